Background: an optimization exercise with open tools, aiming at small area, a short achievable clock period and few clock cycles per item. Do not read the settings as production practice.
Function was checked by simulation only, so behaviour that the tests miss may differ from the original.
Order is by start time. A run may have started before the one above it ended, and the first run may already hold edits.
Not every run is shown, and edits may drop behaviour that the tests do not exercise.
Power and IR drop assume default switching activity.

[flow/design.v]
`timescale 1ns / 1ps
package rps_pkg;
    localparam logic [1:0] ACT_RESTART = 2'd0;
    localparam logic [1:0] ACT_SHUFFLE = 2'd1;
    localparam logic [1:0] ACT_READ    = 2'd2;
    typedef struct packed {
        logic [1:0]  action;
        logic [15:0] random_word;
        logic [7:0]  read_index;
    } t_in;
    typedef struct packed {
        logic [7:0] element_value;
        logic       shuffle_complete;
        logic       error_flag;
    } t_out;
    typedef enum logic [2:0] {
        ST_CLEAR,
        ST_IDLE,
        ST_WAIT_DIV,
        ST_RD_V,
        ST_SWAP_V,
        ST_READ_WAIT,
        ST_FINISH
    } t_state;
endpackage
`timescale 1ns / 1ps
module rps_ram #(
    parameter int WIDTH = 8,
    parameter int DEPTH = 256
) (
    input  logic                     i_clk,
    input  logic                     i_we,
    input  logic [$clog2(DEPTH)-1:0] i_waddr,
    input  logic [WIDTH-1:0]         i_wdata,
    input  logic                     i_re,
    input  logic [$clog2(DEPTH)-1:0] i_raddr,
    output logic [WIDTH-1:0]         o_rdata
);
    logic [WIDTH-1:0] r_mem [DEPTH];
    logic [WIDTH-1:0] r_rdata;
    always_ff @(posedge i_clk) begin
        if (i_we) begin
            r_mem[i_waddr] <= i_wdata;
        end
        if (i_re) begin
            r_rdata <= r_mem[i_raddr];
        end
    end
    assign o_rdata = r_rdata;
endmodule
`timescale 1ns / 1ps
module rps_divider #(
    parameter int DW = 16,
    parameter int RW = 9
) (
    input  logic          i_clk,
    input  logic          i_rst_n,
    input  logic          i_start,
    input  logic [DW-1:0] i_dividend,
    input  logic [RW-1:0] i_divisor,
    output logic          o_done,
    output logic [RW-1:0] o_rem
);
    localparam int CW = $clog2(DW + 1);
    logic [DW-1:0] r_dvd, n_dvd;
    logic [RW-1:0] r_div, n_div;
    logic [RW-1:0] r_rem, n_rem;
    logic [CW-1:0] r_cnt, n_cnt;
    logic          r_done, n_done;
    logic [RW:0]   trial;
    always_comb begin
        n_dvd  = r_dvd;
        n_div  = r_div;
        n_rem  = r_rem;
        n_cnt  = r_cnt;
        n_done = 1'b0;
        trial  = {r_rem, r_dvd[DW-1]};
        if (i_start) begin
            n_dvd = i_dividend;
            n_div = i_divisor;
            n_rem = '0;
            n_cnt = CW'(DW);
        end else if (r_cnt != '0) begin
            if (trial >= {1'b0, r_div}) begin
                n_rem = RW'(trial - {1'b0, r_div});
            end else begin
                n_rem = trial[RW-1:0];
            end
            n_dvd  = {r_dvd[DW-2:0], 1'b0};
            n_cnt  = r_cnt - CW'(1);
            n_done = (r_cnt == CW'(1));
        end
    end
    always_ff @(posedge i_clk) begin
        if (!i_rst_n) begin
            r_cnt  <= '0;
            r_done <= 1'b0;
        end else begin
            r_cnt  <= n_cnt;
            r_done <= n_done;
        end
        r_dvd <= n_dvd;
        r_div <= n_div;
        r_rem <= n_rem;
    end
    assign o_done = r_done;
    assign o_rem  = r_rem;
endmodule
`timescale 1ns / 1ps
module random_permutation_shuffler #(
    parameter int FIELD_SIZE = 256,
    parameter int WORD_BITS  = 16
) (
    input  logic          i_clk,
    input  logic          i_rst_n,
    input  logic          i_in_valid,
    output logic          o_in_ready,
    input  rps_pkg::t_in  i_in_data,
    output logic          o_out_valid,
    input  logic          i_out_ready,
    output rps_pkg::t_out o_out_data,
    input  logic          i_cfg_valid,
    output logic          o_cfg_ready,
    input  logic [7:0]    i_cfg_data
);
    localparam int AW = $clog2(FIELD_SIZE);
    localparam int SW = $clog2(FIELD_SIZE + 1);
    localparam int IW = (SW > 9) ? SW : 9;
    rps_pkg::t_state        r_state, n_state;
    logic [AW-1:0] r_addr, n_addr;        
    logic          r_pend, n_pend;        
    logic [SW-1:0] r_step, n_step;
    logic [7:0]    r_vlen;
    logic [AW-1:0] r_s_val, n_s_val;      
    logic [AW-1:0] r_v, n_v;              
    logic [7:0]    r_elem, n_elem;
    logic          r_err, n_err;
    rps_pkg::t_out          r_out, n_out;
    logic          r_out_valid, n_out_valid;
    logic          mem_we;
    logic [AW-1:0] mem_waddr;
    logic [AW-1:0] mem_wdata;
    logic          mem_re;
    logic [AW-1:0] mem_raddr;
    logic [AW-1:0] mem_rdata;
    logic          div_start;
    logic          div_done;
    logic [SW-1:0] div_rem;
    logic          in_fire;
    logic [IW-1:0] idx_p1;
    logic          read_ok;
    logic          out_free;
    rps_ram #(
        .WIDTH (AW),
        .DEPTH (FIELD_SIZE)
    ) u_table (
        .i_clk   (i_clk),
        .i_we    (mem_we),
        .i_waddr (mem_waddr),
        .i_wdata (mem_wdata),
        .i_re    (mem_re),
        .i_raddr (mem_raddr),
        .o_rdata (mem_rdata)
    );
    rps_divider #(
        .DW (WORD_BITS),
        .RW (SW)
    ) u_div (
        .i_clk      (i_clk),
        .i_rst_n    (i_rst_n),
        .i_start    (div_start),
        .i_dividend (WORD_BITS'(i_in_data.random_word)),
        .i_divisor  (r_step + SW'(1)),
        .o_done     (div_done),
        .o_rem      (div_rem)
    );
    assign o_in_ready  = (r_state == rps_pkg::ST_IDLE);
    assign o_cfg_ready = 1'b1;
    assign in_fire     = i_in_valid && o_in_ready;
    assign out_free    = !r_out_valid || i_out_ready;
    assign idx_p1  = IW'(i_in_data.read_index) + IW'(1);
    assign read_ok = (i_in_data.read_index < r_vlen) && (idx_p1 < IW'(FIELD_SIZE));
    always_comb begin
        n_state     = r_state;
        n_addr      = r_addr;
        n_pend      = r_pend;
        n_step      = r_step;
        n_s_val     = r_s_val;
        n_v         = r_v;
        n_elem      = r_elem;
        n_err       = r_err;
        n_out       = r_out;
        n_out_valid = r_out_valid;
        mem_we      = 1'b0;
        mem_waddr   = r_addr;
        mem_wdata   = r_addr;
        mem_re      = 1'b0;
        mem_raddr   = r_step[AW-1:0];
        div_start   = 1'b0;
        if (r_out_valid && i_out_ready) begin
            n_out_valid = 1'b0;
        end
        unique case (r_state)
            rps_pkg::ST_CLEAR: begin
                mem_we = 1'b1;
                n_addr = r_addr + AW'(1);
                if (r_addr == AW'(FIELD_SIZE - 1)) begin
                    n_addr  = '0;
                    n_state = r_pend ? rps_pkg::ST_FINISH : rps_pkg::ST_IDLE;
                    n_pend  = 1'b0;
                end
            end
            rps_pkg::ST_IDLE: begin
                if (in_fire) begin
                    n_elem = '0;
                    n_err  = 1'b0;
                    unique case (i_in_data.action)
                        rps_pkg::ACT_RESTART: begin
                            n_step  = '0;
                            n_addr  = '0;
                            n_pend  = 1'b1;
                            n_state = rps_pkg::ST_CLEAR;
                        end
                        rps_pkg::ACT_SHUFFLE: begin
                            if (r_step == SW'(FIELD_SIZE)) begin
                                n_err   = 1'b1;
                                n_state = rps_pkg::ST_FINISH;
                            end else begin
                                mem_re    = 1'b1;
                                mem_raddr = r_step[AW-1:0];
                                div_start = 1'b1;
                                n_state   = rps_pkg::ST_WAIT_DIV;
                            end
                        end
                        rps_pkg::ACT_READ: begin
                            if (read_ok) begin
                                mem_re    = 1'b1;
                                mem_raddr = idx_p1[AW-1:0];
                                n_state   = rps_pkg::ST_READ_WAIT;
                            end else begin
                                n_err   = 1'b1;
                                n_state = rps_pkg::ST_FINISH;
                            end
                        end
                        default: begin
                            n_err   = 1'b1;
                            n_state = rps_pkg::ST_FINISH;
                        end
                    endcase
                end
            end
            rps_pkg::ST_WAIT_DIV: begin
                if (div_done) begin
                    n_s_val   = mem_rdata;
                    n_v       = div_rem[AW-1:0];
                    mem_re    = 1'b1;
                    mem_raddr = div_rem[AW-1:0];
                    n_state   = rps_pkg::ST_RD_V;
                end
            end
            rps_pkg::ST_RD_V: begin
                mem_we    = 1'b1;
                mem_waddr = r_step[AW-1:0];
                mem_wdata = mem_rdata;
                n_state   = rps_pkg::ST_SWAP_V;
            end
            rps_pkg::ST_SWAP_V: begin
                mem_we    = 1'b1;
                mem_waddr = r_v;
                mem_wdata = r_s_val;
                n_step    = r_step + SW'(1);
                n_state   = rps_pkg::ST_FINISH;
            end
            rps_pkg::ST_READ_WAIT: begin
                n_elem  = 8'(mem_rdata);
                n_state = rps_pkg::ST_FINISH;
            end
            rps_pkg::ST_FINISH: begin
                if (out_free) begin
                    n_out.element_value    = r_elem;
                    n_out.shuffle_complete = (r_step == SW'(FIELD_SIZE));
                    n_out.error_flag       = r_err;
                    n_out_valid            = 1'b1;
                    n_state                = rps_pkg::ST_IDLE;
                end
            end
            default: begin
                n_state = rps_pkg::ST_IDLE;
            end
        endcase
    end
    always_ff @(posedge i_clk) begin
        if (!i_rst_n) begin
            r_state     <= rps_pkg::ST_CLEAR;
            r_addr      <= '0;
            r_pend      <= 1'b0;
            r_step      <= '0;
            r_vlen      <= 8'd255;
            r_out_valid <= 1'b0;
        end else begin
            r_state     <= n_state;
            r_addr      <= n_addr;
            r_pend      <= n_pend;
            r_step      <= n_step;
            r_out_valid <= n_out_valid;
            if (i_cfg_valid) begin
                r_vlen <= i_cfg_data;
            end
        end
        r_s_val <= n_s_val;
        r_v     <= n_v;
        r_elem  <= n_elem;
        r_err   <= n_err;
        r_out   <= n_out;
    end
    assign o_out_valid = r_out_valid;
    assign o_out_data  = r_out;
endmodule
`timescale 1ns / 1ps
module rps_top (
    input  logic        i_clk,
    input  logic        i_rst_n,
    input  logic        i_in_valid,
    output logic        o_in_ready,
    input  logic [1:0]  i_in_action,
    input  logic [15:0] i_in_word,
    input  logic [7:0]  i_in_index,
    output logic        o_out_valid,
    input  logic        i_out_ready,
    output logic [7:0]  o_out_element,
    output logic        o_out_complete,
    output logic        o_out_error,
    input  logic        i_cfg_valid,
    output logic        o_cfg_ready,
    input  logic [7:0]  i_cfg_data
);
    rps_pkg::t_in  in_data;
    rps_pkg::t_out out_data;
    assign in_data.action      = i_in_action;
    assign in_data.random_word = i_in_word;
    assign in_data.read_index  = i_in_index;
    random_permutation_shuffler #(
        .FIELD_SIZE (256),
        .WORD_BITS  (16)
    ) u_core (
        .i_clk       (i_clk),
        .i_rst_n     (i_rst_n),
        .i_in_valid  (i_in_valid),
        .o_in_ready  (o_in_ready),
        .i_in_data   (in_data),
        .o_out_valid (o_out_valid),
        .i_out_ready (i_out_ready),
        .o_out_data  (out_data),
        .i_cfg_valid (i_cfg_valid),
        .o_cfg_ready (o_cfg_ready),
        .i_cfg_data  (i_cfg_data)
    );
    assign o_out_element  = out_data.element_value;
    assign o_out_complete = out_data.shuffle_complete;
    assign o_out_error    = out_data.error_flag;
endmodule
[flow/constraint.sdc]
create_clock -name core_clock -period 8.0 [get_ports {i_clk}]
set_input_delay 1.6000 -clock core_clock [delete_from_list [all_inputs] [get_ports {i_clk}]]
set_output_delay 1.6000 -clock core_clock [all_outputs]
set_load 0.01 [all_outputs]
[flow/config.mk]
export PLATFORM = sky130hd
export DESIGN_NAME = rps_top
export DESIGN_NICKNAME = rps_top
export VERILOG_FILES = /design/flow/design.v
export SDC_FILE = /design/flow/constraint.sdc
export NUM_CORES = 4
export LEC_CHECK = 0
export CAP_MARGIN = 20
export CORE_MARGIN = 2
export CORE_UTILIZATION = 40
export SLEW_MARGIN = 20
[flow/run.sh]
#!/bin/bash
# synth_recipe.tcl (not shown) runs the flow's synth.tcl, then flattens the netlist and writes it again
# the make line also repeats each setting of config.mk as NAME=value (left out here)
make -C /OpenROAD-flow-scripts/flow DESIGN_CONFIG=/design/flow/config.mk WORK_HOME=/design/flow/orfs CLKGATE_MAP_FILE= SYNTH_SCRIPT=/design/flow/synth_recipe.tcl finish
==> results.sh, run 1 <==
export IMPL_grt_overflow=0
export IMPL_port_buffers=50
export IMPL_synth_xor_area_share_pct=0.2196
export IMPL_cts_setup_buffers=0
export IMPL_r2r_start="u_core.r_state[0]$_SDFFE_PN0P_"
export IMPL_max_cap_viol_count=0
export IMPL_leakage_nw=31.83
export IMPL_synth_flop_cell="edfxtp_1"
export IMPL_grt_pass1_vias=52600
export IMPL_p_int_mw=19.55
export IMPL_cts_tree="built"
export IMPL_path_class="in -> reg"
export IMPL_avgRoutedWirePerCell_um=29.54
export IMPL_grt_util_all_layers_pct=23.88
export IMPL_holdBufCountCts=0
export IMPL_clkSinkCount=2161
export IMPL_timing_slew_headroom_pct=17.66
export IMPL_dieArea_mm2=0.2231
export IMPL_vias=56040
export IMPL_synth_warnings=3
export IMPL_drt_iter0_drc=8165
export IMPL_cp_cell_sequence="clkdlybuf4s50_1, ha_1, nand4_1, o211a_1, nand2_1, o211ai_4, nand2_8, nor2_4, buf_4, a32oi_1, a31oi_1, o2111ai_1, nor3_1, nor4_1"
export IMPL_r2r_cells=12
export IMPL_power_frac_seq_pct=49.4
export IMPL_setup_viol=0
export IMPL_clk_pin_slew_ps=60
export IMPL_place_gp_congestion=0.8824
export IMPL_ys_ff_latch=2161
export IMPL_synthSimpleGateAreaFrac_pct=10.30
export IMPL_io_pins=52
export IMPL_dp_hpwl_um=164000
export IMPL_r2r_slack_ps=1840
export IMPL_die_w_um=472.4
export IMPL_r2r_end="u_core.u_table.r_rdata[7]$_DFFE_PP_"
export IMPL_seq_area_mm2=0.06444
export IMPL_synth_edff_count=2116
export IMPL_worst_path_stages=14
export IMPL_synthTopCellsByCount="2116 x edfxtp_1, 1068 x nand2_1, 361 x mux2i_1"
export IMPL_synthesis_nets=6235
export IMPL_grt_max_degree=185
export IMPL_synth_comb_area_leader="simple AND/OR/NAND/NOR gates"
export IMPL_status="timing/DRC/antenna clean"
export IMPL_crit_arrival_ps=7400
export IMPL_firstDrtPassIters=8
export IMPL_cp_required_ps=8590
export IMPL_antenna_found_initial=9
export IMPL_finalCritPeriodShare_pct=85.10
export IMPL_clock_path_buffers=3
export IMPL_cts_resized_gates=0
export IMPL_synth_area_mm2=0.08775
export IMPL_drt_vias_per_instance=6.049
export IMPL_crit_start="i_in_index[0]"
export IMPL_p_sw_mw=7.201
export IMPL_fillCellCount=18990
export IMPL_path_delay_family="simple AND/OR/NAND/NOR gates"
export IMPL_cp_start_kind="primary input"
export IMPL_period_needed_ps=6808
export IMPL_h_tree_depth=4
export IMPL_cts_root_buf="clkbuf_16"
export IMPL_ir_drop_mv=0.2446
export IMPL_crit_buf_inv=2
export IMPL_synth_top_cell_by_area="edfxtp_1"
export IMPL_routed_wl_um=273700
export IMPL_ys_types=89
export IMPL_nNetsFinal=6294
export IMPL_critical_path_endpoint="u_core.u_table.r_rdata[7]$_DFFE_PP_"
export IMPL_initial_core_util_pct=40.33
export IMPL_die_h_um=472.4
export IMPL_max_freq_mhz=146.9
export IMPL_syn2layout_area_growth_pct=12.77
export IMPL_muxShareOfSynthArea_pct=4.118
export IMPL_critPathSlowestCell="nor3_1"
export IMPL_synth_top_area_share_pct=72.41
export IMPL_drcViolationCount=0
export IMPL_netSwitchingFraction_pct=26.92
export IMPL_yosysMostFrequentCell="edfxtp_1"
export IMPL_crit_path_max_incr_delay_ps=920
export IMPL_critPathCaptureType="register"
export IMPL_core_area_mm2=0.2176
export IMPL_syn_inst=6168
export IMPL_tns_ps=0
export IMPL_finalHoldViolCount=0
export IMPL_row_count=171
export IMPL_grt_pass1_wl_um=387700
export IMPL_synth_adder_area_share_pct=0.4078
export IMPL_async_reset_ff_share_pct=0
export IMPL_critPathMaxFanout=18
export IMPL_rsz0062_at_grt="false"
export IMPL_ys_seq_area_share_pct=73.44
export IMPL_fin_util_pct=45.48
export IMPL_slew_viol_final=0
export IMPL_synth_compound_area_share_pct=8.745
export IMPL_ant_nets=0
export IMPL_worstSkewPairLatency_ps=890
export IMPL_drive_gt1_share_pct=9.163
export IMPL_finalClockSkew_ps=52.91
export IMPL_hp_class="reg -> reg"
export IMPL_powerDensity_mw_per_mm2=270.4
export IMPL_synth_area_leaders="edfxtp_1 72%, nand2_1 4.6%, mux2i_1 4.1%"
export IMPL_multi_input_area_mm2=0.02116
export IMPL_clkPwrFrac_pct=37.4
export IMPL_cts_made_buffers=216
export IMPL_power_frac_comb_pct=13.2
export IMPL_avgSynthCellArea_um2=14.23
export IMPL_tightest_slew_ps=1231
[per-layer routing]
| layer | vias up | GRT usage (%) | share of wire [%] |
|---|---|---|---|
| met5 | - | 0 | 0.054 |
| met4 | 10 | 9.027 | 3.8 |
| met3 | 514 | 5.530 | 11 |
| met2 | 3341 | 36.65 | 45 |
| met1 | 28310 | 33.03 | 40 |
| li1 | 23870 | - | - |
[cell usage in the layout, fill, tap and decap left out, types with 15 or more instances in the layout]
cell type | netlist | layout
ha_1 | 27 | 27
a21boi_0 | 20 | 19
buf_12 | 0 | 37
a32oi_1 | 102 | 102
edfxtp_1 | 2116 | 2116
dfxtp_1 | 45 | 45
buf_4 | 65 | 187
a211oi_1 | 235 | 235
nor2_1 | 324 | 312
nand3_1 | 270 | 268
a221oi_1 | 82 | 82
o21ai_0 | 103 | 103
clkdlybuf4s50_1 | 0 | 50
a31oi_1 | 120 | 120
clkbuf_16 | 0 | 217
xnor2_1 | 17 | 17
nor3_1 | 30 | 28
nor4_1 | 26 | 26
a311oi_1 | 17 | 17
mux2i_1 | 361 | 361
o2111ai_1 | 15 | 15
o211ai_1 | 31 | 31
clkinv_2 | 0 | 39
inv_1 | 32 | 32
bufinv_16 | 0 | 18
nand4_1 | 66 | 66
o21ai_1 | 18 | 17
and2_1 | 19 | 17
a22oi_1 | 41 | 41
clkinv_1 | 1 | 50
nand2_1 | 1068 | 1068
and3_1 | 194 | 194
a21oi_1 | 170 | 170
clkbuf_1 | 144 | 49
[logic make-up (layout without fill, tap and decap cells)]
logic type,count (synthesis),after routing
DFF,2161,2161
and+or+nand+nor,2049,2049
muxes,361,361
AOI/OAI and AO/OA,1073,1073
xor gates and xnor gates,22,22
adders and majority gates,28,28
buffers and inverters,473,711
other,1,5
[power by group through the flow]
| stage | clock network, mW | logic (mW) | registers (mW) |
|---|---|---|---|
| after global placement | 0 | 3.39 | 13.4 |
| after global routing | 10.5 | 3.68 | 13.2 |
| final | 10.0 | 3.54 | 13.2 |
| after floorplan | 0 | 1.85 | 13.5 |
| after detailed placement | 0 | 3.44 | 13.5 |
| after CTS | 10.1 | 3.45 | 13.2 |
[flip-flops by register name, summed over array words and instances, names as in the netlist, 9 cells and up]
name,count
u_core.u_div.r_dvd,16
u_core.u_table.r_mem,2048
u_core.u_div.r_div,9
u_core.r_out,10
u_core.r_step,9
u_core.u_div.r_rem,9
[final cells by class]
cell class              count  share of cell area, %
diodes                      4                0.01012
clock buffers             266                  5.673
clock inverters           131                  1.306
inverters                  35                 0.1328
multi-input cells        3534                  21.38
flip-flops and latches   2161                  65.12
well taps                2854                  3.609
repair buffers            279                  2.763
[per-stage QoR]
step / worst slack (ps) / power (mW) / cells / hold slack [ps] / cell area, µm²
floorplan: 2267 / 15.36 / 6168 / 400.3 / 87750
global placement: 489.3 / 16.84 / 8856 / 406.4 / 91920
detailed placement: 548.9 / 16.89 / 8861 / 410.8 / 92020
CTS: 1463 / 26.75 / 9258 / 407.5 / 98930
global route: 1275 / 27.42 / 9261 / 424.3 / 98950
finish: 1192 / 26.75 / 9264 / 410.1 / 98960
[how the worst min path moves through the flow]
| stage | from | end | slack, ps | cells past startpoint |
|---|---|---|---|---|
| 2_1_floorplan | u_core.r_err$_DFFE_PP_ | u_core.r_out[0]$_DFFE_PP_ | 400 | 0 |
| 3_3_place_gp | u_core.r_elem[3]$_SDFFCE_PN0P_ | u_core.r_out[5]$_DFFE_PP_ | 410 | 0 |
| 3_5_place_dp | u_core.r_err$_DFFE_PP_ | u_core.r_out[0]$_DFFE_PP_ | 410 | 0 |
| 4_1_cts | u_core.r_elem[5]$_SDFFCE_PN0P_ | u_core.r_out[7]$_DFFE_PP_ | 410 | 0 |
| 5_1_grt | u_core.r_elem[5]$_SDFFCE_PN0P_ | u_core.r_out[7]$_DFFE_PP_ | 420 | 0 |
| 6_report | u_core.r_elem[5]$_SDFFCE_PN0P_ | u_core.r_out[7]$_DFFE_PP_ | 410 | 0 |
Testbench counts, summed over its fixed seeds: cycles 102,368, requests 8,184.
==> inputs of run 2 (changes only) <==
==> flow/design.v (replaced) <==
`timescale 1ns / 1ps
package rps_pkg;
    localparam logic [1:0] ACT_RESTART = 2'd0;
    localparam logic [1:0] ACT_SHUFFLE = 2'd1;
    localparam logic [1:0] ACT_READ    = 2'd2;
    typedef struct packed {
        logic [1:0]  action;
        logic [15:0] random_word;
        logic [7:0]  read_index;
    } t_in;
    typedef struct packed {
        logic [7:0] element_value;
        logic       shuffle_complete;
        logic       error_flag;
    } t_out;
    localparam int DIV_STAGES = 8;
endpackage
`timescale 1ns / 1ps
module rps_ram (
    input  logic       i_clk,
    input  logic [7:0] i_raddr,
    output logic [7:0] o_rdata,
    input  logic       i_we,
    input  logic [7:0] i_wa_addr,
    input  logic [7:0] i_wa_data,
    input  logic [7:0] i_wb_addr,
    input  logic [7:0] i_wb_data
);
    logic [255:0][7:0] r_mem;
    logic [15:0] rd_hi, rd_lo, wa_hi, wa_lo, wb_hi, wb_lo;
    assign rd_hi = 16'd1 << i_raddr[7:4];
    assign rd_lo = 16'd1 << i_raddr[3:0];
    assign wa_hi = i_we ? (16'd1 << i_wa_addr[7:4]) : 16'd0;
    assign wa_lo = 16'd1 << i_wa_addr[3:0];
    assign wb_hi = i_we ? (16'd1 << i_wb_addr[7:4]) : 16'd0;
    assign wb_lo = 16'd1 << i_wb_addr[3:0];
    logic [15:0][7:0] rd_grp;
    always_comb begin
        for (int g = 0; g < 16; g++) begin
            rd_grp[g] = '0;
            for (int i = 0; i < 16; i++) begin
                rd_grp[g] = rd_grp[g] | ({8{rd_lo[i]}} & r_mem[16 * g + i]);
            end
        end
        o_rdata = '0;
        for (int g = 0; g < 16; g++) o_rdata = o_rdata | ({8{rd_hi[g]}} & rd_grp[g]);
    end
    always_ff @(posedge i_clk) begin
        for (int i = 0; i < 256; i++) begin
            logic sa, sb;
            sa = wa_hi[i / 16] & wa_lo[i % 16];
            sb = wb_hi[i / 16] & wb_lo[i % 16];
            r_mem[i] <= ~(({8{sa}} & ~i_wa_data) | ({8{sb}} & ~i_wb_data) |
                          ({8{!(sa || sb)}} & ~r_mem[i]));
        end
    end
endmodule
`timescale 1ns / 1ps
module rps_divider #(
    parameter int TW = 4
) (
    input  logic          i_clk,
    input  logic          i_rst_n,
    input  logic          i_valid,
    input  logic [15:0]   i_word,
    input  logic [7:0]    i_s,
    input  logic [9:0]    i_e3,
    input  logic [TW-1:0] i_tag,
    output logic          o_valid,
    output logic [7:0]    o_rem,
    output logic [7:0]    o_s,
    output logic [TW-1:0] o_tag
);
    logic [1:0] s1_t2;
    assign s1_t2 = {i_word[15], i_word[14]};
    logic [11:0] s1_m2_1, s1_m2_2, s1_m2_3;
    assign s1_m2_1 = 12'(s1_t2) + {2'b01, ~{2'b00, i_s}};
    assign s1_m2_2 = 12'(s1_t2) + {2'b01, ~{1'b0, i_s, 1'b1}};
    assign s1_m2_3 = 12'(s1_t2) + {2'b01, ~i_e3};
    logic [1:0] s1_r2;
    assign s1_r2 = s1_m2_3[11] ? s1_m2_3[1:0] : (s1_m2_2[11] ? s1_m2_2[1:0] : (s1_m2_1[11] ? s1_m2_1[1:0] : s1_t2[1:0]));
    logic          q1_valid;
    logic [1:0]    q1_rem;
    logic [13:0]   q1_word;
    logic [7:0]    q1_s;
    logic [9:0]    q1_e3;
    logic [TW-1:0] q1_tag;
    always_ff @(posedge i_clk) begin
        if (!i_rst_n) q1_valid <= 1'b0;
        else          q1_valid <= i_valid;
        q1_rem <= s1_r2;
        q1_word <= i_word[13:0];
        q1_s   <= i_s;
        q1_e3  <= i_e3;
        q1_tag <= i_tag;
    end
    logic [3:0] s2_t4;
    assign s2_t4 = {q1_rem, q1_word[13], q1_word[12]};
    logic [11:0] s2_m4_1, s2_m4_2, s2_m4_3;
    assign s2_m4_1 = 12'(s2_t4) + {2'b01, ~{2'b00, q1_s}};
    assign s2_m4_2 = 12'(s2_t4) + {2'b01, ~{1'b0, q1_s, 1'b1}};
    assign s2_m4_3 = 12'(s2_t4) + {2'b01, ~q1_e3};
    logic [3:0] s2_r4;
    assign s2_r4 = s2_m4_3[11] ? s2_m4_3[3:0] : (s2_m4_2[11] ? s2_m4_2[3:0] : (s2_m4_1[11] ? s2_m4_1[3:0] : s2_t4[3:0]));
    logic          q2_valid;
    logic [3:0]    q2_rem;
    logic [11:0]   q2_word;
    logic [7:0]    q2_s;
    logic [9:0]    q2_e3;
    logic [TW-1:0] q2_tag;
    always_ff @(posedge i_clk) begin
        if (!i_rst_n) q2_valid <= 1'b0;
        else          q2_valid <= q1_valid;
        q2_rem <= s2_r4;
        q2_word <= q1_word[11:0];
        q2_s   <= q1_s;
        q2_e3  <= q1_e3;
        q2_tag <= q1_tag;
    end
    logic [5:0] s3_t6;
    assign s3_t6 = {q2_rem, q2_word[11], q2_word[10]};
    logic [11:0] s3_m6_1, s3_m6_2, s3_m6_3;
    assign s3_m6_1 = 12'(s3_t6) + {2'b01, ~{2'b00, q2_s}};
    assign s3_m6_2 = 12'(s3_t6) + {2'b01, ~{1'b0, q2_s, 1'b1}};
    assign s3_m6_3 = 12'(s3_t6) + {2'b01, ~q2_e3};
    logic [5:0] s3_r6;
    assign s3_r6 = s3_m6_3[11] ? s3_m6_3[5:0] : (s3_m6_2[11] ? s3_m6_2[5:0] : (s3_m6_1[11] ? s3_m6_1[5:0] : s3_t6[5:0]));
    logic          q3_valid;
    logic [5:0]    q3_rem;
    logic [9:0]   q3_word;
    logic [7:0]    q3_s;
    logic [9:0]    q3_e3;
    logic [TW-1:0] q3_tag;
    always_ff @(posedge i_clk) begin
        if (!i_rst_n) q3_valid <= 1'b0;
        else          q3_valid <= q2_valid;
        q3_rem <= s3_r6;
        q3_word <= q2_word[9:0];
        q3_s   <= q2_s;
        q3_e3  <= q2_e3;
        q3_tag <= q2_tag;
    end
    logic [7:0] s4_t8;
    assign s4_t8 = {q3_rem, q3_word[9], q3_word[8]};
    logic [11:0] s4_m8_1, s4_m8_2, s4_m8_3;
    assign s4_m8_1 = 12'(s4_t8) + {2'b01, ~{2'b00, q3_s}};
    assign s4_m8_2 = 12'(s4_t8) + {2'b01, ~{1'b0, q3_s, 1'b1}};
    assign s4_m8_3 = 12'(s4_t8) + {2'b01, ~q3_e3};
    logic [7:0] s4_r8;
    assign s4_r8 = s4_m8_3[11] ? s4_m8_3[7:0] : (s4_m8_2[11] ? s4_m8_2[7:0] : (s4_m8_1[11] ? s4_m8_1[7:0] : s4_t8[7:0]));
    logic          q4_valid;
    logic [7:0]    q4_rem;
    logic [7:0]   q4_word;
    logic [7:0]    q4_s;
    logic [9:0]    q4_e3;
    logic [TW-1:0] q4_tag;
    always_ff @(posedge i_clk) begin
        if (!i_rst_n) q4_valid <= 1'b0;
        else          q4_valid <= q3_valid;
        q4_rem <= s4_r8;
        q4_word <= q3_word[7:0];
        q4_s   <= q3_s;
        q4_e3  <= q3_e3;
        q4_tag <= q3_tag;
    end
    logic [9:0] s5_t10;
    assign s5_t10 = {q4_rem, q4_word[7], q4_word[6]};
    logic [11:0] s5_m10_1, s5_m10_2, s5_m10_3;
    assign s5_m10_1 = 12'(s5_t10) + {2'b01, ~{2'b00, q4_s}};
    assign s5_m10_2 = 12'(s5_t10) + {2'b01, ~{1'b0, q4_s, 1'b1}};
    assign s5_m10_3 = 12'(s5_t10) + {2'b01, ~q4_e3};
    logic [7:0] s5_r10;
    assign s5_r10 = s5_m10_3[11] ? s5_m10_3[7:0] : (s5_m10_2[11] ? s5_m10_2[7:0] : (s5_m10_1[11] ? s5_m10_1[7:0] : s5_t10[7:0]));
    logic          q5_valid;
    logic [7:0]    q5_rem;
    logic [5:0]   q5_word;
    logic [7:0]    q5_s;
    logic [9:0]    q5_e3;
    logic [TW-1:0] q5_tag;
    always_ff @(posedge i_clk) begin
        if (!i_rst_n) q5_valid <= 1'b0;
        else          q5_valid <= q4_valid;
        q5_rem <= s5_r10;
        q5_word <= q4_word[5:0];
        q5_s   <= q4_s;
        q5_e3  <= q4_e3;
        q5_tag <= q4_tag;
    end
    logic [9:0] s6_t12;
    assign s6_t12 = {q5_rem, q5_word[5], q5_word[4]};
    logic [11:0] s6_m12_1, s6_m12_2, s6_m12_3;
    assign s6_m12_1 = 12'(s6_t12) + {2'b01, ~{2'b00, q5_s}};
    assign s6_m12_2 = 12'(s6_t12) + {2'b01, ~{1'b0, q5_s, 1'b1}};
    assign s6_m12_3 = 12'(s6_t12) + {2'b01, ~q5_e3};
    logic [7:0] s6_r12;
    assign s6_r12 = s6_m12_3[11] ? s6_m12_3[7:0] : (s6_m12_2[11] ? s6_m12_2[7:0] : (s6_m12_1[11] ? s6_m12_1[7:0] : s6_t12[7:0]));
    logic          q6_valid;
    logic [7:0]    q6_rem;
    logic [3:0]   q6_word;
    logic [7:0]    q6_s;
    logic [9:0]    q6_e3;
    logic [TW-1:0] q6_tag;
    always_ff @(posedge i_clk) begin
        if (!i_rst_n) q6_valid <= 1'b0;
        else          q6_valid <= q5_valid;
        q6_rem <= s6_r12;
        q6_word <= q5_word[3:0];
        q6_s   <= q5_s;
        q6_e3  <= q5_e3;
        q6_tag <= q5_tag;
    end
    logic [9:0] s7_t14;
    assign s7_t14 = {q6_rem, q6_word[3], q6_word[2]};
    logic [11:0] s7_m14_1, s7_m14_2, s7_m14_3;
    assign s7_m14_1 = 12'(s7_t14) + {2'b01, ~{2'b00, q6_s}};
    assign s7_m14_2 = 12'(s7_t14) + {2'b01, ~{1'b0, q6_s, 1'b1}};
    assign s7_m14_3 = 12'(s7_t14) + {2'b01, ~q6_e3};
    logic [7:0] s7_r14;
    assign s7_r14 = s7_m14_3[11] ? s7_m14_3[7:0] : (s7_m14_2[11] ? s7_m14_2[7:0] : (s7_m14_1[11] ? s7_m14_1[7:0] : s7_t14[7:0]));
    logic          q7_valid;
    logic [7:0]    q7_rem;
    logic [1:0]   q7_word;
    logic [7:0]    q7_s;
    logic [9:0]    q7_e3;
    logic [TW-1:0] q7_tag;
    always_ff @(posedge i_clk) begin
        if (!i_rst_n) q7_valid <= 1'b0;
        else          q7_valid <= q6_valid;
        q7_rem <= s7_r14;
        q7_word <= q6_word[1:0];
        q7_s   <= q6_s;
        q7_e3  <= q6_e3;
        q7_tag <= q6_tag;
    end
    logic [9:0] s8_t16;
    assign s8_t16 = {q7_rem, q7_word[1], q7_word[0]};
    logic [11:0] s8_m16_1, s8_m16_2, s8_m16_3;
    assign s8_m16_1 = 12'(s8_t16) + {2'b01, ~{2'b00, q7_s}};
    assign s8_m16_2 = 12'(s8_t16) + {2'b01, ~{1'b0, q7_s, 1'b1}};
    assign s8_m16_3 = 12'(s8_t16) + {2'b01, ~q7_e3};
    logic [7:0] s8_r16;
    assign s8_r16 = s8_m16_3[11] ? s8_m16_3[7:0] : (s8_m16_2[11] ? s8_m16_2[7:0] : (s8_m16_1[11] ? s8_m16_1[7:0] : s8_t16[7:0]));
    logic          q8_valid;
    logic [7:0]    q8_rem;
    logic [7:0]    q8_s;
    logic [TW-1:0] q8_tag;
    always_ff @(posedge i_clk) begin
        if (!i_rst_n) q8_valid <= 1'b0;
        else          q8_valid <= q7_valid;
        q8_rem <= s8_r16;
        q8_s   <= q7_s;
        q8_tag <= q7_tag;
    end
    assign o_valid = q8_valid;
    assign o_rem   = q8_rem;
    assign o_s     = q8_s;
    assign o_tag   = q8_tag;
endmodule
`timescale 1ns / 1ps
module random_permutation_shuffler #(
    parameter int FIELD_SIZE = 256,
    parameter int WORD_BITS  = 16
) (
    input  logic          i_clk,
    input  logic          i_rst_n,
    input  logic          i_in_valid,
    output logic          o_in_ready,
    input  rps_pkg::t_in  i_in_data,
    output logic          o_out_valid,
    input  logic          i_out_ready,
    output rps_pkg::t_out o_out_data,
    input  logic          i_cfg_valid,
    output logic          o_cfg_ready,
    input  logic [7:0]    i_cfg_data
);
    localparam int CREDITS = rps_pkg::DIV_STAGES + 4;
    localparam int QDEPTH  = CREDITS - 1;
    localparam int QW      = $clog2(QDEPTH);
    localparam int CW      = $clog2(CREDITS + 1);
    logic          r_ready;
    logic          r_in_valid;
    rps_pkg::t_in  r_in;
    logic          in_fire;
    assign in_fire = i_in_valid && r_ready;
    always_ff @(posedge i_clk) begin
        if (!i_rst_n) r_in_valid <= 1'b0;
        else          r_in_valid <= in_fire;
        r_in <= i_in_data;
    end
    logic [8:0] r_sf;        
    logic [9:0] r_e3;        
    logic [7:0] r_len;
    logic       is_rst, is_sh, is_rd, sh_ok, rd_ok;
    logic [8:0] sf_next;
    logic [7:0] addr;
    logic [4:0] f_tag;       
    logic [15:0] f_word;
    logic [7:0]  f_s;
    logic [9:0]  f_e3;
    assign is_rst  = (r_in.action == rps_pkg::ACT_RESTART);
    assign is_sh   = (r_in.action == rps_pkg::ACT_SHUFFLE);
    assign is_rd   = (r_in.action == rps_pkg::ACT_READ);
    assign sh_ok   = is_sh && !r_sf[8];
    assign rd_ok   = is_rd && (r_in.read_index < r_len);
    assign sf_next = is_rst ? 9'd0 : (sh_ok ? r_sf + 9'd1 : r_sf);
    assign addr    = r_in.read_index + 8'd1;
    assign f_tag[4] = sh_ok;
    assign f_tag[3] = rd_ok;
    assign f_tag[2] = ({1'b0, addr} >= r_sf);
    assign f_tag[1] = sf_next[8];
    assign f_tag[0] = !(is_rst || sh_ok || rd_ok);
    assign f_word   = is_rd ? {8'd0, addr} : r_in.random_word;
    assign f_s      = is_rd ? 8'hff : r_sf[7:0];
    assign f_e3     = is_rd ? 10'd767 : r_e3;
    always_ff @(posedge i_clk) begin
        if (!i_rst_n) begin
            r_sf  <= '0;
            r_e3  <= 10'd2;
            r_len <= 8'd255;
        end else begin
            if (r_in_valid && is_rst) begin
                r_sf <= '0;
                r_e3 <= 10'd2;
            end else if (r_in_valid && sh_ok) begin
                r_sf <= r_sf + 9'd1;
                r_e3 <= r_e3 + 10'd3;
            end
            if (i_cfg_valid) r_len <= i_cfg_data;
        end
    end
    logic       d_valid;
    logic [7:0] d_rem;
    logic [7:0] d_s;
    logic [4:0] d_tag;
    rps_divider #(
        .TW (5)
    ) u_div (
        .i_clk   (i_clk),
        .i_rst_n (i_rst_n),
        .i_valid (r_in_valid),
        .i_word  (f_word),
        .i_s     (f_s),
        .i_e3    (f_e3),
        .i_tag   (f_tag),
        .o_valid (d_valid),
        .o_rem   (d_rem),
        .o_s     (d_s),
        .o_tag   (d_tag)
    );
    logic       r_w_en;      
    logic [7:0] r_w_s, r_w_v, r_w_a;
    logic [7:0] mem_rdata;
    logic       fresh, hit_a, hit_b;
    logic [7:0] val;
    rps_ram u_table (
        .i_clk     (i_clk),
        .i_raddr   (d_rem),
        .o_rdata   (mem_rdata),
        .i_we      (r_w_en),
        .i_wa_addr (r_w_s),
        .i_wa_data (r_w_a),
        .i_wb_addr (r_w_v),
        .i_wb_data (r_w_s)
    );
    assign fresh = d_tag[4] ? (d_rem == d_s) : d_tag[2];
    assign hit_a = r_w_en && (d_rem == r_w_s);
    assign hit_b = r_w_en && (d_rem == r_w_v);
    assign val   = fresh ? d_rem : (hit_a ? r_w_a : (hit_b ? r_w_s : mem_rdata));
    logic r_res_valid, r_res_rd, r_res_cpl, r_res_err;
    always_ff @(posedge i_clk) begin
        if (!i_rst_n) begin
            r_w_en      <= 1'b0;
            r_res_valid <= 1'b0;
        end else begin
            r_w_en      <= d_valid && d_tag[4];
            r_res_valid <= d_valid;
        end
        r_w_s     <= d_s;
        r_w_v     <= d_rem;
        r_w_a     <= val;
        r_res_rd  <= d_tag[3];
        r_res_cpl <= d_tag[1];
        r_res_err <= d_tag[0];
    end
    rps_pkg::t_out push_data;
    assign push_data.element_value    = r_res_rd ? r_w_a : 8'd0;
    assign push_data.shuffle_complete = r_res_cpl;
    assign push_data.error_flag       = r_res_err;
    logic [QDEPTH-1:0][9:0] r_q;
    logic [QDEPTH-1:0]      r_q_wr, r_q_rd;      
    logic [QW:0]            r_q_cnt;
    logic                   r_q_empty;
    logic                   r_out_valid;
    rps_pkg::t_out          r_out;
    logic [CW-1:0]          r_pend;
    logic [9:0]             q_head;
    logic out_space, q_push, q_pop, out_fire;
    logic [QW:0]   q_cnt_inc, q_cnt_dec;
    logic [CW-1:0] pend_inc, pend_dec;
    logic          rdy_inc, rdy_same;
    assign out_fire  = r_out_valid && i_out_ready;
    assign out_space = !r_out_valid || i_out_ready;
    assign q_pop     = out_space && !r_q_empty;
    assign q_push    = r_res_valid && !(out_space && r_q_empty);
    assign q_cnt_inc = r_q_cnt + (QW+1)'(1);
    assign q_cnt_dec = r_q_cnt - (QW+1)'(1);
    assign pend_inc  = r_pend + CW'(1);
    assign pend_dec  = r_pend - CW'(1);
    assign rdy_inc   = (pend_inc < CW'(CREDITS));
    assign rdy_same  = (r_pend < CW'(CREDITS));
    always_comb begin
        q_head = '0;
        for (int i = 0; i < QDEPTH; i++) q_head = q_head | ({10{r_q_rd[i]}} & r_q[i]);
    end
    always_ff @(posedge i_clk) begin
        if (!i_rst_n) begin
            r_out_valid <= 1'b0;
            r_q_wr      <= QDEPTH'(1);
            r_q_rd      <= QDEPTH'(1);
            r_q_cnt     <= '0;
            r_q_empty   <= 1'b1;
            r_pend      <= '0;
            r_ready     <= 1'b1;
        end else begin
            if (out_space) r_out_valid <= !r_q_empty || r_res_valid;
            if (q_push) r_q_wr <= {r_q_wr[QDEPTH-2:0], r_q_wr[QDEPTH-1]};
            if (q_pop)  r_q_rd <= {r_q_rd[QDEPTH-2:0], r_q_rd[QDEPTH-1]};
            if (q_push && !q_pop) begin
                r_q_cnt   <= q_cnt_inc;
                r_q_empty <= 1'b0;
            end else if (!q_push && q_pop) begin
                r_q_cnt   <= q_cnt_dec;
                r_q_empty <= (r_q_cnt == (QW+1)'(1));
            end
            if (in_fire && !out_fire) begin
                r_pend  <= pend_inc;
                r_ready <= rdy_inc;
            end else if (!in_fire && out_fire) begin
                r_pend  <= pend_dec;
                r_ready <= 1'b1;
            end else begin
                r_ready <= rdy_same;
            end
        end
        if (out_space) r_out <= r_q_empty ? push_data : q_head;
        for (int i = 0; i < QDEPTH; i++) begin
            if (r_res_valid && r_q_wr[i]) r_q[i] <= push_data;
        end
    end
    assign o_in_ready  = r_ready;
    assign o_cfg_ready = 1'b1;
    assign o_out_valid = r_out_valid;
    assign o_out_data  = r_out;
endmodule
`timescale 1ns / 1ps
module rps_top (
    input  logic        i_clk,
    input  logic        i_rst_n,
    input  logic        i_in_valid,
    output logic        o_in_ready,
    input  logic [1:0]  i_in_action,
    input  logic [15:0] i_in_word,
    input  logic [7:0]  i_in_index,
    output logic        o_out_valid,
    input  logic        i_out_ready,
    output logic [7:0]  o_out_element,
    output logic        o_out_complete,
    output logic        o_out_error,
    input  logic        i_cfg_valid,
    output logic        o_cfg_ready,
    input  logic [7:0]  i_cfg_data
);
    rps_pkg::t_in  in_data;
    rps_pkg::t_out out_data;
    assign in_data.action      = i_in_action;
    assign in_data.random_word = i_in_word;
    assign in_data.read_index  = i_in_index;
    random_permutation_shuffler #(
        .FIELD_SIZE (256),
        .WORD_BITS  (16)
    ) u_core (
        .i_clk       (i_clk),
        .i_rst_n     (i_rst_n),
        .i_in_valid  (i_in_valid),
        .o_in_ready  (o_in_ready),
        .i_in_data   (in_data),
        .o_out_valid (o_out_valid),
        .i_out_ready (i_out_ready),
        .o_out_data  (out_data),
        .i_cfg_valid (i_cfg_valid),
        .o_cfg_ready (o_cfg_ready),
        .i_cfg_data  (i_cfg_data)
    );
    assign o_out_element  = out_data.element_value;
    assign o_out_complete = out_data.shuffle_complete;
    assign o_out_error    = out_data.error_flag;
endmodule
--- a/flow/config.mk
+++ b/flow/config.mk
@@ -8,4 +8,8 @@
 export CAP_MARGIN = 20
+export CELL_PAD_IN_SITES_DETAIL_PLACEMENT = 1
+export CELL_PAD_IN_SITES_GLOBAL_PLACEMENT = 1
 export CORE_MARGIN = 2
-export CORE_UTILIZATION = 40
+export CORE_UTILIZATION = 25
+export PLACE_DENSITY = 0.4
+export SETUP_SLACK_MARGIN = 4.5
 export SLEW_MARGIN = 20
==> run 2 against run 1 <==
Net effect: largest cell class is now multi-input combinational cells; cell count increased by 110%; non-clock buffer count increased by 321; critical endpoint is now u_core.r_w_a[6]$_DFFE_PP_; still clean; maximum frequency increased by 69%; global-route usage increased by 11 points; via count increased by 110%; first-iteration DRC count increased by 75%.
==> results.sh, run 2 <==
export IMPL_status="timing/DRC/antenna clean"
export IMPL_grt_max_degree=104
export IMPL_ant_nets=0
export IMPL_vias=119000
export IMPL_synthTopCellsByCount="4332 x nor2_1, 2447 x dfxtp_1, 2075 x o22ai_1"
export IMPL_syn2layout_area_growth_pct=21.45
export IMPL_holdBufCountCts=0
export IMPL_drt_vias_per_instance=5.985
export IMPL_synth_edff_count=128
export IMPL_synth_warnings=3
export IMPL_synthesis_nets=13860
export IMPL_cp_required_ps=8790
export IMPL_io_pins=52
export IMPL_synth_flop_cell="dfxtp_1"
export IMPL_finalHoldViolCount=0
export IMPL_crit_arrival_ps=4810
export IMPL_critPathSlowestCell="nand2_1"
export IMPL_async_reset_ff_share_pct=0
export IMPL_drcViolationCount=0
export IMPL_ys_ff_latch=2575
export IMPL_routed_wl_um=818100
export IMPL_avgSynthCellArea_um2=8.138
export IMPL_place_gp_congestion=0.9458
export IMPL_cp_start_kind="register"
export IMPL_period_needed_ps=4027
export IMPL_use_met2_pct=51.36
export IMPL_place_inst=19050
export IMPL_firstDrtPassIters=9
export IMPL_port_buffers=50
export IMPL_drive_gt1_share_pct=10.59
export IMPL_leakage_nw=54.67
export IMPL_powerDensity_mw_per_mm2=328.5
export IMPL_top_register="u_core.u_table.r_mem"
export IMPL_core_area_mm2=0.4415
export IMPL_synth_area_leaders="dfxtp_1 44%, nor2_1 15%, o22ai_1 12%"
export IMPL_avgRoutedWirePerCell_um=41.13
export IMPL_path_class="reg -> reg"
export IMPL_ys_types=86
export IMPL_hp_class="reg -> reg"
export IMPL_cts_made_buffers=335
export IMPL_h_tree_depth=5
export IMPL_setup_viol=0
export IMPL_clock_path_buffers=4
export IMPL_grt_util_all_layers_pct=34.67
export IMPL_die_h_um=669.6
export IMPL_synth_area_mm2=0.1108
export IMPL_clk_pin_slew_ps=60
export IMPL_rsz0062_at_grt="true"
export IMPL_nNetsFinal=13940
export IMPL_tns_ps=0
export IMPL_crit_start="u_core.u_div.q8_rem[3]$_DFF_P_"
export IMPL_die_w_um=669.6
export IMPL_dp_hpwl_um=525000
export IMPL_largest_registers="u_core.u_table.r_mem x2048, u_core.r_q x110, u_core.r_in x26"
export IMPL_synth_top_cell_by_area="dfxtp_1"
export IMPL_critPathMaxFanout=11
export IMPL_tightest_slew_ps=1297
export IMPL_max_freq_mhz=248.4
export IMPL_met1_usage_pct=45.70
export IMPL_worstSkewPairLatency_ps=1050
export IMPL_final_cell_mix="4299 x nor2_1, 2435 x dfxtp_1, 2073 x o22ai_1"
export IMPL_grt_pass1_vias=113400
export IMPL_dieArea_mm2=0.4484
export IMPL_cp_cell_sequence="buf_12, buf_4, clkinv_2, nand2_1, o21ai_0, a211oi_4, o22ai_1, nand4b_1, o221a_2"
export IMPL_clkSinkCount=2575
export IMPL_largest_reg_flops=2048
export IMPL_initial_core_util_pct=25.09
export IMPL_slew_viol_final=0
export IMPL_finalCritPeriodShare_pct=50.33
export IMPL_synth_top_area_share_pct=44.23
export IMPL_crit_path_max_incr_delay_ps=840
export IMPL_drt_iter0_drc=14250
export IMPL_grt_pass1_wl_um=1071000
export IMPL_antenna_found_initial=86
export IMPL_row_count=244
export IMPL_ys_seq_area_share_pct=47.70
export IMPL_fillCellCount=51110
export IMPL_path_delay_family="compound AO/OA/AOI/OAI gates"
export IMPL_cts_tree="built"
export IMPL_yosysMostFrequentCell="nor2_1"
export IMPL_critPathCaptureType="register"
export IMPL_finalClockSkew_ps=54.31
export IMPL_max_cap_viol_count=0
export IMPL_timing_slew_headroom_pct=13.54
export IMPL_busiest_layer="met2"
export IMPL_use_met3_pct=7.975
export IMPL_r2r_start="u_core.u_div.q8_rem[3]$_DFF_P_"
export IMPL_syn_inst=13610
export IMPL_crit_buf_inv=3
export IMPL_ir_drop_mv=0.2696
export IMPL_cts_root_buf="clkbuf_16"
export IMPL_hold_start="u_core.u_div.q7_tag[1]$_DFF_P_"
export IMPL_mostFrequentLayoutCell="nor2_1"
export IMPL_grt_overflow=0
export IMPL_final_cells=19890
==> run 2: changes by cell type in the layout (fill, tap and decap cells not counted), moves of 184 or more <==
cell / previous run / this run
a211oi_1: 235 / 13
dfxtp_1: 45 / 2435
o22ai_1: 12 / 2073
edfxtp_1: 2116 / 128
nor2_1: 312 / 4299
a22oi_1: 41 / 527
mux2i_1: 361 / 92
nand3_1: 268 / 74
buf_4: 187 / 371
==> run 2: routing by layer <==
| metal | up-vias | share of wire [%] | wire length, µm |
|---|---|---|---|
| li1 | 49130 | - | - |
| met1 | 61450 | 42 | 344200 |
| met2 | 6609 | 42 | 342200 |
| met3 | 1824 | 8.9 | 72970 |
| met4 | 32 | 7.1 | 58490 |
| met5 | - | 0.026 | 214 |
==> run 2: what timing repair did <==
item,in CTS,in global routing
pin swaps,75,70
setup buffers,131,47
endpoints found under the setup margin,1352,183
gates resized for setup,332,105
gates cloned,21,8
==> run 2: worst paths after layout <==
check,to,slack [ps],cells past startpoint
max,u_core.r_w_a[6]$_DFFE_PP_,3970,9
min,u_core.u_div.q8_tag[1]$_DFF_P_,320,0
max reg2reg,u_core.r_w_a[6]$_DFFE_PP_,3970,9
min reg2reg,u_core.u_div.q8_tag[1]$_DFF_P_,320,0
==> run 2: logic make-up after synthesis <==
kind of cell	synth area share, %
buf+inv	3.715
flops	47.70
xor+xnor	1.139
fa+ha+maj	2.469
simple gates	20.59
mux	1.899
other cells	0.003386
compound gates	22.49
==> run 2: cell type report <==
cell class / count / area [µm²] / share of cell area, %
Timing Repair Buffer: 600 / 6760 / 5.025
Sequential cell: 2575 / 52880 / 39.31
Clock inverter: 101 / 1117 / 0.8306
Antenna cell: 37 / 92.59 / 0.06883
Tap cell: 5904 / 7387 / 5.491
Inverter: 174 / 656.9 / 0.4883
Clock buffer: 493 / 9858 / 7.328
Multi-Input combinational cell: 10010 / 55770 / 41.46
==> run 2: metrics by stage <==
step / hold WS, ps / total power [mW] / util [%] / setup WS [ps] / instance area (µm²)
after floorplan: 309.6 / 19.09 / - / 4631 / 110800
after global placement: 312.1 / 25.84 / 26.93 / 2243 / 118900
after detailed placement: 313.5 / 26.02 / 26.94 / 2408 / 118900
after CTS: 326.0 / 43.31 / 30.19 / 4256 / 133300
after global routing: 327.1 / 44.74 / 30.46 / 4109 / 134400
final: 323.0 / 44.19 / 30.47 / 3973 / 134500
==> run 2: power by group <==
group	leakage, nW	internal, mW	switching [mW]
Clock	5.40	9.10	6.53
Combinational	28.2	3.96	10.9
Sequential	21.0	13.2	0.460
Testbench counts for the RTL of run 2, summed over its fixed seeds: cycles 8,272, requests 8,184.
==> inputs of run 3 (changes only) <==
--- a/flow/design.v
+++ b/flow/design.v
@@ -19,19 +19,14 @@
 module rps_ram (
-    input  logic       i_clk,
-    input  logic [7:0] i_raddr,
-    output logic [7:0] o_rdata,
-    input  logic       i_we,
-    input  logic [7:0] i_wa_addr,
-    input  logic [7:0] i_wa_data,
-    input  logic [7:0] i_wb_addr,
-    input  logic [7:0] i_wb_data
+    input  logic        i_clk,
+    input  logic [15:0] i_rd_lo,
+    input  logic [15:0] i_rd_hi,
+    output logic [7:0]  o_rdata,
+    input  logic [15:0] i_wa_lo,
+    input  logic [15:0] i_wa_hi,
+    input  logic [7:0]  i_wa_data,
+    input  logic [15:0] i_wb_lo,
+    input  logic [15:0] i_wb_hi,
+    input  logic [7:0]  i_wb_data
 );
     logic [255:0][7:0] r_mem;
-    logic [15:0] rd_hi, rd_lo, wa_hi, wa_lo, wb_hi, wb_lo;
-    assign rd_hi = 16'd1 << i_raddr[7:4];
-    assign rd_lo = 16'd1 << i_raddr[3:0];
-    assign wa_hi = i_we ? (16'd1 << i_wa_addr[7:4]) : 16'd0;
-    assign wa_lo = 16'd1 << i_wa_addr[3:0];
-    assign wb_hi = i_we ? (16'd1 << i_wb_addr[7:4]) : 16'd0;
-    assign wb_lo = 16'd1 << i_wb_addr[3:0];
     logic [15:0][7:0] rd_grp;
@@ -41,3 +36,3 @@
             for (int i = 0; i < 16; i++) begin
-                rd_grp[g] = rd_grp[g] | ({8{rd_lo[i]}} & r_mem[16 * g + i]);
+                rd_grp[g] = rd_grp[g] | ({8{i_rd_lo[i]}} & r_mem[16 * g + i]);
             end
@@ -45,3 +40,3 @@
         o_rdata = '0;
-        for (int g = 0; g < 16; g++) o_rdata = o_rdata | ({8{rd_hi[g]}} & rd_grp[g]);
+        for (int g = 0; g < 16; g++) o_rdata = o_rdata | ({8{i_rd_hi[g]}} & rd_grp[g]);
     end
@@ -50,4 +45,4 @@
             logic sa, sb;
-            sa = wa_hi[i / 16] & wa_lo[i % 16];
-            sb = wb_hi[i / 16] & wb_lo[i % 16];
+            sa = i_wa_hi[i / 16] & i_wa_lo[i % 16];
+            sb = i_wb_hi[i / 16] & i_wb_lo[i % 16];
             r_mem[i] <= ~(({8{sa}} & ~i_wa_data) | ({8{sb}} & ~i_wb_data) |
@@ -275,3 +270,3 @@
 );
-    localparam int CREDITS = rps_pkg::DIV_STAGES + 4;
+    localparam int CREDITS = rps_pkg::DIV_STAGES + 5;
     localparam int QDEPTH  = CREDITS - 1;
@@ -349,21 +344,40 @@
     );
-    logic       r_w_en;      
-    logic [7:0] r_w_s, r_w_v, r_w_a;
-    logic [7:0] mem_rdata;
-    logic       fresh, hit_a, hit_b;
-    logic [7:0] val;
+    logic        r_d_valid, r_d_sh, r_d_rd, r_d_cpl, r_d_err;
+    logic        r_d_fresh, r_d_hit_a, r_d_hit_b;
+    logic [7:0]  r_d_a, r_d_s;
+    logic [15:0] r_d_a_lo, r_d_a_hi, r_d_s_lo, r_d_s_hi;
+    always_ff @(posedge i_clk) begin
+        if (!i_rst_n) r_d_valid <= 1'b0;
+        else          r_d_valid <= d_valid;
+        r_d_sh    <= d_tag[4];
+        r_d_rd    <= d_tag[3];
+        r_d_cpl   <= d_tag[1];
+        r_d_err   <= d_tag[0];
+        r_d_fresh <= d_tag[4] ? (d_rem == d_s) : d_tag[2];
+        r_d_hit_a <= r_d_valid && r_d_sh && (d_rem == r_d_s);
+        r_d_hit_b <= r_d_valid && r_d_sh && (d_rem == r_d_a);
+        r_d_a     <= d_rem;
+        r_d_s     <= d_s;
+        r_d_a_lo  <= 16'd1 << d_rem[3:0];
+        r_d_a_hi  <= 16'd1 << d_rem[7:4];
+        r_d_s_lo  <= 16'd1 << d_s[3:0];
+        r_d_s_hi  <= 16'd1 << d_s[7:4];
+    end
+    logic [7:0]  r_w_s, r_w_a;
+    logic [15:0] r_w_s_lo, r_w_s_hi, r_w_v_lo, r_w_v_hi;
+    logic [7:0]  mem_rdata;
+    logic [7:0]  val;
     rps_ram u_table (
         .i_clk     (i_clk),
-        .i_raddr   (d_rem),
+        .i_rd_lo   (r_d_a_lo),
+        .i_rd_hi   (r_d_a_hi),
         .o_rdata   (mem_rdata),
-        .i_we      (r_w_en),
-        .i_wa_addr (r_w_s),
+        .i_wa_lo   (r_w_s_lo),
+        .i_wa_hi   (r_w_s_hi),
         .i_wa_data (r_w_a),
-        .i_wb_addr (r_w_v),
+        .i_wb_lo   (r_w_v_lo),
+        .i_wb_hi   (r_w_v_hi),
         .i_wb_data (r_w_s)
     );
-    assign fresh = d_tag[4] ? (d_rem == d_s) : d_tag[2];
-    assign hit_a = r_w_en && (d_rem == r_w_s);
-    assign hit_b = r_w_en && (d_rem == r_w_v);
-    assign val   = fresh ? d_rem : (hit_a ? r_w_a : (hit_b ? r_w_s : mem_rdata));
+    assign val = r_d_fresh ? r_d_a : (r_d_hit_a ? r_w_a : (r_d_hit_b ? r_w_s : mem_rdata));
     logic r_res_valid, r_res_rd, r_res_cpl, r_res_err;
@@ -371,14 +385,17 @@
         if (!i_rst_n) begin
-            r_w_en      <= 1'b0;
+            r_w_s_hi    <= '0;
+            r_w_v_hi    <= '0;
             r_res_valid <= 1'b0;
         end else begin
-            r_w_en      <= d_valid && d_tag[4];
-            r_res_valid <= d_valid;
+            r_w_s_hi    <= (r_d_valid && r_d_sh) ? r_d_s_hi : 16'd0;
+            r_w_v_hi    <= (r_d_valid && r_d_sh) ? r_d_a_hi : 16'd0;
+            r_res_valid <= r_d_valid;
         end
-        r_w_s     <= d_s;
-        r_w_v     <= d_rem;
+        r_w_s_lo  <= r_d_s_lo;
+        r_w_v_lo  <= r_d_a_lo;
+        r_w_s     <= r_d_s;
         r_w_a     <= val;
-        r_res_rd  <= d_tag[3];
-        r_res_cpl <= d_tag[1];
-        r_res_err <= d_tag[0];
+        r_res_rd  <= r_d_rd;
+        r_res_cpl <= r_d_cpl;
+        r_res_err <= r_d_err;
     end
--- a/flow/config.mk
+++ b/flow/config.mk
@@ -12,4 +12,6 @@
 export CORE_UTILIZATION = 25
+export CTS_CLUSTER_DIAMETER = 80
+export CTS_CLUSTER_SIZE = 30
 export PLACE_DENSITY = 0.4
-export SETUP_SLACK_MARGIN = 4.5
+export SETUP_SLACK_MARGIN = 5.0
 export SLEW_MARGIN = 20
==> run 3 against run 2 <==
Net effect: cell area down 3.5%; setup slack better by 550 ps; highest routed layer unchanged; critical path depth down 3; wire length down 14%; critical endpoint is now u_core.r_w_a[5]$_DFFE_PP_; synthesized cell count down 1.5%; die area up 1.3%; clock skew up 3.5 ps; hold slack worse by 2.5 ps; global-route usage down 5.0 points.
==> results.sh, run 3 <==
export IMPL_vias=109900
export IMPL_multi_input_area_mm2=0.05330
export IMPL_place_area_mm2=0.1187
export IMPL_clk_pin_slew_ps=120
export IMPL_max_cap_viol_count=0
export IMPL_critPathMaxFanout=29
export IMPL_firstDrtPassIters=6
export IMPL_hp_class="reg -> reg"
export IMPL_fillCellCount=51940
export IMPL_grt_overflow=0
export IMPL_leakage_nw=52.71
export IMPL_die_w_um=674.1
export IMPL_synth_warnings=3
export IMPL_ant_nets=0
export IMPL_io_pins=52
export IMPL_cts_root_buf="clkbuf_16"
export IMPL_p_total_mw=36.10
export IMPL_dp_slack_ps=3787
export IMPL_period_needed_ps=3473
export IMPL_busiest_layer="met2"
export IMPL_grt_pass1_vias=108300
export IMPL_synth_area_leaders="dfxtp_1 46%, nor2_1 14%, o22ai_1 11%"
export IMPL_rsz0062_at_grt="true"
export IMPL_synth_flop_cell="dfxtp_1"
export IMPL_seq_area_mm2=0.05618
export IMPL_status="timing/DRC/antenna clean"
export IMPL_power_frac_comb_pct=25.7
export IMPL_clock_path_buffers=4
export IMPL_cts_made_buffers=189
export IMPL_final_setup_worst_slack_ps=4527
export IMPL_clkPwrFrac_pct=32.6
export IMPL_antenna_found_initial=79
export IMPL_tns_ps=0
export IMPL_timing_slew_headroom_pct=15.24
export IMPL_crit_start="u_core.r_d_a_lo[7]$_SDFF_PP0_"
export IMPL_use_met3_pct=4.267
export IMPL_path_class="reg -> reg"
export IMPL_ir_drop_mv=0.2257
export IMPL_synthTopCellsByCount="4238 x nor2_1, 2592 x dfxtp_1, 2055 x o22ai_1"
export IMPL_synth_area_mm2=0.1123
export IMPL_hold_slack_ps=320.5
export IMPL_grt_util_all_layers_pct=29.70
export IMPL_yosysMostFrequentCell="nor2_1"
export IMPL_slew_viol_final=0
export IMPL_dp_hpwl_um=411000
export IMPL_met1_usage_pct=41.30
export IMPL_critPathCaptureType="register"
export IMPL_synth_top_area_share_pct=46.22
export IMPL_routed_wl_um=702100
export IMPL_max_freq_mhz=287.9
export IMPL_die_h_um=674.1
export IMPL_core_area_mm2=0.4482
export IMPL_ys_seq_area_share_pct=49.91
export IMPL_avgRoutedWirePerCell_um=36.47
export IMPL_synth_edff_count=138
export IMPL_cp_start_kind="register"
export IMPL_hold_depth=0
export IMPL_finalCritPeriodShare_pct=43.42
export IMPL_cts_tree="built"
export IMPL_h_tree_depth=4
export IMPL_initial_core_util_pct=25.05
export IMPL_finalHoldViolCount=0
export IMPL_drt_iter0_drc=10850
export IMPL_worstSkewPairLatency_ps=1000
export IMPL_r2r_start="u_core.r_d_a_lo[7]$_SDFF_PP0_"
export IMPL_nNetsFinal=13340
export IMPL_largest_registers="u_core.u_table.r_mem x2048, u_core.r_q x120, u_core.r_in x26"
export IMPL_row_count=246
export IMPL_place_gp_congestion=0.8375
export IMPL_place_inst=18710
export IMPL_hold_start="u_core.r_d_s_lo[1]$_SDFF_PP0_"
export IMPL_power_frac_seq_pct=41.7
export IMPL_netSwitchingFraction_pct=38.76
export IMPL_clkSinkCount=2730
export IMPL_finalClockSkew_ps=57.85
export IMPL_final_cell_mix="4236 x nor2_1, 2523 x dfxtp_1, 2055 x o22ai_1"
export IMPL_synth_top_cell_by_area="dfxtp_1"
export IMPL_grt_pass1_wl_um=947700
export IMPL_cp_required_ps=8680
export IMPL_tightest_slew_ps=1270
export IMPL_syn2layout_area_growth_pct=15.64
export IMPL_syn_inst=13410
export IMPL_async_reset_ff_share_pct=0
export IMPL_drcViolationCount=0
export IMPL_fin_util_pct=28.97
export IMPL_avgSynthCellArea_um2=8.371
export IMPL_synthesis_nets=13660
export IMPL_largest_reg_flops=2048
export IMPL_drive_gt1_share_pct=7.598
export IMPL_powerDensity_mw_per_mm2=278.1
export IMPL_final_cells=19250
export IMPL_fin_area_mm2=0.1298
export IMPL_p_sw_mw=14.00
export IMPL_top_register="u_core.u_table.r_mem"
export IMPL_ys_ff_latch=2730
export IMPL_dieArea_mm2=0.4544
export IMPL_mostFrequentLayoutCell="nor2_1"
export IMPL_holdBufCountCts=0
export IMPL_grt_max_degree=107
export IMPL_drt_vias_per_instance=5.708
export IMPL_port_buffers=50
export IMPL_crit_arrival_ps=4150
export IMPL_ys_types=70
export IMPL_setup_viol=0
export IMPL_p_int_mw=22.11
export IMPL_use_met2_pct=46.76
export IMPL_r2r_cells=6
run 3: worst paths after layout:
| path | end | slack (ps) |
|---|---|---|
| min reg2reg | u_core.r_w_s_lo[1]$_DFF_P_ | 320 |
| max reg2reg | u_core.r_w_a[5]$_DFFE_PP_ | 4530 |
| max | u_core.r_w_a[5]$_DFFE_PP_ | 4530 |
| min | u_core.r_w_s_lo[1]$_DFF_P_ | 320 |
run 3: logic make-up (layout without fill, tap and decap cells):
kind of cell,Yosys count,after routing,synth area share (%)
compound gates,3607,3607,22.56
simple gates,5611,5611,19.65
mux,76,76,0.7133
xor+xnor,123,123,0.9596
buf+inv,1056,900,3.762
flops,2730,2730,49.91
fa+ha+maj,206,206,2.436
other cells,1,46,0.003340
run 3: timing repair:
item	4_1_cts	5_1_grt
cloned	33	3
setup endpoints to repair	32	37
setup buffers	90	19
pin swaps	120	48
gates resized for setup	336	64
run 3: layout make-up:
cell class	count	share of cell area, %
Sequential cell	2730	43.28
Multi-Input combinational cell	9624	41.06
Tap cell	5952	5.736
Timing Repair Buffer	394	3.981
Clock buffer	208	3.858
Clock inverter	141	1.546
Inverter	157	0.4539
Antenna cell	45	0.08674
run 3: metal layers:
layer | vias up | routed length (µm)
li1 | 47680 | -
met1 | 57190 | 321100
met2 | 4055 | 309200
met3 | 953 | 44160
met4 | 14 | 27550
met5 | - | 112
run 3: worst max-delay path, stage by stage (launching register included):
cell,delay (ps)
dfxtp_4,460
buf_8,230
a22o_1,260
a221oi_1,420
nand4_1,440
a222oi_1,1130
a21oi_1,140
run 3: power by group through the flow:
stage	registers (mW)	logic [mW]	clock network [mW]
final	15.1	9.27	11.8
after global routing	15.1	9.52	12.5
after CTS	15.0	8.97	12.1
after detailed placement	15.5	7.38	0
after global placement	15.5	7.29	0
after floorplan	14.6	4.34	0
Testbench counts for the RTL of run 3, summed over its fixed seeds: cycles 8,280, requests 8,184.
==> inputs of run 4 (changes only) <==
--- a/flow/design.v
+++ b/flow/design.v
@@ -19,24 +19,20 @@
 module rps_ram (
-    input  logic        i_clk,
-    input  logic [15:0] i_rd_lo,
-    input  logic [15:0] i_rd_hi,
-    output logic [7:0]  o_rdata,
-    input  logic [15:0] i_wa_lo,
-    input  logic [15:0] i_wa_hi,
-    input  logic [7:0]  i_wa_data,
-    input  logic [15:0] i_wb_lo,
-    input  logic [15:0] i_wb_hi,
-    input  logic [7:0]  i_wb_data
+    input  logic            i_clk,
+    input  logic [31:0]     i_rd_lo,
+    output logic [7:0][7:0] o_rgrp,
+    input  logic [15:0]     i_wa_lo,
+    input  logic [15:0]     i_wa_hi,
+    input  logic [7:0]      i_wa_data,
+    input  logic [15:0]     i_wb_lo,
+    input  logic [15:0]     i_wb_hi,
+    input  logic [7:0]      i_wb_data
 );
     logic [255:0][7:0] r_mem;
-    logic [15:0][7:0] rd_grp;
     always_comb begin
-        for (int g = 0; g < 16; g++) begin
-            rd_grp[g] = '0;
-            for (int i = 0; i < 16; i++) begin
-                rd_grp[g] = rd_grp[g] | ({8{i_rd_lo[i]}} & r_mem[16 * g + i]);
+        for (int g = 0; g < 8; g++) begin
+            o_rgrp[g] = '0;
+            for (int i = 0; i < 32; i++) begin
+                o_rgrp[g] = o_rgrp[g] | ({8{i_rd_lo[i]}} & r_mem[32 * g + i]);
             end
         end
-        o_rdata = '0;
-        for (int g = 0; g < 16; g++) o_rdata = o_rdata | ({8{i_rd_hi[g]}} & rd_grp[g]);
     end
@@ -270,3 +266,3 @@
 );
-    localparam int CREDITS = rps_pkg::DIV_STAGES + 5;
+    localparam int CREDITS = rps_pkg::DIV_STAGES + 6;
     localparam int QDEPTH  = CREDITS - 1;
@@ -345,24 +341,52 @@
     logic        r_d_valid, r_d_sh, r_d_rd, r_d_cpl, r_d_err;
-    logic        r_d_fresh, r_d_hit_a, r_d_hit_b;
     logic [7:0]  r_d_a, r_d_s;
-    logic [15:0] r_d_a_lo, r_d_a_hi, r_d_s_lo, r_d_s_hi;
+    logic [31:0] r_d_lo;
+    logic [7:0]  r_d_hi;
+    logic [4:0]  r_d_sel;        
+    logic        r1_valid, r1_sh, r1_rd, r1_cpl, r1_err;
+    logic [7:0]  r1_a, r1_s;
+    logic [7:0]  r1_hi;
+    logic [4:0]  r1_sel;
+    logic [7:0][7:0] r1_grp;
+    logic        d_fresh, d_h1a, d_h1b, d_h2a, d_h2b;
+    logic [4:0]  d_sel;
+    assign d_fresh = d_tag[4] ? (d_rem == d_s) : d_tag[2];
+    assign d_h1a   = r_d_valid && r_d_sh && (d_rem == r_d_s);
+    assign d_h1b   = r_d_valid && r_d_sh && (d_rem == r_d_a);
+    assign d_h2a   = r1_valid && r1_sh && (d_rem == r1_s);
+    assign d_h2b   = r1_valid && r1_sh && (d_rem == r1_a);
+    assign d_sel[4] = d_fresh;
+    assign d_sel[3] = !d_fresh && d_h1a;
+    assign d_sel[2] = !d_fresh && !d_h1a && d_h1b;
+    assign d_sel[1] = !d_fresh && !d_h1a && !d_h1b && d_h2a;
+    assign d_sel[0] = !d_fresh && !d_h1a && !d_h1b && !d_h2a && d_h2b;
     always_ff @(posedge i_clk) begin
-        if (!i_rst_n) r_d_valid <= 1'b0;
-        else          r_d_valid <= d_valid;
-        r_d_sh    <= d_tag[4];
-        r_d_rd    <= d_tag[3];
-        r_d_cpl   <= d_tag[1];
-        r_d_err   <= d_tag[0];
-        r_d_fresh <= d_tag[4] ? (d_rem == d_s) : d_tag[2];
-        r_d_hit_a <= r_d_valid && r_d_sh && (d_rem == r_d_s);
-        r_d_hit_b <= r_d_valid && r_d_sh && (d_rem == r_d_a);
-        r_d_a     <= d_rem;
-        r_d_s     <= d_s;
-        r_d_a_lo  <= 16'd1 << d_rem[3:0];
-        r_d_a_hi  <= 16'd1 << d_rem[7:4];
-        r_d_s_lo  <= 16'd1 << d_s[3:0];
-        r_d_s_hi  <= 16'd1 << d_s[7:4];
+        if (!i_rst_n) begin
+            r_d_valid <= 1'b0;
+            r1_valid  <= 1'b0;
+        end else begin
+            r_d_valid <= d_valid;
+            r1_valid  <= r_d_valid;
+        end
+        r_d_sh  <= d_tag[4];
+        r_d_rd  <= d_tag[3];
+        r_d_cpl <= d_tag[1];
+        r_d_err <= d_tag[0];
+        r_d_sel <= d_sel;
+        r_d_a   <= d_rem;
+        r_d_s   <= d_s;
+        r_d_lo  <= 32'd1 << d_rem[4:0];
+        r_d_hi  <= (d_sel != '0) ? 8'd0 : (8'd1 << d_rem[7:5]);
+        r1_sh   <= r_d_sh;
+        r1_rd   <= r_d_rd;
+        r1_cpl  <= r_d_cpl;
+        r1_err  <= r_d_err;
+        r1_sel  <= r_d_sel;
+        r1_a    <= r_d_a;
+        r1_s    <= r_d_s;
+        r1_hi   <= r_d_hi;
     end
-    logic [7:0]  r_w_s, r_w_a;
+    logic [7:0]  r_w_s, r_w_a, r_x_s, r_x_a;
     logic [15:0] r_w_s_lo, r_w_s_hi, r_w_v_lo, r_w_v_hi;
+    logic [7:0][7:0] mem_grp;
     logic [7:0]  mem_rdata;
@@ -371,5 +395,4 @@
         .i_clk     (i_clk),
-        .i_rd_lo   (r_d_a_lo),
-        .i_rd_hi   (r_d_a_hi),
-        .o_rdata   (mem_rdata),
+        .i_rd_lo   (r_d_lo),
+        .o_rgrp    (mem_grp),
         .i_wa_lo   (r_w_s_lo),
@@ -381,3 +404,9 @@
     );
-    assign val = r_d_fresh ? r_d_a : (r_d_hit_a ? r_w_a : (r_d_hit_b ? r_w_s : mem_rdata));
+    always_ff @(posedge i_clk) r1_grp <= mem_grp;
+    always_comb begin
+        mem_rdata = '0;
+        for (int g = 0; g < 8; g++) mem_rdata = mem_rdata | ({8{r1_hi[g]}} & r1_grp[g]);
+    end
+    assign val = mem_rdata | ({8{r1_sel[4]}} & r1_a) | ({8{r1_sel[3]}} & r_w_a) |
+                 ({8{r1_sel[2]}} & r_w_s) | ({8{r1_sel[1]}} & r_x_a) | ({8{r1_sel[0]}} & r_x_s);
     logic r_res_valid, r_res_rd, r_res_cpl, r_res_err;
@@ -389,13 +418,15 @@
         end else begin
-            r_w_s_hi    <= (r_d_valid && r_d_sh) ? r_d_s_hi : 16'd0;
-            r_w_v_hi    <= (r_d_valid && r_d_sh) ? r_d_a_hi : 16'd0;
-            r_res_valid <= r_d_valid;
+            r_w_s_hi    <= (r1_valid && r1_sh) ? (16'd1 << r1_s[7:4]) : 16'd0;
+            r_w_v_hi    <= (r1_valid && r1_sh) ? (16'd1 << r1_a[7:4]) : 16'd0;
+            r_res_valid <= r1_valid;
         end
-        r_w_s_lo  <= r_d_s_lo;
-        r_w_v_lo  <= r_d_a_lo;
-        r_w_s     <= r_d_s;
+        r_w_s_lo  <= 16'd1 << r1_s[3:0];
+        r_w_v_lo  <= 16'd1 << r1_a[3:0];
+        r_w_s     <= r1_s;
         r_w_a     <= val;
-        r_res_rd  <= r_d_rd;
-        r_res_cpl <= r_d_cpl;
-        r_res_err <= r_d_err;
+        r_x_s     <= r_w_s;
+        r_x_a     <= r_w_a;
+        r_res_rd  <= r1_rd;
+        r_res_cpl <= r1_cpl;
+        r_res_err <= r1_err;
     end
==> run 4 against run 3 <==
Net effect: via count up 1.3%; die area rose by 2.3%; setup slack improved by 310 ps; global-route usage shrank 0.58 points; utilization shrank 0.72 points; synthesized cell count up 2.9%; combinational power shrank 17%; maximum frequency is 9.9% higher; synthesized area increased by 2.3%; clock skew up 0.54 ps; highest routed layer unchanged.
==> results.sh, run 4 <==
export IMPL_status="timing/DRC/antenna clean"
export IMPL_cp_start_kind="register"
export IMPL_cp_cell_sequence="buf_6"
export IMPL_grt_overflow=0
export IMPL_cp_required_ps=6400
export IMPL_cts_tree="built"
export IMPL_synth_top_cell_by_area="dfxtp_1"
export IMPL_period_needed_ps=3160
export IMPL_fillCellCount=53060
export IMPL_setup_viol=0
export IMPL_drive_gt1_share_pct=5.313
export IMPL_synthesis_nets=14040
export IMPL_ys_ff_latch=2834
export IMPL_row_count=248
export IMPL_initial_core_util_pct=25.14
export IMPL_drt_vias_per_instance=5.669
export IMPL_final_cell_mix="4268 x nor2_1, 2585 x dfxtp_1, 2054 x o22ai_1"
export IMPL_r2r_start="u_core.r_d_lo[18]$_SDFF_PN0_"
export IMPL_max_freq_mhz=316.4
export IMPL_largest_reg_flops=2048
export IMPL_timing_slew_headroom_pct=21.33
export IMPL_finalHoldViolCount=0
export IMPL_cts_made_buffers=199
export IMPL_grt_max_degree=115
export IMPL_synth_top_area_share_pct=46.96
export IMPL_firstDrtPassIters=5
export IMPL_avgSynthCellArea_um2=8.325
export IMPL_top_register="u_core.u_table.r_mem"
export IMPL_antenna_found_initial=52
export IMPL_dp_hpwl_um=435300
export IMPL_h_tree_depth=4
export IMPL_r2r_end="u_core.r1_grp[59]$_DFF_P_"
export IMPL_path_class="reg -> out"
export IMPL_dieArea_mm2=0.4648
export IMPL_max_cap_viol_count=0
export IMPL_crit_arrival_ps=1560
export IMPL_seq_area_mm2=0.05845
export IMPL_drt_iter0_drc=10830
export IMPL_crit_path_max_incr_delay_ps=430
export IMPL_critPathSlowestCell="edfxtp_1"
export IMPL_io_pins=52
export IMPL_finalCritPeriodShare_pct=39.51
export IMPL_synth_area_mm2=0.1148
export IMPL_vias=111400
export IMPL_port_buffers=50
export IMPL_ys_types=90
export IMPL_ir_drop_mv=0.3436
export IMPL_drcViolationCount=0
export IMPL_clock_path_buffers=4
export IMPL_critPathMaxFanout=1
export IMPL_final_cells=19640
export IMPL_async_reset_ff_share_pct=0
export IMPL_clkSinkCount=2834
export IMPL_worstSkewPairLatency_ps=1000
export IMPL_core_area_mm2=0.4568
export IMPL_dp_slack_ps=3834
export IMPL_grt_pass1_wl_um=952300
export IMPL_critPathCaptureType="output pin"
export IMPL_syn2layout_area_growth_pct=12.33
export IMPL_mostFrequentLayoutCell="nor2_1"
export IMPL_avgRoutedWirePerCell_um=35.78
export IMPL_rsz0062_at_grt="true"
export IMPL_synth_edff_count=140
export IMPL_hold_path_end="u_core.r_d_cpl$_DFF_P_"
export IMPL_syn_inst=13800
export IMPL_final_setup_worst_slack_ps=4840
export IMPL_hold_slack_ps=324.2
export IMPL_place_gp_congestion=0.8537
export IMPL_tns_ps=0
export IMPL_clk_pin_slew_ps=110
export IMPL_synth_area_leaders="dfxtp_1 47%, nor2_1 14%, o22ai_1 11%"
export IMPL_hp_class="reg -> reg"
export IMPL_cts_root_buf="clkbuf_16"
export IMPL_crit_buf_inv=1
export IMPL_hold_start="u_core.u_div.q8_tag[1]$_DFF_P_"
export IMPL_tightest_slew_ps=1180
export IMPL_synth_flop_cell="dfxtp_1"
export IMPL_powerDensity_mw_per_mm2=281.4
export IMPL_die_h_um=681.8
export IMPL_path_delay_family="flip-flops"
export IMPL_grt_pass1_vias=110600
export IMPL_grt_util_all_layers_pct=29.13
export IMPL_hold_depth=0
export IMPL_finalClockSkew_ps=58.39
export IMPL_largest_registers="u_core.u_table.r_mem x2048, u_core.r_q x130, u_core.r1_grp x64"
export IMPL_leakage_nw=52.44
export IMPL_r2r_cells=6
export IMPL_multi_input_area_mm2=0.05267
export IMPL_holdBufCountCts=0
export IMPL_fin_util_pct=28.24
export IMPL_synth_warnings=3
export IMPL_place_inst=19240
export IMPL_r2r_slack_ps=5030
export IMPL_die_w_um=681.8
export IMPL_slew_viol_final=0
export IMPL_synthTopCellsByCount="4268 x nor2_1, 2694 x dfxtp_1, 2054 x o22ai_1"
export IMPL_yosysMostFrequentCell="nor2_1"
export IMPL_ant_nets=0
export IMPL_nNetsFinal=13570
export IMPL_routed_wl_um=702900
export IMPL_ys_seq_area_share_pct=50.62
[run 4: cell types whose count changed in the layout (fill, tap and decap cells not counted), sizes merged, moves of 102 or more]
| cell | change |
|---|---|
| a22oi | +689 |
| a22o | -356 |
| buf | -146 |
| dfxtp | +102 |
| nand3 | +138 |
| a221oi | -350 |
[run 4: cell families after synthesis]
kind of cell | synth area share, %
DFF | 50.62
other | 0.003265
AOI/OAI and AO/OA | 21.76
xor gates and xnor gates | 1.075
adders and majority gates | 2.381
buffers and inverters | 3.604
and+or+nand+nor | 20.38
muxes | 0.1797
[run 4: worst max path at each step]
| stage | startpoint | to | cells past startpoint |
|---|---|---|---|
| after global routing | u_core.r_out[4]$_DFFE_PN_ | o_out_element[2] | 1 |
| after floorplan | i_out_ready | u_core.r_q_empty$_SDFFE_PN1P_ | 8 |
| after detailed placement | i_out_ready | u_core.r_q_cnt[4]$_SDFFE_PN0P_ | 10 |
| after global placement | i_out_ready | u_core.r_q_cnt[4]$_SDFFE_PN0P_ | 10 |
| after CTS | u_core.r_out[4]$_DFFE_PN_ | o_out_element[2] | 1 |
| final | u_core.r_out[4]$_DFFE_PN_ | o_out_element[2] | 1 |
[run 4: power by group]
group	internal, mW	total, mW	switching (mW)
registers	14.7	16.4	1.77
logic	2.14	7.69	5.55
clock network	5.47	12.2	6.72
[run 4: metal layers]
metal / vias to the layer above / global-route usage [%] / wire, µm / part of all wire [%]
li1: 48530 / - / - / -
met1: 57990 / 39.25 / 311500 / 44
met2: 3879 / 47.86 / 323600 / 46
met3: 942 / 3.701 / 41040 / 5.8
met4: 26 / 9.910 / 26540 / 3.8
met5: - / 0 / 179 / 0.025
[run 4: what timing repair did]
action	CTS	global route
hold endpoints to repair	0	0
endpoints found under the setup margin	100	24
gates resized for setup	60	5
setup buffers	3	6
pin swaps	1	1
[run 4: cell type report]
cell class	count	share of cell area (%)
flip-flops and latches	2834	45.31
multi-input cells	9886	40.82
well taps	6125	5.940
clock buffers	222	4.130
repair buffers	232	1.679
clock inverters	147	1.562
inverters	174	0.5063
diodes	24	0.04655
[run 4: through the flow]
step	area (µm²)	total power, mW
global placement	121500	24.23
floorplan	114900	19.86
CTS	128900	36.52
global route	129000	37.48
finish	129000	36.30
detailed placement	121500	24.29
Testbench counts for the RTL of run 4, summed over its fixed seeds: cycles 8,288, requests 8,184.
==> inputs of run 5 (changes only) <==
--- a/flow/design.v
+++ b/flow/design.v
@@ -267,3 +267,3 @@
     localparam int CREDITS = rps_pkg::DIV_STAGES + 6;
-    localparam int QDEPTH  = CREDITS - 1;
+    localparam int QDEPTH  = CREDITS;
     localparam int QW      = $clog2(QDEPTH);
@@ -438,9 +438,10 @@
     logic [QDEPTH-1:0]      r_q_wr, r_q_rd;      
+    logic [QDEPTH-1:0]      q_rd1;               
     logic [QW:0]            r_q_cnt;
-    logic                   r_q_empty;
-    logic                   r_out_valid;
+    logic                   r_out_valid;         
     rps_pkg::t_out          r_out;
     logic [CW-1:0]          r_pend;
-    logic [9:0]             q_head;
-    logic out_space, q_push, q_pop, out_fire;
+    logic [9:0]             q_h0, q_h1, out_stay, out_next;
+    logic                   wr_at_h0, wr_at_h1;
+    logic q_push, out_fire;
     logic [QW:0]   q_cnt_inc, q_cnt_dec;
@@ -449,5 +450,3 @@
     assign out_fire  = r_out_valid && i_out_ready;
-    assign out_space = !r_out_valid || i_out_ready;
-    assign q_pop     = out_space && !r_q_empty;
-    assign q_push    = r_res_valid && !(out_space && r_q_empty);
+    assign q_push    = r_res_valid;
     assign q_cnt_inc = r_q_cnt + (QW+1)'(1);
@@ -458,6 +457,15 @@
     assign rdy_same  = (r_pend < CW'(CREDITS));
+    assign q_rd1     = {r_q_rd[QDEPTH-2:0], r_q_rd[QDEPTH-1]};
+    assign wr_at_h0  = |(r_q_wr & r_q_rd);
+    assign wr_at_h1  = |(r_q_wr & q_rd1);
     always_comb begin
-        q_head = '0;
-        for (int i = 0; i < QDEPTH; i++) q_head = q_head | ({10{r_q_rd[i]}} & r_q[i]);
+        q_h0 = '0;
+        q_h1 = '0;
+        for (int i = 0; i < QDEPTH; i++) begin
+            q_h0 = q_h0 | ({10{r_q_rd[i]}} & r_q[i]);
+            q_h1 = q_h1 | ({10{q_rd1[i]}} & r_q[i]);
+        end
     end
+    assign out_stay = (q_push && wr_at_h0) ? push_data : q_h0;
+    assign out_next = (q_push && wr_at_h1) ? push_data : q_h1;
     always_ff @(posedge i_clk) begin
@@ -468,3 +476,2 @@
             r_q_cnt     <= '0;
-            r_q_empty   <= 1'b1;
             r_pend      <= '0;
@@ -472,11 +479,10 @@
         end else begin
-            if (out_space) r_out_valid <= !r_q_empty || r_res_valid;
             if (q_push) r_q_wr <= {r_q_wr[QDEPTH-2:0], r_q_wr[QDEPTH-1]};
-            if (q_pop)  r_q_rd <= {r_q_rd[QDEPTH-2:0], r_q_rd[QDEPTH-1]};
-            if (q_push && !q_pop) begin
-                r_q_cnt   <= q_cnt_inc;
-                r_q_empty <= 1'b0;
-            end else if (!q_push && q_pop) begin
-                r_q_cnt   <= q_cnt_dec;
-                r_q_empty <= (r_q_cnt == (QW+1)'(1));
+            if (out_fire) r_q_rd <= q_rd1;
+            if (q_push && !out_fire) begin
+                r_q_cnt     <= q_cnt_inc;
+                r_out_valid <= 1'b1;
+            end else if (!q_push && out_fire) begin
+                r_q_cnt     <= q_cnt_dec;
+                r_out_valid <= (r_q_cnt != (QW+1)'(1));
             end
@@ -492,5 +498,5 @@
         end
-        if (out_space) r_out <= r_q_empty ? push_data : q_head;
+        r_out <= out_fire ? out_next : out_stay;
         for (int i = 0; i < QDEPTH; i++) begin
-            if (r_res_valid && r_q_wr[i]) r_q[i] <= push_data;
+            if (q_push && r_q_wr[i]) r_q[i] <= push_data;
         end
==> run 5 against run 4 <==
Net effect: die area rose by 0.96%; cell area rose by 0.85%; sequential cell count rose by 11; clock power barely moved; synthesized cell count rose by 0.85%; critical path depth rose by 3; combinational power fell by 3.4%; count of clock-buffer cells in the layout fell by 2; maximum frequency rose by 3.0%; largest cell class unchanged; largest power group unchanged.
==> results.sh, run 5 <==
export IMPL_finalCritPeriodShare_pct=38.35
export IMPL_dieArea_mm2=0.4693
export IMPL_wl_met3_um=36660
export IMPL_place_gp_congestion=0.8406
export IMPL_seq_area_mm2=0.05869
export IMPL_core_area_mm2=0.4626
export IMPL_max_cap_viol_count=0
export IMPL_powerDensity_mw_per_mm2=276.2
export IMPL_crit_start="u_core.r_w_a[2]$_DFF_P_"
export IMPL_avgRoutedWirePerCell_um=35.90
export IMPL_dp_hpwl_um=438000
export IMPL_dp_slack_ps=4368
export IMPL_routed_wl_um=710300
export IMPL_final_cells=19790
export IMPL_wl_met1_um=325300
export IMPL_final_setup_worst_slack_ps=4932
export IMPL_nNetsFinal=13680
export IMPL_cts_tree="built"
export IMPL_fin_area_mm2=0.1301
export IMPL_rsz0062_at_grt="true"
export IMPL_multi_input_area_mm2=0.05359
export IMPL_leakage_nw=52.68
export IMPL_max_freq_mhz=325.9
export IMPL_cp_required_ps=8920
export IMPL_tightest_slew_ps=1296
export IMPL_io_pins=52
export IMPL_h_tree_depth=4
export IMPL_tns_ps=0
export IMPL_critPathCaptureType="register"
export IMPL_holdBufCountCts=0
export IMPL_synth_flop_cell="dfxtp_1"
export IMPL_syn_inst=13910
export IMPL_finalHoldViolCount=0
export IMPL_cp_start_kind="register"
export IMPL_status="timing/DRC/antenna clean"
export IMPL_r2r_start="u_core.r_w_a[2]$_DFF_P_"
export IMPL_drt_iter0_drc=10730
export IMPL_grt_overflow=0
export IMPL_async_reset_ff_share_pct=0
export IMPL_slew_viol_final=0
export IMPL_yosysMostFrequentCell="nor2_1"
export IMPL_synth_area_mm2=0.1160
export IMPL_synth_top_area_share_pct=46.70
export IMPL_firstDrtPassIters=6
export IMPL_grt_pass1_vias=111500
export IMPL_synth_warnings=3
export IMPL_hold_start="u_core.u_div.q5_tag[3]$_DFF_P_"
export IMPL_place_area_mm2=0.1227
export IMPL_path_class="reg -> reg"
export IMPL_hold_slack_ps=304.2
export IMPL_port_buffers=50
export IMPL_top_register="u_core.u_table.r_mem"
export IMPL_drt_vias_per_instance=5.682
export IMPL_drive_gt1_share_pct=5.315
export IMPL_dr_wl_met2_um=322700
export IMPL_timing_slew_headroom_pct=13.58
export IMPL_antenna_found_initial=55
export IMPL_die_h_um=685.1
export IMPL_ys_seq_area_share_pct=50.32
export IMPL_cts_made_buffers=203
export IMPL_worstSkewPairLatency_ps=1010
export IMPL_critPathMaxFanout=94
export IMPL_fin_util_pct=28.12
export IMPL_largest_reg_flops=2048
export IMPL_synth_edff_count=140
export IMPL_initial_core_util_pct=25.07
export IMPL_largest_registers="u_core.u_table.r_mem x2048, u_core.r_q x140, u_core.r1_grp x64"
export IMPL_grt_max_degree=110
export IMPL_mostFrequentLayoutCell="nor2_1"
export IMPL_crit_arrival_ps=3990
export IMPL_setup_viol=0
export IMPL_drcViolationCount=0
export IMPL_vias=112400
export IMPL_synth_area_leaders="dfxtp_1 47%, nor2_1 14%, o22ai_1 11%"
export IMPL_grt_pass1_wl_um=963600
export IMPL_clkSinkCount=2845
export IMPL_fillCellCount=53620
export IMPL_finalClockSkew_ps=66.44
export IMPL_row_count=250
export IMPL_cts_root_buf="clkbuf_16"
export IMPL_final_cell_mix="4269 x nor2_1, 2586 x dfxtp_1, 2052 x o22ai_1"
export IMPL_place_inst=19400
export IMPL_p_total_mw=35.93
export IMPL_ir_drop_mv=0.2788
export IMPL_die_w_um=685.1
export IMPL_grt_util_all_layers_pct=29.01
export IMPL_ys_types=73
export IMPL_avgSynthCellArea_um2=8.335
export IMPL_syn2layout_area_growth_pct=12.19
export IMPL_synthesis_nets=14160
export IMPL_routed_top_layer="met5"
export IMPL_ys_ff_latch=2845
export IMPL_synth_top_cell_by_area="dfxtp_1"
export IMPL_clk_pin_slew_ps=100
export IMPL_clock_path_buffers=4
export IMPL_synthTopCellsByCount="4269 x nor2_1, 2705 x dfxtp_1, 2052 x o22ai_1"
export IMPL_period_needed_ps=3068
export IMPL_hp_class="reg -> reg"
export IMPL_ant_nets=0
[run 5: cell count changes after synthesis, moves of 19 or more]
cell,previous run,this run
o21ai_0,69,100
nand2_1,965,941
clkbuf_1,714,813
nand4_1,140,164
nand3_1,191,169
buf_2,52,1
a22o_1,138,179
a221oi_1,144,204
buf_1,129,105
a21oi_1,122,103
inv_1,174,155
[run 5: per-layer routing]
metal,vias to the layer above,GRT usage (%)
met2,3582,47.16
met1,58850,39.90
met3,897,3.619
met4,20,9.044
met5,-,0
li1,49080,-
[run 5: timing repair]
item,CTS,global route
endpoints found under the setup margin,12,46
gates resized for setup,69,5
pin swaps,0,0
setup buffers,2,0
[run 5: area by class of cell]
type / instances / share of cell area (%)
Timing Repair Buffer: 234 / 1.681
Multi-Input combinational cell: 9991 / 41.19
Clock inverter: 156 / 1.551
Tap cell: 6174 / 5.938
Clock buffer: 220 / 4.066
Antenna cell: 9 / 0.01731
Sequential cell: 2845 / 45.11
Inverter: 156 / 0.4501
[run 5: kinds of logic after synthesis]
family          share of synthesized area [%]
flops                                   50.32
simple gates                            20.09
other cells                          0.003234
compound gates                          22.16
xor+xnor                                1.095
fa+ha+maj                               2.359
mux                                    0.4758
buf+inv                                 3.497
[run 5: worst max-delay path, stage by stage, from the launching register on]
cell	delay, ps
dfxtp_4	850
buf_4	730
buf_12	480
o22ai_1	180
nor2_1	150
[run 5: power breakdown]
part           internal [mW]  leakage (nW)  switching, mW
Combinational           2.06          25.9           5.36
Sequential              14.7          23.3           1.66
Clock                   5.42          3.54           6.75
Total                   22.2          52.7           13.8
[run 5: worst paths after layout]
| path | to | slack, ps | cells past startpoint |
|---|---|---|---|
| worst max-delay path | u_core.u_table.r_mem[890]$_DFF_P_ | 4930 | 4 |
| worst min-delay path | u_core.u_div.q6_tag[3]$_DFF_P_ | 300 | 0 |
| worst max register to register | u_core.u_table.r_mem[890]$_DFF_P_ | 4930 | 4 |
| worst min register to register | u_core.u_div.q6_tag[3]$_DFF_P_ | 300 | 0 |
Testbench counts for the RTL of run 5, summed over its fixed seeds: cycles 8,288, requests 8,184.
==> inputs of run 6 (changes only) <==
--- a/flow/config.mk
+++ b/flow/config.mk
@@ -11,6 +11,6 @@
 export CORE_MARGIN = 2
-export CORE_UTILIZATION = 25
+export CORE_UTILIZATION = 35
 export CTS_CLUSTER_DIAMETER = 80
 export CTS_CLUSTER_SIZE = 30
-export PLACE_DENSITY = 0.4
+export PLACE_DENSITY = 0.42
 export SETUP_SLACK_MARGIN = 5.0
==> run 6 against run 5 <==
Net effect: still clean on timing, DRC and antenna; sequential cell count is the same; sequential power hardly changed; hold slack gained 16 ps; synthesized area is the same; count of clock-buffer cells in the layout fell by 21; critical path depth down 3; setup slack better by 56 ps; largest cell class unchanged; largest power group unchanged.
==> results.sh, run 6 <==
export IMPL_grt_pass1_vias=111900
export IMPL_max_cap_viol_count=0
export IMPL_dp_hpwl_um=388200
export IMPL_place_gp_congestion=0.9076
export IMPL_largest_reg_flops=2048
export IMPL_path_delay_family="flip-flops"
export IMPL_synth_area_mm2=0.1160
export IMPL_yosysMostFrequentCell="nor2_1"
export IMPL_syn_inst=13910
export IMPL_drt_iter0_drc=12940
export IMPL_clk_pin_slew_ps=100
export IMPL_period_needed_ps=3013
export IMPL_routed_wl_um=633600
export IMPL_critPathMaxFanout=1
export IMPL_async_reset_ff_share_pct=0
export IMPL_grt_max_degree=119
export IMPL_path_class="reg -> out"
export IMPL_port_buffers=50
export IMPL_tightest_slew_ps=1168
export IMPL_drive_gt1_share_pct=4.814
export IMPL_rsz0062_at_grt="true"
export IMPL_initial_core_util_pct=35.14
export IMPL_grt_pass1_wl_um=880700
export IMPL_crit_arrival_ps=1410
export IMPL_drcViolationCount=0
export IMPL_drt_vias_per_instance=6.366
export IMPL_ant_nets=0
export IMPL_h_tree_depth=4
export IMPL_synth_edff_count=140
export IMPL_die_w_um=579.6
export IMPL_die_h_um=579.6
export IMPL_cts_root_buf="clkbuf_16"
export IMPL_syn2layout_area_growth_pct=9.320
export IMPL_hp_class="reg -> reg"
export IMPL_slew_viol_final=0
export IMPL_ys_ff_latch=2845
export IMPL_crit_buf_inv=1
export IMPL_synth_top_cell_by_area="dfxtp_1"
export IMPL_mostFrequentLayoutCell="nor2_1"
export IMPL_ir_drop_mv=0.3676
export IMPL_vias=114100
export IMPL_avgRoutedWirePerCell_um=35.34
export IMPL_final_cells=17930
export IMPL_tns_ps=0
export IMPL_max_freq_mhz=331.9
export IMPL_setup_viol=0
export IMPL_worstSkewPairLatency_ps=960
export IMPL_synth_warnings=3
export IMPL_nNetsFinal=13640
export IMPL_finalClockSkew_ps=63.54
export IMPL_leakage_nw=52.11
export IMPL_synth_top_area_share_pct=46.70
export IMPL_final_cell_mix="4269 x nor2_1, 2600 x dfxtp_1, 2052 x o22ai_1"
export IMPL_cts_tree="built"
export IMPL_critPathCaptureType="output pin"
export IMPL_top_register="u_core.u_table.r_mem"
export IMPL_powerDensity_mw_per_mm2=270.2
export IMPL_synth_area_leaders="dfxtp_1 47%, nor2_1 14%, o22ai_1 11%"
export IMPL_finalHoldViolCount=0
export IMPL_grt_overflow=0
export IMPL_finalCritPeriodShare_pct=37.66
export IMPL_status="timing/DRC/antenna clean"
export IMPL_io_pins=52
export IMPL_cp_cell_sequence="buf_6"
export IMPL_largest_registers="u_core.u_table.r_mem x2048, u_core.r_q x140, u_core.r1_grp x64"
export IMPL_critPathSlowestCell="dfxtp_4"
export IMPL_cts_made_buffers=178
export IMPL_cp_start_kind="register"
export IMPL_cp_required_ps=6400
export IMPL_place_inst=17580
export IMPL_fin_util_pct=38.41
export IMPL_crit_path_max_incr_delay_ps=370
export IMPL_grt_util_all_layers_pct=36.13
export IMPL_synth_flop_cell="dfxtp_1"
export IMPL_firstDrtPassIters=7
export IMPL_antenna_found_initial=53
export IMPL_timing_slew_headroom_pct=22.15
export IMPL_core_area_mm2=0.3300
export IMPL_avgSynthCellArea_um2=8.335
export IMPL_clock_path_buffers=4
export IMPL_clkSinkCount=2845
export IMPL_synthesis_nets=14160
export IMPL_ys_seq_area_share_pct=50.32
export IMPL_ys_types=73
export IMPL_synthTopCellsByCount="4269 x nor2_1, 2705 x dfxtp_1, 2052 x o22ai_1"
export IMPL_row_count=211
export IMPL_dieArea_mm2=0.3359
run 6: cell counts after synthesis:
No cell type changed its count.
run 6: cell type report:
| class | instances | area (µm²) |
|---|---|---|
| Fill cell | 38520 | 203200 |
| Clock inverter | 125 | 1592 |
| Inverter | 156 | 585.6 |
| Timing Repair Buffer | 227 | 2102 |
| Clock buffer | 199 | 4697 |
| Multi-Input combinational cell | 9991 | 53610 |
| Tap cell | 4366 | 5463 |
| Sequential cell | 2845 | 58670 |
| Antenna cell | 20 | 50.05 |
run 6: per-layer routing:
| layer | GRT usage (%) | wire length, µm | vias up |
|---|---|---|---|
| li1 | - | - | 48950 |
| met1 | 49.47 | 273100 | 58410 |
| met2 | 55.44 | 275800 | 5571 |
| met3 | 6.371 | 55010 | 1186 |
| met4 | 16.00 | 29460 | 26 |
| met5 | 0 | 189 | - |
run 6: logic make-up (layout without fill, tap and decap cells):
logic type | after synthesis | count (layout) | share of synthesized area (%)
AO/OA/AOI/OAI | 3759 | 3759 | 22.16
XOR/XNOR | 145 | 145 | 1.095
adder cells (fa/ha/maj) | 206 | 206 | 2.359
buffers and inverters | 1077 | 707 | 3.497
flip-flops | 2845 | 2845 | 50.32
multiplexers | 52 | 52 | 0.4758
other | 1 | 21 | 0.003234
AND/OR/NAND/NOR | 5828 | 5828 | 20.09
run 6: per-stage QoR:
| step | power, mW | hold WS (ps) | area, µm² | setup slack, ps |
|---|---|---|---|---|
| 2_1_floorplan | 19.69 | 309.6 | 116000 | 5006 |
| 3_3_place_gp | 23.28 | 310.0 | 120300 | 4241 |
| 3_5_place_dp | 23.39 | 313.5 | 120300 | 4321 |
| 4_1_cts | 34.14 | 324.7 | 126700 | 4925 |
| 5_1_grt | 35.16 | 320.4 | 126700 | 4962 |
| 6_report | 34.25 | 319.9 | 126800 | 4987 |
run 6: timing repair:
action,4_1_cts,5_1_grt
hold buffers,0,0
setup endpoints to repair,31,71
pin swaps,0,1
setup buffers,2,2
resized for setup,70,8
run 6: worst paths after layout:
path | start | to | slack (ps) | cells after the start
max reg2reg | u_core.r_w_s[0]$_DFF_P_ | u_core.u_table.r_mem[32]$_DFF_P_ | 4990 | 4
min reg2reg | u_core.u_div.q2_word[2]$_DFF_P_ | u_core.u_div.q3_word[2]$_DFF_P_ | 320 | 0
max | u_core.r_out[7]$_DFF_P_ | o_out_element[5] | 4990 | 1
min | u_core.u_div.q2_word[2]$_DFF_P_ | u_core.u_div.q3_word[2]$_DFF_P_ | 320 | 0
run 6: worst reg2reg max path, stage by stage, from the launching register on:
cell	delay (ps)
dfxtp_4	930
buf_4	840
buf_4	760
o22ai_1	280
nor2_1	150
run 6: power by group:
part,leakage (nW),internal (mW),switching (mW)
combinational,25.8,2.05,4.99
clock,3.02,4.74,6.15
sequential,23.2,14.7,1.65
==> inputs of run 7 (changes only) <==
==> flow/design.v: back to that of run 4 <==
==> run 7 against run 6 <==
Net effect: die area shrank 0.95%; still clean on timing, DRC and antenna; cell count shrank 0.73%; via count shrank 0.94%; maximum frequency shrank 6.2%; sequential share of layout area grew 0.29 points; first-iteration DRC count grew 0.13%; sequential power is essentially flat; count of clock-buffer cells in the layout shrank 9; largest power group unchanged; global-route usage grew 0.13 points; power grew 0.95%; critical endpoint is now o_out_element[1]; setup slack lost 200 ps; highest routed layer unchanged.
==> results.sh, run 7 <==
export IMPL_top_register="u_core.u_table.r_mem"
export IMPL_synth_flop_cell="dfxtp_1"
export IMPL_timing_slew_headroom_pct=14.09
export IMPL_cts_tree="built"
export IMPL_leakage_nw=51.76
export IMPL_syn2layout_area_growth_pct=9.277
export IMPL_die_h_um=576.8
export IMPL_place_inst=17430
export IMPL_ir_drop_mv=0.2574
export IMPL_powerDensity_mw_per_mm2=275.5
export IMPL_synth_warnings=3
export IMPL_syn_inst=13800
export IMPL_clock_path_buffers=4
export IMPL_max_freq_mhz=311.4
export IMPL_ys_types=90
export IMPL_avgRoutedWirePerCell_um=35.23
export IMPL_async_reset_ff_share_pct=0
export IMPL_firstDrtPassIters=8
export IMPL_routed_wl_um=627000
export IMPL_critPathSlowestCell="edfxtp_1"
export IMPL_cp_start_kind="register"
export IMPL_dieArea_mm2=0.3327
export IMPL_synth_top_area_share_pct=46.96
export IMPL_initial_core_util_pct=35.14
export IMPL_row_count=210
export IMPL_dp_hpwl_um=379900
export IMPL_largest_reg_flops=2048
export IMPL_synth_edff_count=140
export IMPL_place_gp_congestion=0.9090
export IMPL_ys_seq_area_share_pct=50.62
export IMPL_cp_required_ps=6400
export IMPL_drt_iter0_drc=12950
export IMPL_max_cap_viol_count=0
export IMPL_synthesis_nets=14040
export IMPL_synth_top_cell_by_area="dfxtp_1"
export IMPL_drt_vias_per_instance=6.353
export IMPL_largest_registers="u_core.u_table.r_mem x2048, u_core.r_q x130, u_core.r1_grp x64"
export IMPL_r2r_start="u_core.r_d_lo[5]$_SDFF_PP0_"
export IMPL_clkSinkCount=2834
export IMPL_die_w_um=576.8
export IMPL_finalClockSkew_ps=64.95
export IMPL_hold_start="u_core.u_div.q3_word[0]$_DFF_P_"
export IMPL_crit_start="u_core.r_out[3]$_DFFE_PN_"
export IMPL_mostFrequentLayoutCell="nor2_1"
export IMPL_finalCritPeriodShare_pct=40.14
export IMPL_cts_root_buf="clkbuf_16"
export IMPL_synth_area_leaders="dfxtp_1 47%, nor2_1 14%, o22ai_1 11%"
export IMPL_tightest_slew_ps=1289
export IMPL_setup_viol=0
export IMPL_avgSynthCellArea_um2=8.325
export IMPL_path_delay_family="flip-flops"
export IMPL_crit_path_max_incr_delay_ps=500
export IMPL_h_tree_depth=4
export IMPL_core_area_mm2=0.3269
export IMPL_ys_ff_latch=2834
export IMPL_cp_cell_sequence="buf_6"
export IMPL_worstSkewPairLatency_ps=960
export IMPL_final_cell_mix="4268 x nor2_1, 2597 x dfxtp_1, 2054 x o22ai_1"
export IMPL_grt_max_degree=133
export IMPL_grt_pass1_vias=109800
export IMPL_yosysMostFrequentCell="nor2_1"
export IMPL_clk_pin_slew_ps=110
export IMPL_path_class="reg -> out"
export IMPL_critPathCaptureType="output pin"
export IMPL_drcViolationCount=0
export IMPL_io_pins=52
export IMPL_synthTopCellsByCount="4268 x nor2_1, 2694 x dfxtp_1, 2054 x o22ai_1"
export IMPL_slew_viol_final=0
export IMPL_cts_made_buffers=176
export IMPL_period_needed_ps=3211
export IMPL_port_buffers=50
export IMPL_crit_buf_inv=1
export IMPL_synth_area_mm2=0.1148
export IMPL_drive_gt1_share_pct=4.687
export IMPL_fillCellCount=38100
export IMPL_tns_ps=0
export IMPL_crit_arrival_ps=1610
export IMPL_nNetsFinal=13520
export IMPL_critPathMaxFanout=1
export IMPL_status="timing/DRC/antenna clean"
export IMPL_rsz0062_at_grt="true"
export IMPL_antenna_found_initial=47
export IMPL_holdBufCountCts=0
export IMPL_ant_nets=0
export IMPL_grt_pass1_wl_um=866500
export IMPL_grt_util_all_layers_pct=36.26
export IMPL_final_cells=17800
export IMPL_finalHoldViolCount=0
export IMPL_hp_class="reg -> reg"
export IMPL_grt_overflow=0
export IMPL_vias=113100
## run 7: where the power goes
part / total, mW / switching [mW] / internal, mW
sequential: 16.5 / 1.84 / 14.7
clock: 10.9 / 6.18 / 4.70
combinational: 7.19 / 5.09 / 2.10
total: 34.6 / 13.1 / 21.5
## run 7: area by class of cell
cell class | instances | area [µm²] | area share, %
sequential | 2834 | 58440 | 46.57
multi-input combinational | 9886 | 52670 | 41.96
tap | 4346 | 5438 | 4.333
clock buffer | 190 | 4569 | 3.641
timing repair buffer | 202 | 1892 | 1.507
clock inverter | 133 | 1749 | 1.394
inverter | 174 | 660.6 | 0.5264
antenna | 33 | 82.58 | 0.06580
## run 7: cell families after synthesis
group,Yosys count,synth area share [%]
AND/OR/NAND/NOR,5863,20.38
AO/OA/AOI/OAI,3655,21.76
flip-flops,2834,50.62
buffers and inverters,1076,3.604
adder cells (fa/ha/maj),206,2.381
XOR/XNOR,141,1.075
multiplexers,20,0.1797
other,1,0.003265
## run 7: metrics by stage
step / area (µm²) / setup slack [ps] / hold WS, ps / util [%] / power [mW]
after floorplan: 114900 / 4630 / 309.6 / - / 19.86
after global placement: 119000 / 3727 / 310.1 / 36.41 / 23.57
after detailed placement: 119000 / 3764 / 313.5 / 36.41 / 23.69
after CTS: 125300 / 4728 / 328.8 / 38.35 / 34.44
after global routing: 125400 / 4760 / 327.7 / 38.37 / 35.49
final: 125500 / 4789 / 323.9 / 38.40 / 34.57
## run 7: final timing paths
path,slack [ps],depth (start not counted),to
worst min register to register,320,0,u_core.u_div.q4_word[0]$_DFF_P_
worst max register to register,4860,5,u_core.r1_grp[4]$_DFF_P_
worst min-delay path,320,0,u_core.u_div.q4_word[0]$_DFF_P_
worst max-delay path,4790,1,o_out_element[1]
## run 7: routing by layer
metal,vias up,global-route usage (%),wire length [µm]
met3,1260,6.412,54270
met4,30,17.44,32100
met2,5595,56.13,274600
met1,57800,48.76,265800
met5,-,0,196
li1,48390,-,-
## run 7: repair_timing
item | 4_1_cts | 5_1_grt
endpoints found under the setup margin | 98 | 77
hold endpoints to repair | 0 | 0
setup buffers | 3 | 6
pin swaps | 0 | 2
gates resized for setup | 55 | 12
Testbench counts for the RTL of run 7, summed over its fixed seeds: cycles 8,288, requests 8,184.
==> inputs of run 8 (changes only) <==
==> flow/design.v: back to that of run 5 <==
--- a/flow/config.mk
+++ b/flow/config.mk
@@ -11,6 +11,6 @@
 export CORE_MARGIN = 2
-export CORE_UTILIZATION = 35
+export CORE_UTILIZATION = 40
 export CTS_CLUSTER_DIAMETER = 80
 export CTS_CLUSTER_SIZE = 30
-export PLACE_DENSITY = 0.42
+export PLACE_DENSITY = 0.45
 export SETUP_SLACK_MARGIN = 5.0
==> run 8 against run 7 <==
Net effect: largest power group unchanged; count of clock-buffer cells in the layout is 9 lower; hold slack worse by 0.96 ps; setup slack better by 130 ps; clock power is 6% lower; critical path depth is 3 higher; register-to-register slack better by 60 ps; largest cell class unchanged; wire length is 3.5% lower; cell count is 2.7% lower; maximum frequency is 4.2% higher; synthesized cell count is 0.85% higher; non-clock buffer count is 27 higher; global-route usage is 3.3 points higher.
==> results.sh, run 8 <==
export IMPL_synth_top_cell_by_area="dfxtp_1"
export IMPL_status="timing/DRC/antenna clean"
export IMPL_largest_registers="u_core.u_table.r_mem x2048, u_core.r_q x140, u_core.r1_grp x64"
export IMPL_core_area_mm2=0.2881
export IMPL_clkPwrFrac_pct=30.7
export IMPL_ys_ff_latch=2845
export IMPL_port_buffers=50
export IMPL_r2r_slack_ps=4920
export IMPL_vias=115400
export IMPL_ys_seq_area_share_pct=50.32
export IMPL_ant_nets=0
export IMPL_powerDensity_mw_per_mm2=267.6
export IMPL_setup_viol=0
export IMPL_drt_vias_per_instance=6.667
export IMPL_grt_max_degree=126
export IMPL_synth_flop_cell="dfxtp_1"
export IMPL_dieArea_mm2=0.2942
export IMPL_dp_hpwl_um=370600
export IMPL_cts_tree="built"
export IMPL_synthTopCellsByCount="4269 x nor2_1, 2705 x dfxtp_1, 2052 x o22ai_1"
export IMPL_finalClockSkew_ps=49.06
export IMPL_critPathCaptureType="register"
export IMPL_max_freq_mhz=324.4
export IMPL_grt_pass1_vias=111800
export IMPL_largest_reg_flops=2048
export IMPL_hold_start="u_core.u_div.q3_word[0]$_DFF_P_"
export IMPL_p_int_mw=21.23
export IMPL_clock_path_buffers=4
export IMPL_holdBufCountCts=0
export IMPL_period_needed_ps=3083
export IMPL_critPathMaxFanout=49
export IMPL_drive_gt1_share_pct=4.486
export IMPL_tns_ps=0
export IMPL_async_reset_ff_share_pct=0
export IMPL_place_gp_congestion=0.9128
export IMPL_hp_class="reg -> reg"
export IMPL_multi_input_area_mm2=0.05360
export IMPL_rsz0062_at_grt="true"
export IMPL_worstSkewPairLatency_ps=930
export IMPL_timing_slew_headroom_pct=6.897
export IMPL_cts_made_buffers=159
export IMPL_cp_required_ps=8830
export IMPL_firstDrtPassIters=8
export IMPL_finalHoldViolCount=0
export IMPL_drt_iter0_drc=14850
export IMPL_ys_types=73
export IMPL_crit_start="u_core.r_w_s[3]$_DFF_P_"
export IMPL_ir_drop_mv=0.2502
export IMPL_drcViolationCount=0
export IMPL_top_register="u_core.u_table.r_mem"
export IMPL_synth_area_mm2=0.1160
export IMPL_tightest_slew_ps=1397
export IMPL_crit_arrival_ps=3910
export IMPL_yosysMostFrequentCell="nor2_1"
export IMPL_power_frac_comb_pct=20.5
export IMPL_grt_util_all_layers_pct=39.55
export IMPL_clk_pin_slew_ps=120
export IMPL_syn_inst=13910
export IMPL_synth_top_area_share_pct=46.70
export IMPL_clkSinkCount=2845
export IMPL_r2r_start="u_core.r_w_s[3]$_DFF_P_"
export IMPL_die_h_um=542.4
export IMPL_power_frac_seq_pct=48.8
export IMPL_antenna_found_initial=40
export IMPL_path_class="reg -> reg"
export IMPL_final_cell_mix="4269 x nor2_1, 2612 x dfxtp_1, 2052 x o22ai_1"
export IMPL_avgSynthCellArea_um2=8.335
export IMPL_dp_slack_ps=4399
export IMPL_io_pins=52
export IMPL_nNetsFinal=13630
export IMPL_finalCritPeriodShare_pct=38.54
export IMPL_syn2layout_area_growth_pct=8.235
export IMPL_cp_start_kind="register"
export IMPL_routed_wl_um=605200
export IMPL_synth_warnings=3
export IMPL_grt_pass1_wl_um=846000
export IMPL_p_sw_mw=12.35
export IMPL_leakage_nw=51.90
export IMPL_synth_edff_count=140
export IMPL_grt_overflow=0
export IMPL_fillCellCount=33640
export IMPL_h_tree_depth=4
export IMPL_max_cap_viol_count=0
export IMPL_cts_root_buf="clkbuf_16"
export IMPL_row_count=197
export IMPL_synth_area_leaders="dfxtp_1 47%, nor2_1 14%, o22ai_1 11%"
export IMPL_initial_core_util_pct=40.24
export IMPL_netSwitchingFraction_pct=36.79
export IMPL_avgRoutedWirePerCell_um=34.95
export IMPL_mostFrequentLayoutCell="nor2_1"
export IMPL_die_w_um=542.4
export IMPL_synthesis_nets=14160
export IMPL_final_setup_worst_slack_ps=4917
export IMPL_slew_viol_final=0
export IMPL_seq_area_mm2=0.05863
run 8: cell types whose count changed after synthesis, moves of 31 or more:
cell,previous run,this run
clkbuf_1,714,813
a221oi_1,144,204
buf_2,52,1
a22o_1,138,179
o21ai_0,69,100
run 8: final timing paths:
check,to,depth (start not counted)
max,u_core.u_table.r_mem[131]$_DFF_P_,4
min,u_core.u_div.q4_word[0]$_DFF_P_,0
max reg2reg,u_core.u_table.r_mem[131]$_DFF_P_,4
min reg2reg,u_core.u_div.q4_word[0]$_DFF_P_,0
run 8: layout make-up:
cell class,count,share of cell area [%]
antenna,26,0.05184
clock buffer,181,3.426
clock inverter,107,1.180
inverter,156,0.4665
multi-input combinational,9991,42.71
sequential,2845,46.72
tap,3781,3.769
timing repair buffer,229,1.684
run 8: layer usage:
layer	routed length [µm]	vias to the layer above	track usage [%]
met2	259100	6595	59.82
met3	62950	1491	8.071
met1	248200	58460	53.07
li1	-	48870	-
met4	34720	28	20.53
met5	182	-	0
run 8: cell families (layout without fill, tap and decap cells):
| kind of cell | count (synthesis) | after routing | synth area share (%) |
|---|---|---|---|
| and+or+nand+nor | 5828 | 5828 | 20.09 |
| AOI/OAI and AO/OA | 3759 | 3759 | 22.16 |
| DFF | 2845 | 2845 | 50.32 |
| buffers and inverters | 1077 | 673 | 3.497 |
| adders and majority gates | 206 | 206 | 2.359 |
| xor gates and xnor gates | 145 | 145 | 1.095 |
| muxes | 52 | 52 | 0.4758 |
| other | 1 | 27 | 0.003234 |
run 8: timing repair:
action | in CTS | in global routing
gates resized for setup | 67 | 4
pin swaps | 0 | 1
setup buffers | 1 | 2
setup endpoints to repair | 53 | 52
run 8: power by group through the flow:
stage               Sequential [mW]  Clock (mW)  Combinational (mW)
floorplan                      15.2           0                4.52
global placement               16.6           0                6.46
detailed placement             16.6           0                6.62
CTS                            16.3        10.4                6.65
global route                   16.3        10.9                7.11
finish                         16.4        10.3                6.88
run 8: critical path, cell delays in order, from the launching register on:
cell     delay (ps)
dfxtp_4        1090
buf_4           670
buf_4           670
o22ai_1         200
nor2_1          150
run 8: through the flow:
stage	hold slack (ps)	instance area [µm²]	utilization, %	power, mW	std cells
finish	323.0	125500	43.56	33.59	17320
global route	328.2	125400	43.54	34.37	17290
CTS	328.3	125400	43.52	33.36	17290
detailed placement	313.2	119600	41.51	23.22	17000
global placement	310.5	119600	41.50	23.07	17000
floorplan	309.6	116000	-	19.69	13910
Testbench counts for the RTL of run 8, summed over its fixed seeds: cycles 8,288, requests 8,184.

-- separate check: timing with driven ports --
The flow's constraints put no driver on any port. The routed layouts listed below were extracted and timed again, unchanged, in two steps.
Step 1 (the two cells are an assumption about what drives the block):
set clk [get_ports {i_clk}]
set_driving_cell -lib_cell sky130_fd_sc_hd__clkbuf_16 $clk
set_driving_cell -lib_cell sky130_fd_sc_hd__buf_2 [delete_from_list [all_inputs] $clk]
Step 2 also shifts input and output timing later by t, the mid clock arrival at the registers, as if the neighbouring blocks saw the same clock.
a / b / c = ideal ports / drivers / drivers and shift; a / b = the first two.
run | t, ns | slack for setup (ns) | hold WS [ns] | worst setup path after step 2
run 1 | 0.953 | 1.192 / 1.254 / 0.301 | 0.410 / 0.410 / 0.410 | input to register
run 2 | 1.125 | 3.973 / 3.973 / 3.830 | 0.323 / 0.323 / 0.323 | input to register
run 3 | 1.082 | 4.527 / 4.527 / 4.061 | 0.321 / 0.321 / 0.321 | input to register
run 4 | 1.093 | 4.840 / 4.721 / 4.144 | 0.324 / 0.324 / 0.324 | input to register
run 5 | 1.095 | 4.932 / 4.824 / 4.317 | 0.304 / 0.304 / 0.304 | input to register
run 6 | 1.037 | 4.987 / 4.877 / 4.268 | 0.320 / 0.320 / 0.320 | input to register
run 7 | 1.040 | 4.789 / 4.669 / 4.136 | 0.324 / 0.324 / 0.324 | input to register
run 8 | 1.005 | 4.917 / 4.908 / 4.377 | 0.323 / 0.323 / 0.323 | input to register
After both steps every run listed still meets setup and hold. For run 1, which loses most, drivers alone change the setup slack by +0.062 ns; drivers and shift together by -0.891 ns.
